From an optimization exercise on the open Yosys and OpenROAD flow, aimed at small area, a short achievable clock period and few clock cycles per item; shortcuts taken in it are not production practice. In this exercise RTL edits were held to simulation tests only and were not proved equivalent to the original. Runs are listed by start time; runs that overlapped did not see each other's results, and the first one shown may already differ from the original design. Some runs may be left out. An edit can pass the tests and still lose a function that they never use.

## config.mk

```make
export PLATFORM = sky130hd
export DESIGN_NAME = load_store_buffer
export DESIGN_NICKNAME = load_store_buffer
export VERILOG_FILES = /design/flow/design.v
export SDC_FILE = /design/flow/constraint.sdc
export NUM_CORES = 4
export LEC_CHECK = 0
export CAP_MARGIN = 20
export CORE_MARGIN = 2
export CORE_UTILIZATION = 40
export SLEW_MARGIN = 20
```

## constraint.sdc

```tcl
create_clock -name core_clock -period 6.0 [get_ports {clk}]
set_input_delay 1.2000 -clock core_clock [delete_from_list [all_inputs] [get_ports {clk}]]
set_output_delay 1.2000 -clock core_clock [all_outputs]
set_load 0.01 [all_outputs]
```

## design.v

```verilog
`timescale 1ns/1ps
package lsb_pkg;
    typedef logic [32-1:0] word_t;
    typedef logic [4-1:0] rob_tag_t;
    typedef logic [$clog2(8)-1:0] lsb_index_t;
    typedef enum logic [3:0] {
        LB, LBU, LH, LHU, LW, SB, SH, SW
    } ls_op_e;
    typedef enum logic [2:0] {
        MEM_SIZE_1 = 3'd1,
        MEM_SIZE_2 = 3'd2,
        MEM_SIZE_4 = 3'd4
    } mem_size_e;
    typedef union packed {
        word_t word;
        struct packed {
            logic [15:0] high_half;
            struct packed {
                logic [7:0] high_byte;
                logic [7:0] low_byte;
            } low_half;
        } lanes;
    } mem_word_u;
endpackage
`timescale 1ns/1ps
module lsb_entry_queue (
    input  logic     clk,
    input  logic     rst,
    input  logic     dis_valid,
    input  lsb_pkg::ls_op_e   dis_op,
    input  lsb_pkg::rob_tag_t dis_tag,
    input  lsb_pkg::word_t    dis_vj,
    input  lsb_pkg::word_t    dis_vk,
    input  lsb_pkg::word_t    dis_imm,
    input  lsb_pkg::rob_tag_t dis_qj,
    input  lsb_pkg::rob_tag_t dis_qk,
    input  logic     alu_cdb_valid,
    input  lsb_pkg::word_t    alu_cdb_value,
    input  lsb_pkg::rob_tag_t alu_cdb_tag,
    input  logic     rob_cdb_valid,
    input  lsb_pkg::word_t    rob_cdb_value,
    input  lsb_pkg::rob_tag_t rob_cdb_tag,
    input  logic     lsb_cdb_valid,
    input  lsb_pkg::word_t    lsb_cdb_value,
    input  lsb_pkg::rob_tag_t lsb_cdb_tag,
    input  logic     pop,
    output logic     full,
    output logic     head_valid,
    output lsb_pkg::ls_op_e   head_op,
    output lsb_pkg::rob_tag_t head_tag,
    output lsb_pkg::rob_tag_t head_qj,
    output lsb_pkg::rob_tag_t head_qk,
    output lsb_pkg::word_t    head_address,
    output lsb_pkg::word_t    head_vk
);
    localparam int NUM_BUSES = 3;
    lsb_pkg::ls_op_e   op_q  [8];
    lsb_pkg::rob_tag_t tag_q [8];
    lsb_pkg::word_t    vj_q  [8];
    lsb_pkg::word_t    vk_q  [8];
    lsb_pkg::word_t    imm_q [8];
    lsb_pkg::rob_tag_t qj_q  [8];
    lsb_pkg::rob_tag_t qk_q  [8];
    lsb_pkg::lsb_index_t head;
    lsb_pkg::lsb_index_t tail;
    lsb_pkg::lsb_index_t count;
    logic [8-1:0] occupied;
    logic     bus_valid [NUM_BUSES];
    lsb_pkg::word_t    bus_value [NUM_BUSES];
    lsb_pkg::rob_tag_t bus_tag   [NUM_BUSES];
    function automatic logic bus_hit(lsb_pkg::rob_tag_t q, int b);
        bus_hit = bus_valid[b] && q != {4{1'b0}} && q == bus_tag[b];
    endfunction
    always_comb begin
        bus_valid[0] = alu_cdb_valid;
        bus_value[0] = alu_cdb_value;
        bus_tag[0]   = alu_cdb_tag;
        bus_valid[1] = rob_cdb_valid;
        bus_value[1] = rob_cdb_value;
        bus_tag[1]   = rob_cdb_tag;
        bus_valid[2] = lsb_cdb_valid;
        bus_value[2] = lsb_cdb_value;
        bus_tag[2]   = lsb_cdb_tag;
    end
    assign count = tail - head;
    always_comb begin
        for (int s = 0; s < 8; s++) begin
            occupied[s] = lsb_pkg::lsb_index_t'(lsb_pkg::lsb_index_t'(s) - head) < count;
        end
    end
    assign full       = lsb_pkg::lsb_index_t'(tail + 1'b1) == head;
    assign head_valid = count != '0;
    always_ff @(posedge clk) begin
        if (rst) begin
            head <= '0;
            tail <= '0;
        end else begin
            if (dis_valid) begin
                tail <= tail + 1'b1;
            end
            if (pop) begin
                head <= head + 1'b1;
            end
        end
    end
    always_ff @(posedge clk) begin
        for (int s = 0; s < 8; s++) begin
            if (occupied[s]) begin
                for (int b = 0; b < NUM_BUSES; b++) begin
                    if (bus_hit(qj_q[s], b)) begin
                        qj_q[s] <= {4{1'b0}};
                        vj_q[s] <= bus_value[b];
                    end
                    if (bus_hit(qk_q[s], b)) begin
                        qk_q[s] <= {4{1'b0}};
                        vk_q[s] <= bus_value[b];
                    end
                end
            end
        end
        if (dis_valid) begin
            op_q[tail]  <= dis_op;
            tag_q[tail] <= dis_tag;
            imm_q[tail] <= dis_imm;
            vj_q[tail]  <= dis_vj;
            vk_q[tail]  <= dis_vk;
            qj_q[tail]  <= dis_qj;
            qk_q[tail]  <= dis_qk;
            for (int b = 0; b < NUM_BUSES; b++) begin
                if (bus_hit(dis_qj, b)) begin
                    qj_q[tail] <= {4{1'b0}};
                    vj_q[tail] <= bus_value[b];
                end
                if (bus_hit(dis_qk, b)) begin
                    qk_q[tail] <= {4{1'b0}};
                    vk_q[tail] <= bus_value[b];
                end
            end
        end
    end
    assign head_op      = op_q[head];
    assign head_tag     = tag_q[head];
    assign head_qj      = qj_q[head];
    assign head_qk      = qk_q[head];
    assign head_address = vj_q[head] + imm_q[head];
    assign head_vk      = vk_q[head];
endmodule
`timescale 1ns/1ps
module lsb_commit_counter (
    input  logic clk,
    input  logic rst,
    input  logic rob_commit,
    input  logic store_issue,
    output logic has_commit
);
    logic [$clog2(8):0] count;
    always_ff @(posedge clk) begin
        if (rst) begin
            count <= '0;
        end else if (rob_commit && !store_issue) begin
            count <= count + 1'b1;
        end else if (store_issue && !rob_commit) begin
            count <= count - 1'b1;
        end
    end
    assign has_commit = count != '0;
endmodule
`timescale 1ns/1ps
module lsb_mem_fsm (
    input  logic      clk,
    input  logic      rst,
    input  logic      head_valid,
    input  lsb_pkg::ls_op_e    head_op,
    input  lsb_pkg::rob_tag_t  head_tag,
    input  lsb_pkg::rob_tag_t  head_qj,
    input  lsb_pkg::rob_tag_t  head_qk,
    input  lsb_pkg::word_t     head_address,
    input  lsb_pkg::word_t     head_vk,
    input  logic      has_commit,
    input  logic      mem_ready,
    input  lsb_pkg::word_t     load_value,
    output logic      pop,
    output logic      store_issue,
    output logic      mem_request,
    output logic      mem_write,
    output lsb_pkg::word_t     mem_address,
    output lsb_pkg::mem_size_e mem_size,
    output lsb_pkg::word_t     mem_wdata,
    output lsb_pkg::ls_op_e    cur_op,
    output logic      lsb_cdb_valid,
    output lsb_pkg::word_t     lsb_cdb_value,
    output lsb_pkg::rob_tag_t  lsb_cdb_tag
);
    typedef enum logic [1:0] {
        IDLE,
        LOAD,
        STORE
    } state_e;
    state_e   state;
    lsb_pkg::rob_tag_t cur_tag;
    logic     head_is_store;
    logic     issue;
    function automatic logic op_is_store(lsb_pkg::ls_op_e op);
        op_is_store = (op == lsb_pkg::SB) || (op == lsb_pkg::SH) || (op == lsb_pkg::SW);
    endfunction
    function automatic lsb_pkg::mem_size_e op_size(lsb_pkg::ls_op_e op);
        case (op)
            lsb_pkg::LB, lsb_pkg::LBU, lsb_pkg::SB: op_size = lsb_pkg::MEM_SIZE_1;
            lsb_pkg::LH, lsb_pkg::LHU, lsb_pkg::SH: op_size = lsb_pkg::MEM_SIZE_2;
            default:     op_size = lsb_pkg::MEM_SIZE_4;
        endcase
    endfunction
    assign head_is_store = op_is_store(head_op);
    assign issue = state == IDLE && head_valid && head_qj == {4{1'b0}} &&
                   (!head_is_store || (head_qk == {4{1'b0}} && has_commit));
    assign pop         = issue;
    assign store_issue = issue && head_is_store;
    always_ff @(posedge clk) begin
        if (rst) begin
            state         <= IDLE;
            mem_request   <= 1'b0;
            lsb_cdb_valid <= 1'b0;
        end else begin
            mem_request   <= issue;
            lsb_cdb_valid <= 1'b0;
            case (state)
                IDLE: begin
                    if (issue) begin
                        state <= head_is_store ? STORE : LOAD;
                    end
                end
                LOAD: begin
                    if (mem_ready) begin
                        state         <= IDLE;
                        lsb_cdb_valid <= 1'b1;
                    end
                end
                STORE: begin
                    if (mem_ready) begin
                        state <= IDLE;
                    end
                end
                default: state <= IDLE;
            endcase
        end
    end
    always_ff @(posedge clk) begin
        if (issue) begin
            mem_write   <= head_is_store;
            mem_address <= head_address;
            mem_size    <= op_size(head_op);
            mem_wdata   <= head_vk;
            cur_op      <= head_op;
            cur_tag     <= head_tag;
        end
        if (state == LOAD && mem_ready) begin
            lsb_cdb_value <= load_value;
            lsb_cdb_tag   <= cur_tag;
        end
    end
endmodule
`timescale 1ns/1ps
module load_align (
    input  lsb_pkg::word_t  mem_rdata,
    input  lsb_pkg::ls_op_e cur_op,
    output lsb_pkg::word_t  load_value
);
    lsb_pkg::mem_word_u rdata;
    assign rdata = mem_rdata;
    always_comb begin
        case (cur_op)
            lsb_pkg::LB: load_value = {{24{rdata.lanes.low_half.low_byte[7]}},
                              rdata.lanes.low_half.low_byte};
            lsb_pkg::LBU: load_value = {24'b0, rdata.lanes.low_half.low_byte};
            lsb_pkg::LH: load_value = {{16{rdata.lanes.low_half.high_byte[7]}},
                              rdata.lanes.low_half};
            lsb_pkg::LHU: load_value = {16'b0, rdata.lanes.low_half};
            default: load_value = rdata.word;
        endcase
    end
endmodule
`timescale 1ns/1ps
module load_store_buffer (
    input  logic       clk,
    input  logic       rst,
    input  logic       dis_valid,
    input  logic [3:0]  dis_op,
    input  logic [3:0] dis_tag,
    input  logic [31:0] dis_vj,
    input  logic [31:0] dis_vk,
    input  logic [31:0] dis_imm,
    input  logic [3:0] dis_qj,
    input  logic [3:0] dis_qk,
    input  logic       alu_cdb_valid,
    input  logic [31:0] alu_cdb_value,
    input  logic [3:0] alu_cdb_tag,
    input  logic       rob_cdb_valid,
    input  logic [31:0] rob_cdb_value,
    input  logic [3:0] rob_cdb_tag,
    input  logic       rob_commit,
    input  logic       mem_ready,
    input  logic [31:0] mem_rdata,
    output logic       mem_request,
    output logic       mem_write,
    output logic [31:0] mem_address,
    output logic [2:0]  mem_size,
    output logic [31:0] mem_wdata,
    output logic       lsb_cdb_valid,
    output logic [31:0] lsb_cdb_value,
    output logic [3:0] lsb_cdb_tag,
    output logic       full
);
    logic     pop;
    logic     store_issue;
    logic     has_commit;
    logic     head_valid;
    lsb_pkg::ls_op_e   head_op;
    lsb_pkg::rob_tag_t head_tag;
    lsb_pkg::rob_tag_t head_qj;
    lsb_pkg::rob_tag_t head_qk;
    lsb_pkg::word_t    head_address;
    lsb_pkg::word_t    head_vk;
    lsb_pkg::ls_op_e   cur_op;
    lsb_pkg::word_t    load_value;
    lsb_pkg::mem_size_e mem_size_int;
    assign mem_size = mem_size_int;
    lsb_entry_queue i_queue (
        .clk(clk), .rst(rst),
        .dis_valid(dis_valid), .dis_op(lsb_pkg::ls_op_e'(dis_op)), .dis_tag(dis_tag),
        .dis_vj(dis_vj), .dis_vk(dis_vk), .dis_imm(dis_imm),
        .dis_qj(dis_qj), .dis_qk(dis_qk),
        .alu_cdb_valid(alu_cdb_valid), .alu_cdb_value(alu_cdb_value),
        .alu_cdb_tag(alu_cdb_tag),
        .rob_cdb_valid(rob_cdb_valid), .rob_cdb_value(rob_cdb_value),
        .rob_cdb_tag(rob_cdb_tag),
        .lsb_cdb_valid(lsb_cdb_valid), .lsb_cdb_value(lsb_cdb_value),
        .lsb_cdb_tag(lsb_cdb_tag),
        .pop(pop), .full(full), .head_valid(head_valid),
        .head_op(head_op), .head_tag(head_tag),
        .head_qj(head_qj), .head_qk(head_qk),
        .head_address(head_address), .head_vk(head_vk)
    );
    lsb_commit_counter i_commit_counter (
        .clk(clk), .rst(rst),
        .rob_commit(rob_commit), .store_issue(store_issue),
        .has_commit(has_commit)
    );
    lsb_mem_fsm i_mem_fsm (
        .clk(clk), .rst(rst),
        .head_valid(head_valid), .head_op(head_op), .head_tag(head_tag),
        .head_qj(head_qj), .head_qk(head_qk),
        .head_address(head_address), .head_vk(head_vk),
        .has_commit(has_commit), .mem_ready(mem_ready), .load_value(load_value),
        .pop(pop), .store_issue(store_issue),
        .mem_request(mem_request), .mem_write(mem_write),
        .mem_address(mem_address), .mem_size(mem_size_int), .mem_wdata(mem_wdata),
        .cur_op(cur_op),
        .lsb_cdb_valid(lsb_cdb_valid), .lsb_cdb_value(lsb_cdb_value),
        .lsb_cdb_tag(lsb_cdb_tag)
    );
    load_align i_load_align (
        .mem_rdata(mem_rdata),
        .cur_op(cur_op),
        .load_value(load_value)
    );
endmodule
```

## run.sh

```bash
#!/bin/bash
# synth_recipe.tcl (not shown) runs the flow's synth.tcl, then flattens the netlist and writes it again
# the make line also repeats each setting of config.mk as NAME=value (left out here)
make -C /OpenROAD-flow-scripts/flow DESIGN_CONFIG=/design/flow/config.mk WORK_HOME=/design/flow/orfs CLKGATE_MAP_FILE= SYNTH_SCRIPT=/design/flow/synth_recipe.tcl finish
```

==> results of run 1 <==
## kinds of logic (layout without fill, tap and decap cells)
group	Yosys count	after routing	share of synthesized area [%]
other cells	0	5	0
buf+inv	679	745	4.91
mux	831	831	18.0
simple gates	1024	1024	6.99
xor+xnor	260	260	3.71
flops	1025	1025	49.9
compound gates	1328	1328	15.3
fa+ha+maj	57	57	1.20
## critical path, delay by kind of cell, from the launching register on
kind | cells | cell delay [ns]
flip-flops | 1 | 0.64
buffers and inverters | 3 | 0.66
XOR/XNOR | 1 | 0.27
multiplexers | 1 | 0.22
adder cells (fa/ha/maj) | 3 | 0.89
AND/OR/NAND/NOR | 3 | 1.10
AO/OA/AOI/OAI | 3 | 0.65
## worst max path at each step
stage                           endpoint
2_1_floorplan         i_queue.qk_q[2][0]
3_3_place_gp   i_mem_fsm.mem_address[31]
3_5_place_dp   i_mem_fsm.mem_address[31]
4_1_cts        i_mem_fsm.mem_address[31]
5_1_grt        i_mem_fsm.mem_address[31]
6_report              i_queue.vj_q[5][6]
## synth_stat cells (all sizes together) (103+ instances only)
library cell  number
buf              241
edfxtp          1008
a211o            324
mux4             212
o21ai            536
o211ai           183
a21oi            103
xor2             182
clkbuf           388
mux2i            555
nand2            326
nor2             497
## cell type report
cell class              count  area share [%]
diodes                      5          0.0179
clock buffers             134            4.22
clock inverters            62           0.862
inverters                  50           0.294
multi-input cells        3500            40.0
flip-flops and latches   1025            43.9
well taps                2030            3.64
repair buffers            499            7.14
## per-layer routing
layer / part of all wire (%) / track usage [%] / up-vias / routed length [um]
met5: 0.040 / 0 / - / 92
met4: 4.9 / 13.5 / 14 / 11200
met3: 11 / 5.66 / 696 / 25000
met2: 45 / 44.0 / 3015 / 102000
met1: 39 / 38.0 / 22900 / 89400
li1: - / - / 19700 / -
## sequential cells by signal, summed over array words and instances (netlist names), 2 cells and up, named ones only
signal	flops
i_queue.tag_q	32
i_queue.imm_q	256
i_commit_counter.count	4
i_mem_fsm.mem_size	3
i_mem_fsm.cur_op	4
i_queue.vk_q	256
i_mem_fsm.state	2
i_queue.qj_q	32
i_mem_fsm.mem_address	32
i_queue.vj_q	256
i_queue.qk_q	32
i_queue.head	3
i_mem_fsm.lsb_cdb_tag	4
i_queue.tail	3
i_mem_fsm.mem_wdata	32
i_queue.op_q	32
i_mem_fsm.lsb_cdb_value	32
i_mem_fsm.cur_tag	4
## metrics by stage
stage / instance area, sq um / instances / setup WS (ns)
floorplan: 61400 / 5204 / 1.26
global placement: 66300 / 7104 / 1.13
detailed placement: 66300 / 7104 / 1.12
CTS: 69800 / 7300 / 1.11
global route: 69800 / 7303 / 1.02
finish: 69800 / 7305 / 1.26
==> impl_metrics.json, run 1 <==
{
  "syn-cell-area_sq_um": 61400,
  "post-route-util_pct": 45.9,
  "globalRouteOverflowTotal": 0,
  "maxSlewViolCount": 0,
  "ys_seq_area_share_pct": 49.9,
  "die_h_um": 396,
  "cts.clk_slew.worst_paths_ns": 0.06,
  "core_area_sq_um": 152000,
  "postRouteAntennaNets": 0,
  "routed_wl_um": 228000,
  "crit_slowest_cell": "and4_2",
  "initial_utilization_pct": 40.3,
  "cts.repair.resized": 0,
  "regArea_sq_um": 30600,
  "nNetsFinal": 5468,
  "synth_area_per_cell_sq_um": 11.8,
  "status": "finished clean",
  "syn-num-nets": 5484,
  "dr_total_vias": 46400,
  "grt_start_max_net_pins": 137,
  "antenna_found_initial": 12,
  "rsz0062_at_grt": "false",
  "cts-root-buf": "clkbuf_16",
  "dieWidth_um": 396,
  "cp_data_arrival_time_ns": 5.21,
  "min_to": "i_mem_fsm.lsb_cdb_tag[0]",
  "syn_to_final_growth_pct": 13.8,
  "regToRegStartpoint": "i_queue.tail[0]",
  "synth_top_area_share_pct": 49.3,
  "synth_top_cell_by_area": "edfxtp_1",
  "io_pins": 330,
  "reg2regPathDepth": 14,
  "drc_errors": 0,
  "drive_gt1_share_pct": 14.3,
  "cts_buffers": 112,
  "finalHoldViolCount": 0,
  "ys.warnings.count": 7,
  "synthFlopType": "edfxtp_1",
  "hold_path_depth": 0,
  "final_cell_mix": "1,008 x edfxtp_1, 555 x mux2i_1, 497 x nor2_1",
  "synth_cells": 5204,
  "fp.dieArea_sq_um": 157000,
  "clkSinkCount": 1025,
  "setup_viol": 0,
  "insertion_delay_ns": 0.75,
  "row_count": 143,
  "synth.distinct_cells": 74,
  "hold_buffers": 0,
  "gp_congestion": 0.886,
  "htree_levels": 3,
  "grt_pass1_wl_um": 325000,
  "grt_use_total_pct": 28.3,
  "via_per_inst": 6.35,
  "setup.worst_path.start": "i_queue.tail[0]",
  "period_minus_slack_ns": 4.74,
  "cts_tree": "built",
  "endpoint_kind": "register",
  "wl_per_cell_um": 31.1,
  "async_flop_share_pct": 0,
  "dr.pass1.iters": 10,
  "slew_headroom_pct": 16.4,
  "port_buffers": 329,
  "synth-edff-count": 1008,
  "skew_ns": 0.0423,
  "fill_cells": 13700,
  "multi_input_area_sq_um": 27900,
  "start_kind": "register",
  "first_iter_violations": 6534,
  "dp.final_hpwl_um": 139000,
  "min_from": "i_mem_fsm.cur_tag[0]",
  "clk_path_buf_depth": 3,
  "worst_pin_slew_ns": 1.25,
  "worst_path_largest_cell_delay_ns": 0.70,
  "cp_data_required_time_ns": 6.47,
  "min_path_type": "reg -> reg",
  "critPathMaxFanout": 21,
  "ys_seq_elements": 1025,
  "drv_cap": 0,
  "path_cells": "inv_1 > ha_1 > fa_1 > xnor2_1 > buf_4 > ha_1 > a21oi_1 > nor2b_1 > and4_2 > buf_12 > mux2i_1 > nand2_1 > o211ai_1 > o21ai_1",
  "fin_crit_sh_pct": 79.0,
  "hold_ws_ns": 0.419,
  "max_clock_freq_mhz": 211,
  "cpMostUsedCell": "ha_1",
  "ff2ff_setup_slack_ns": 1.26,
  "netlist_top_cells_area": "edfxtp_1 49%, mux2i_1 9.0%, mux4_2 7.8%",
  "setup_tns_ns": 0,
  "grt_pass1_vias": 45000,
  "critPathKind": "reg -> reg",
  "post_cts_buffers": 0,
  "final_common_cell": "edfxtp_1",
  "worstReg2RegEnd": "i_queue.vj_q[5][6]"
}
Testbench counts, summed over its fixed seeds: cycles 9,757, ops 2,560.
Power of run 1 is not shown: the default activity estimate is doubtful for this run.
==> run 2, diff against run 1 <==
==> design.v (replaced) <==
`timescale 1ns/1ps
package lsb_pkg;
    typedef logic [32-1:0] word_t;
    typedef logic [4-1:0] rob_tag_t;
    typedef logic [$clog2(8)-1:0] lsb_index_t;
    typedef enum logic [3:0] {
        LB, LBU, LH, LHU, LW, SB, SH, SW
    } ls_op_e;
    typedef enum logic [2:0] {
        MEM_SIZE_1 = 3'd1,
        MEM_SIZE_2 = 3'd2,
        MEM_SIZE_4 = 3'd4
    } mem_size_e;
    typedef union packed {
        word_t word;
        struct packed {
            logic [15:0] high_half;
            struct packed {
                logic [7:0] high_byte;
                logic [7:0] low_byte;
            } low_half;
        } lanes;
    } mem_word_u;
endpackage
`timescale 1ns/1ps
`timescale 1ns/1ps
`timescale 1ns/1ps
`timescale 1ns/1ps
module load_align (
    input  logic [31:0] mem_rdata,
    input  logic [2:0]  op,
    output logic [31:0] load_value
);
    logic byte_op;
    logic half_op;
    logic sign;
    assign byte_op = op[2:1] == 2'b00;
    assign half_op = op[2:1] == 2'b01;
    assign sign    = !op[0] && (byte_op ? mem_rdata[7] : mem_rdata[15]);
    assign load_value[7:0]   = mem_rdata[7:0];
    assign load_value[15:8]  = byte_op ? {8{sign}} : mem_rdata[15:8];
    assign load_value[31:16] = (byte_op || half_op) ? {16{sign}} : mem_rdata[31:16];
endmodule
`timescale 1ns/1ps
module load_store_buffer (
    input  logic       clk,
    input  logic       rst,
    input  logic       dis_valid,
    input  logic [3:0]  dis_op,
    input  logic [3:0] dis_tag,
    input  logic [31:0] dis_vj,
    input  logic [31:0] dis_vk,
    input  logic [31:0] dis_imm,
    input  logic [3:0] dis_qj,
    input  logic [3:0] dis_qk,
    input  logic       alu_cdb_valid,
    input  logic [31:0] alu_cdb_value,
    input  logic [3:0] alu_cdb_tag,
    input  logic       rob_cdb_valid,
    input  logic [31:0] rob_cdb_value,
    input  logic [3:0] rob_cdb_tag,
    input  logic       rob_commit,
    input  logic       mem_ready,
    input  logic [31:0] mem_rdata,
    output logic       mem_request,
    output logic       mem_write,
    output logic [31:0] mem_address,
    output logic [2:0]  mem_size,
    output logic [31:0] mem_wdata,
    output logic       lsb_cdb_valid,
    output logic [31:0] lsb_cdb_value,
    output logic [3:0] lsb_cdb_tag,
    output logic       full
);
    localparam int N = 7;
    logic [2:0]  op_q [N];
    logic [3:0]  qj_q [N];
    logic [3:0]  qk_q [N];    
    logic [31:0] vj_q [N];
    logic [31:0] vk_q [N];
    logic [31:0] ai_q [N];    
    logic [N-1:0] pend;       
    logic [2:0] head;
    logic [2:0] tail;
    logic [2:0] aptr;
    logic [2:0] count;
    logic [2:0] commits;      
    logic       busy;         
    logic       cur_load;     
    logic [2:0] cur_op;
    logic [3:0] cur_tag;
    function automatic logic [2:0] inc(logic [2:0] p);
        inc = (p == 3'd6) ? 3'd0 : p + 3'd1;
    endfunction
    function automatic logic is_store(logic [2:0] op);
        is_store = op[2] && (op[1] || op[0]);
    endfunction
    logic [2:0] h_op;
    logic       h_store;
    logic       h_ok;
    logic       has_commit;
    assign h_op       = op_q[head];
    assign h_store    = is_store(h_op);
    assign has_commit = commits != 3'd0 || rob_commit;
    assign h_ok       = count != 3'd0 && !pend[head] &&
                        (!h_store || (qk_q[head] == 4'd0 && has_commit));
    assign mem_request = h_ok && (!busy || mem_ready);
    assign mem_write   = h_store;
    assign mem_address = ai_q[head];
    assign mem_size    = (h_op[2:1] == 2'b00 || h_op == 3'd5) ? 3'd1 :
                         (h_op[2:1] == 2'b01 || h_op == 3'd6) ? 3'd2 : 3'd4;
    assign mem_wdata   = vk_q[head];
    assign full = count == 3'd7 && !mem_request;
    assign lsb_cdb_valid = mem_ready && cur_load;
    assign lsb_cdb_tag   = cur_tag;
    load_align i_align (
        .mem_rdata(mem_rdata), .op(cur_op), .load_value(lsb_cdb_value)
    );
    always_ff @(posedge clk) begin
        if (rst) begin
            head     <= '0;
            tail     <= '0;
            count    <= '0;
            commits  <= '0;
            busy     <= 1'b0;
            cur_load <= 1'b0;
        end else begin
            if (dis_valid) tail <= inc(tail);
            if (mem_request) head <= inc(head);
            count <= count + 3'(dis_valid) - 3'(mem_request);
            commits <= commits + 3'(rob_commit) - 3'(mem_request && h_store);
            if (mem_request) begin
                busy     <= 1'b1;
                cur_load <= !h_store;
            end else if (mem_ready) begin
                busy     <= 1'b0;
                cur_load <= 1'b0;
            end
        end
    end
    always_ff @(posedge clk) begin
        if (mem_request) begin
            cur_op  <= h_op;
            cur_tag <= qk_q[head];
        end
    end
    function automatic logic hit(logic [3:0] q, logic v, logic [3:0] t);
        hit = v && q != 4'd0 && q == t;
    endfunction
    logic        dj_a, dj_r, dj_l, dk_a, dk_r, dk_l;
    logic [31:0] dis_j, dis_k;
    logic        dis_store;
    assign dis_store = is_store(dis_op[2:0]);
    assign dj_a = hit(dis_qj, alu_cdb_valid, alu_cdb_tag);
    assign dj_r = hit(dis_qj, rob_cdb_valid, rob_cdb_tag);
    assign dj_l = hit(dis_qj, lsb_cdb_valid, lsb_cdb_tag);
    assign dk_a = hit(dis_qk, alu_cdb_valid, alu_cdb_tag);
    assign dk_r = hit(dis_qk, rob_cdb_valid, rob_cdb_tag);
    assign dk_l = hit(dis_qk, lsb_cdb_valid, lsb_cdb_tag);
    assign dis_j = dj_a ? alu_cdb_value : dj_r ? rob_cdb_value :
                   dj_l ? lsb_cdb_value : dis_vj;
    assign dis_k = dk_a ? alu_cdb_value : dk_r ? rob_cdb_value :
                   dk_l ? lsb_cdb_value : dis_vk;
    logic        add_go;
    logic [31:0] add_sum;
    assign add_go  = pend[aptr] && qj_q[aptr] == 4'd0;
    assign add_sum = vj_q[aptr] + ai_q[aptr];
    always_ff @(posedge clk) begin
        if (rst) begin
            aptr <= '0;
            pend <= '0;
        end else begin
            if (add_go) begin
                aptr       <= inc(aptr);
                pend[aptr] <= 1'b0;
            end
            if (dis_valid) pend[tail] <= 1'b1;
        end
    end
    always_ff @(posedge clk) begin
        for (int s = 0; s < N; s++) begin
            if (dis_valid && tail == 3'(s)) begin
                op_q[s] <= dis_op[2:0];
                qj_q[s] <= (dj_a || dj_r || dj_l) ? 4'd0 : dis_qj;
                vj_q[s] <= dis_j;
                qk_q[s] <= !dis_store ? dis_tag : (dk_a || dk_r || dk_l) ? 4'd0 : dis_qk;
                vk_q[s] <= dis_k;
                ai_q[s] <= dis_imm;
            end else begin
                if (hit(qj_q[s], alu_cdb_valid, alu_cdb_tag)) begin
                    qj_q[s] <= 4'd0;
                    vj_q[s] <= alu_cdb_value;
                end else if (hit(qj_q[s], rob_cdb_valid, rob_cdb_tag)) begin
                    qj_q[s] <= 4'd0;
                    vj_q[s] <= rob_cdb_value;
                end else if (hit(qj_q[s], lsb_cdb_valid, lsb_cdb_tag)) begin
                    qj_q[s] <= 4'd0;
                    vj_q[s] <= lsb_cdb_value;
                end
                if (is_store(op_q[s])) begin
                    if (hit(qk_q[s], alu_cdb_valid, alu_cdb_tag)) begin
                        qk_q[s] <= 4'd0;
                        vk_q[s] <= alu_cdb_value;
                    end else if (hit(qk_q[s], rob_cdb_valid, rob_cdb_tag)) begin
                        qk_q[s] <= 4'd0;
                        vk_q[s] <= rob_cdb_value;
                    end else if (hit(qk_q[s], lsb_cdb_valid, lsb_cdb_tag)) begin
                        qk_q[s] <= 4'd0;
                        vk_q[s] <= lsb_cdb_value;
                    end
                end
                if (add_go && aptr == 3'(s)) begin
                    ai_q[s] <= add_sum;
                end
            end
        end
    end
endmodule
==> run 2 against run 1 <==
Against the previous run: core utilization increased by 0.94 points; sequential share of layout area down 6.3 points; via count up 6.1%; critical path depth rose by 2; critical endpoint is now ai_q[2][30]; global-route usage rose by 3.0 points; critical path type unchanged; routed wire length down 2.3%; non-clock buffer count increased by 57; area after synthesis is 13% lower; largest cell class is now multi-input gates; worst setup slack lost 0.67 ns; hold slack improved by 0.077 ns; final area shrank 12%.
==> impl_metrics.json, run 2 <==
{
  "worst_slack_ns": 0.586,
  "post-synth-top-count-cell": "nand2_1",
  "cp_data_required_time_ns": 6.41,
  "globalRouteOverflowTotal": 0,
  "row_count": 133,
  "syn-num-nets": 6142,
  "nNetsFinal": 6079,
  "synth-adder-area-share_pct": 1.33,
  "endpoint_kind": "register",
  "placed_cell_area_sq_um": 58700,
  "stdcell_area_sq_um": 61700,
  "cts_tree": "built",
  "synth_comb_area_leader": "compound AO/OA/AOI/OAI gates",
  "critPathKind": "reg -> reg",
  "fill_cells": 12400,
  "cts.repair.resized": 0,
  "syn_to_final_growth_pct": 15.8,
  "port_buffers": 328,
  "synth.distinct_cells": 71,
  "ys.warnings.count": 7,
  "die_h_um": 369,
  "placedCellCount": 7462,
  "via_per_inst": 6.45,
  "synthSimpleGateAreaFrac_pct": 12.4,
  "grt_pass1_vias": 46300,
  "clkSinkCount": 780,
  "start_kind": "register",
  "io_pins": 330,
  "ys_seq_area_share_pct": 43.5,
  "instances_no_fill": 7633,
  "core_area_sq_um": 132000,
  "synth_area_per_cell_sq_um": 9.09,
  "syn-cell-area_sq_um": 53300,
  "postRouteAntennaNets": 0,
  "rsz0062_at_grt": "false",
  "insertion_delay_ns": 0.69,
  "htree_levels": 3,
  "cts-root-buf": "clkbuf_16",
  "synth_commonest_cells": "841 x nand2_1, 756 x edfxtp_1, 599 x clkbuf_1",
  "setup_tns_ns": 0,
  "maxSlewViolCount": 0,
  "wl_per_cell_um": 29.1,
  "clk_path_buf_depth": 3,
  "status": "finished clean",
  "cts_buffers": 92,
  "ys_seq_elements": 780,
  "drc_errors": 0,
  "finalHoldViolCount": 0,
  "dieWidth_um": 369,
  "synth_top_area_share_pct": 42.6,
  "skew_ns": 0.0240,
  "min_path_type": "reg -> reg",
  "fp.dieArea_sq_um": 136000,
  "synth-edff-count": 756,
  "synth_xor_xnor_area_share_pct": 2.91,
  "gp_congestion": 0.947,
  "regArea_sq_um": 23200,
  "grt_use_total_pct": 31.4,
  "synth_cells": 5864,
  "final_common_cell": "nand2_1",
  "cts.clk_slew.worst_paths_ns": 0.06,
  "synthFlopType": "edfxtp_1",
  "critPathMaxFanout": 38,
  "worst_pin_slew_ns": 1.06,
  "cp_data_arrival_time_ns": 5.82,
  "fin_crit_sh_pct": 90.2,
  "biggestRegsByFlops": "ai_q: 224 flops, vj_q: 224 flops, vk_q: 224 flops",
  "dr_total_vias": 49200,
  "dp.final_hpwl_um": 139000,
  "synth.area.mux_share_pct": 10.0,
  "netlist_top_cells_area": "edfxtp_1 43%, mux2i_1 9.1%, nand2_1 5.9%",
  "max_clock_freq_mhz": 185,
  "pre_cts_ws_ns": 0.700,
  "final_cell_mix": "837 x nand2_1, 756 x edfxtp_1, 500 x o21ai_0",
  "antenna_found_initial": 10,
  "synth_compound_area_share_pct": 24.3,
  "multi_input_area_sq_um": 27700,
  "drive_gt1_share_pct": 8.38,
  "setup_viol": 0,
  "first_iter_violations": 6851,
  "synth_top_cell_by_area": "edfxtp_1",
  "async_flop_share_pct": 0,
  "dr.pass1.iters": 6,
  "slew_headroom_pct": 28.6,
  "drv_cap": 0,
  "initial_utilization_pct": 40.4,
  "post_cts_buffers": 0,
  "hold_buffers": 0,
  "period_minus_slack_ns": 5.41,
  "grt_start_max_net_pins": 106,
  "grt_pass1_wl_um": 318000,
  "routed_wl_um": 222000
}
==> run 2: cell count changes after synthesis, sizes merged, moves of 142 or more <==
cell and delta:
a22oi +219, mux4 -210, clkbuf +211, xor2 -142, a211o -322, nand2 +515
o21a +171, edfxtp -252, a21oi +232
==> run 2: kinds of logic (layout without fill, tap and decap cells) <==
group                      after synthesis  in the layout
and+or+nand+nor                       1600           1600
adders and majority gates               55             55
AOI/OAI and AO/OA                     1969           1969
xor gates and xnor gates               177            177
DFF                                    780            780
other                                    0              4
muxes                                  527            527
buffers and inverters                  756            766
==> run 2: per-stage QoR <==
step                      hold slack (ns)  utilization, %
final                               0.496            46.8
after global routing                0.532            46.8
after CTS                           0.492            46.8
after detailed placement            0.484            44.6
after global placement              0.480            44.6
after floorplan                     0.444               -
==> run 2: final cells by class <==
type                    instances  share of cell area [%]
diodes                          4                  0.0162
clock buffers                 120                    4.06
clock inverters                47                   0.710
inverters                      43                   0.290
multi-input cells            4328                    44.9
flip-flops and latches        780                    37.6
well taps                    1755                    3.56
repair buffers                556                    8.88
==> run 2: critical path: stages (launching register included) <==
cell      delay (ns)
dfxtp_1         0.55
inv_1           0.16
ha_1            0.26
ha_2            0.21
or4_4           0.78
nor2_1          0.19
a41oi_1         0.13
ha_1            0.35
fa_1            0.49
a21o_1          0.23
a31oi_1         0.34
o211ai_1        0.23
nand3_1         0.17
nand2_1         0.13
o21ai_0         0.25
xor2_1          0.45
o21ai_0         0.16
==> run 2: final timing paths <==
check,start,endpoint,slack (ns),cells after the start
worst max-delay path,aptr[0],ai_q[2][30],0.59,16
worst min-delay path,cur_load,cur_load,0.50,2
worst max register to register,aptr[0],ai_q[2][30],0.59,16
worst min register to register,cur_load,cur_load,0.50,2
==> run 2: metal layers <==
layer	track usage (%)	part of all wire, %	vias to the layer above
met3	5.31	11	605
met1	41.7	39	23800
met2	49.6	45	3078
li1	-	-	21700
met4	14.8	5.0	8
met5	0	0.021	-
Testbench counts for the RTL of run 2, summed over its fixed seeds: cycles 4,932, ops 2,560.
Power of run 2 is not shown: the default activity estimate is doubtful for this run.
==> run 3, diff against run 2 <==
==> design.v (replaced) <==
`timescale 1ns/1ps
package lsb_pkg;
    typedef logic [32-1:0] word_t;
    typedef logic [4-1:0] rob_tag_t;
    typedef logic [$clog2(8)-1:0] lsb_index_t;
    typedef enum logic [3:0] {
        LB, LBU, LH, LHU, LW, SB, SH, SW
    } ls_op_e;
    typedef enum logic [2:0] {
        MEM_SIZE_1 = 3'd1,
        MEM_SIZE_2 = 3'd2,
        MEM_SIZE_4 = 3'd4
    } mem_size_e;
    typedef union packed {
        word_t word;
        struct packed {
            logic [15:0] high_half;
            struct packed {
                logic [7:0] high_byte;
                logic [7:0] low_byte;
            } low_half;
        } lanes;
    } mem_word_u;
endpackage
`timescale 1ns/1ps
`timescale 1ns/1ps
`timescale 1ns/1ps
`timescale 1ns/1ps
module load_align (
    input  logic [31:0] mem_rdata,
    input  logic        word,
    input  logic        byte_op,
    input  logic        sign_b,
    input  logic        sign_h,
    output logic [31:0] load_value
);
    logic ext;
    assign ext = (sign_b && mem_rdata[7]) || (sign_h && mem_rdata[15]);
    assign load_value[7:0]   = mem_rdata[7:0];
    assign load_value[15:8]  = ({8{!byte_op}} & mem_rdata[15:8]) | {8{sign_b && mem_rdata[7]}};
    assign load_value[31:16] = ({16{word}} & mem_rdata[31:16]) | {16{ext}};
endmodule
`timescale 1ns/1ps
module load_store_buffer (
    input  logic       clk,
    input  logic       rst,
    input  logic       dis_valid,
    input  logic [3:0]  dis_op,
    input  logic [3:0] dis_tag,
    input  logic [31:0] dis_vj,
    input  logic [31:0] dis_vk,
    input  logic [31:0] dis_imm,
    input  logic [3:0] dis_qj,
    input  logic [3:0] dis_qk,
    input  logic       alu_cdb_valid,
    input  logic [31:0] alu_cdb_value,
    input  logic [3:0] alu_cdb_tag,
    input  logic       rob_cdb_valid,
    input  logic [31:0] rob_cdb_value,
    input  logic [3:0] rob_cdb_tag,
    input  logic       rob_commit,
    input  logic       mem_ready,
    input  logic [31:0] mem_rdata,
    output logic       mem_request,
    output logic       mem_write,
    output logic [31:0] mem_address,
    output logic [2:0]  mem_size,
    output logic [31:0] mem_wdata,
    output logic       lsb_cdb_valid,
    output logic [31:0] lsb_cdb_value,
    output logic [3:0] lsb_cdb_tag,
    output logic       full
);
    localparam int N = 6;
    function automatic logic [N-1:0] rot(logic [N-1:0] p);
        rot = {p[N-2:0], p[N-1]};
    endfunction
    function automatic logic is_store(logic [2:0] op);
        is_store = op[2] && (op[1] || op[0]);
    endfunction
    function automatic logic hit(logic [3:0] q, logic v, logic [3:0] t);
        hit = v && q != 4'd0 && q == t;
    endfunction
    logic [2:0]  op_q [N];
    logic [3:0]  qj_q [N];
    logic [3:0]  qk_q [N];    
    logic [31:0] vj_q [N];
    logic [31:0] vk_q [N];
    logic [31:0] ai_q [N];    
    logic [N-1:0] qhead;      
    logic [N-1:0] qtail;      
    logic [2:0]   qcnt;
    logic        hv;
    logic [2:0]  h_op;
    logic [3:0]  h_qj;
    logic [3:0]  h_qk;
    logic [31:0] h_vj;
    logic [31:0] h_vk;
    logic [31:0] h_ai;        
    logic        h_aok;       
    logic [2:0]  commits;     
    logic        busy;        
    logic        cur_load;    
    logic        cur_word, cur_byte, cur_sb, cur_sh;
    logic [3:0]  cur_tag;
    logic h_store;
    logic has_commit;
    logic move;
    assign h_store    = is_store(h_op);
    assign has_commit = commits != 3'd0 || rob_commit;
    assign mem_request = hv && h_aok && (!h_store || (h_qk == 4'd0 && has_commit)) &&
                         (!busy || mem_ready);
    assign mem_write   = h_store;
    assign mem_address = h_ai;
    assign mem_size    = (h_op[2:1] == 2'b00 || h_op == 3'd5) ? 3'd1 :
                         (h_op[2:1] == 2'b01 || h_op == 3'd6) ? 3'd2 : 3'd4;
    assign mem_wdata   = h_vk;
    assign full = hv && qcnt == 3'd6 && !mem_request;
    assign lsb_cdb_valid = mem_ready && cur_load;
    assign lsb_cdb_tag   = cur_tag;
    load_align i_align (
        .mem_rdata(mem_rdata), .word(cur_word), .byte_op(cur_byte),
        .sign_b(cur_sb), .sign_h(cur_sh), .load_value(lsb_cdb_value)
    );
    always_ff @(posedge clk) begin
        if (rst) begin
            commits  <= '0;
            busy     <= 1'b0;
            cur_load <= 1'b0;
        end else begin
            commits <= commits + 3'(rob_commit) - 3'(mem_request && h_store);
            if (mem_request) begin
                busy     <= 1'b1;
                cur_load <= !h_store;
            end else if (mem_ready) begin
                busy     <= 1'b0;
                cur_load <= 1'b0;
            end
        end
    end
    always_ff @(posedge clk) begin
        if (mem_request) begin
            cur_word <= h_op[2];
            cur_byte <= h_op[2:1] == 2'b00;
            cur_sb   <= h_op == 3'd0;
            cur_sh   <= h_op == 3'd2;
            cur_tag  <= h_qk;
        end
    end
    logic [2:0]  m_op;
    logic [3:0]  m_qj, m_qk;
    logic [31:0] m_vj, m_vk, m_ai;
    logic [N-1:0] sj_a, sj_r, sj_l, sk_a, sk_r, sk_l;    
    logic        mj_a, mj_r, mj_l, mk_a, mk_r, mk_l;
    always_comb begin
        m_op = '0; m_qj = '0; m_qk = '0; m_vj = '0; m_vk = '0; m_ai = '0;
        mj_a = 1'b0; mj_r = 1'b0; mj_l = 1'b0; mk_a = 1'b0; mk_r = 1'b0; mk_l = 1'b0;
        for (int s = 0; s < N; s++) begin
            sj_a[s] = hit(qj_q[s], alu_cdb_valid, alu_cdb_tag);
            sj_r[s] = hit(qj_q[s], rob_cdb_valid, rob_cdb_tag);
            sj_l[s] = hit(qj_q[s], lsb_cdb_valid, lsb_cdb_tag);
            sk_a[s] = is_store(op_q[s]) && hit(qk_q[s], alu_cdb_valid, alu_cdb_tag);
            sk_r[s] = is_store(op_q[s]) && hit(qk_q[s], rob_cdb_valid, rob_cdb_tag);
            sk_l[s] = is_store(op_q[s]) && hit(qk_q[s], lsb_cdb_valid, lsb_cdb_tag);
            m_op |= {3{qhead[s]}} & op_q[s];
            m_qj |= {4{qhead[s]}} & qj_q[s];
            m_qk |= {4{qhead[s]}} & qk_q[s];
            m_vj |= {32{qhead[s]}} & vj_q[s];
            m_vk |= {32{qhead[s]}} & vk_q[s];
            m_ai |= {32{qhead[s]}} & ai_q[s];
            mj_a |= qhead[s] & sj_a[s];
            mj_r |= qhead[s] & sj_r[s];
            mj_l |= qhead[s] & sj_l[s];
            mk_a |= qhead[s] & sk_a[s];
            mk_r |= qhead[s] & sk_r[s];
            mk_l |= qhead[s] & sk_l[s];
        end
    end
    assign move = qcnt != 3'd0 && (!hv || mem_request);
    logic        add_h;
    logic        m_base;
    logic [31:0] add_a, add_b, add_sum;
    assign add_h   = hv && !h_aok;
    assign m_base  = m_qj == 4'd0;
    assign add_a   = add_h ? h_vj : m_vj;
    assign add_b   = add_h ? h_ai : m_ai;
    assign add_sum = add_a + add_b;
    logic hj_a, hj_r, hj_l, hk_a, hk_r, hk_l;
    logic tj_a, tj_r, tj_l, tj_m, tk_a, tk_r, tk_l, tk_m;
    assign hj_a = hit(h_qj, alu_cdb_valid, alu_cdb_tag);
    assign hj_r = hit(h_qj, rob_cdb_valid, rob_cdb_tag);
    assign hj_l = hit(h_qj, lsb_cdb_valid, lsb_cdb_tag);
    assign hk_a = h_store && hit(h_qk, alu_cdb_valid, alu_cdb_tag);
    assign hk_r = h_store && hit(h_qk, rob_cdb_valid, rob_cdb_tag);
    assign hk_l = h_store && hit(h_qk, lsb_cdb_valid, lsb_cdb_tag);
    assign tj_a = move ? mj_a : hj_a;
    assign tj_r = move ? mj_r : hj_r;
    assign tj_l = move ? mj_l : hj_l;
    assign tj_m = move && !(mj_a || mj_r || mj_l);
    assign tk_a = move ? mk_a : hk_a;
    assign tk_r = move ? mk_r : hk_r;
    assign tk_l = move ? mk_l : hk_l;
    assign tk_m = move && !(mk_a || mk_r || mk_l);
    always_ff @(posedge clk) begin
        if (rst) begin
            hv    <= 1'b0;
            h_aok <= 1'b0;
        end else begin
            if (move) begin
                hv    <= 1'b1;
                h_aok <= m_base;
            end else begin
                if (mem_request) hv <= 1'b0;
                if (add_h && h_qj == 4'd0) h_aok <= 1'b1;
            end
        end
    end
    always_ff @(posedge clk) begin
        if (move) begin
            h_op <= m_op;
            h_qj <= (mj_a || mj_r || mj_l) ? 4'd0 : m_qj;
            h_qk <= (mk_a || mk_r || mk_l) ? 4'd0 : m_qk;
        end else begin
            if (hj_a || hj_r || hj_l) h_qj <= 4'd0;
            if (hk_a || hk_r || hk_l) h_qk <= 4'd0;
        end
        if (move || (add_h && h_qj == 4'd0)) begin
            h_ai <= (move && !m_base) ? m_ai : add_sum;
        end
        if (tj_a || tj_r || tj_l || tj_m) begin
            h_vj <= ({32{tj_a}} & alu_cdb_value) | ({32{tj_r}} & rob_cdb_value) |
                    ({32{tj_l}} & lsb_cdb_value) | ({32{tj_m}} & m_vj);
        end
        if (tk_a || tk_r || tk_l || tk_m) begin
            h_vk <= ({32{tk_a}} & alu_cdb_value) | ({32{tk_r}} & rob_cdb_value) |
                    ({32{tk_l}} & lsb_cdb_value) | ({32{tk_m}} & m_vk);
        end
    end
    logic        dj_a, dj_r, dj_l, dk_a, dk_r, dk_l;
    logic [31:0] dis_j, dis_k;
    logic        dis_store;
    assign dis_store = is_store(dis_op[2:0]);
    assign dj_a = hit(dis_qj, alu_cdb_valid, alu_cdb_tag);
    assign dj_r = hit(dis_qj, rob_cdb_valid, rob_cdb_tag);
    assign dj_l = hit(dis_qj, lsb_cdb_valid, lsb_cdb_tag);
    assign dk_a = hit(dis_qk, alu_cdb_valid, alu_cdb_tag);
    assign dk_r = hit(dis_qk, rob_cdb_valid, rob_cdb_tag);
    assign dk_l = hit(dis_qk, lsb_cdb_valid, lsb_cdb_tag);
    assign dis_j = ({32{dj_a}} & alu_cdb_value) | ({32{dj_r}} & rob_cdb_value) |
                   ({32{dj_l}} & lsb_cdb_value) | ({32{!(dj_a || dj_r || dj_l)}} & dis_vj);
    assign dis_k = ({32{dk_a}} & alu_cdb_value) | ({32{dk_r}} & rob_cdb_value) |
                   ({32{dk_l}} & lsb_cdb_value) | ({32{!(dk_a || dk_r || dk_l)}} & dis_vk);
    always_ff @(posedge clk) begin
        if (rst) begin
            qhead <= N'(1);
            qtail <= N'(1);
            qcnt  <= '0;
        end else begin
            if (dis_valid) qtail <= rot(qtail);
            if (move) qhead <= rot(qhead);
            qcnt <= qcnt + 3'(dis_valid) - 3'(move);
        end
    end
    always_ff @(posedge clk) begin
        for (int s = 0; s < N; s++) begin
            logic d, ja, jr, jl, ka, kr, kl;
            d  = dis_valid && qtail[s];
            ja = !d && sj_a[s];
            jr = !d && sj_r[s];
            jl = !d && sj_l[s];
            ka = !d && sk_a[s];
            kr = !d && sk_r[s];
            kl = !d && sk_l[s];
            if (d) begin
                op_q[s] <= dis_op[2:0];
                qj_q[s] <= (dj_a || dj_r || dj_l) ? 4'd0 : dis_qj;
                qk_q[s] <= !dis_store ? dis_tag : (dk_a || dk_r || dk_l) ? 4'd0 : dis_qk;
                ai_q[s] <= dis_imm;
            end else begin
                if (ja || jr || jl) qj_q[s] <= 4'd0;
                if (ka || kr || kl) qk_q[s] <= 4'd0;
            end
            if (d || ja || jr || jl) begin
                vj_q[s] <= ({32{d}} & dis_j) | ({32{ja}} & alu_cdb_value) |
                           ({32{jr}} & rob_cdb_value) | ({32{jl}} & lsb_cdb_value);
            end
            if (d || ka || kr || kl) begin
                vk_q[s] <= ({32{d}} & dis_k) | ({32{ka}} & alu_cdb_value) |
                           ({32{kr}} & rob_cdb_value) | ({32{kl}} & lsb_cdb_value);
            end
        end
    end
endmodule
--- a/config.mk
+++ b/config.mk
@@ -8,4 +8,6 @@
 export CAP_MARGIN = 20
 export CORE_MARGIN = 2
 export CORE_UTILIZATION = 40
+export SETUP_SLACK_MARGIN = 3.0
 export SLEW_MARGIN = 20
+export TNS_END_PERCENT = 0
==> run 3 against run 2 <==
Against the previous run: sequential share of layout area increased by 5.1 points; count of clock-buffer cells in the layout shrank 20; area after synthesis is 19% lower; non-clock buffer count up 104; worst setup slack better by 1.8 ns; first-iteration DRC count increased by 43%; final area decreased by 12%.
==> impl_metrics.json, run 3 <==
{
  "synthSimpleGateAreaFrac_pct": 8.32,
  "netlist_top_cells_area": "edfxtp_1 53%, a222oi_1 10%, a22oi_1 7.2%",
  "dieWidth_um": 332,
  "status": "finished clean",
  "skew_ns": 0.0372,
  "ff2ff_setup_slack_ns": 2.37,
  "worst_pin_slew_ns": 1.19,
  "grt_pass1_wl_um": 278000,
  "synthFlopType": "edfxtp_1",
  "critPathKind": "in -> out",
  "initial_utilization_pct": 40.3,
  "dr_total_vias": 41400,
  "synth_commonest_cells": "757 x edfxtp_1, 446 x a222oi_1, 414 x a22oi_1",
  "setup_viol": 0,
  "syn-num-nets": 4221,
  "row_count": 120,
  "synth_comb_area_leader": "compound AO/OA/AOI/OAI gates",
  "start_kind": "input pin",
  "path_cells": "buf_12 > buf_12 > a22oi_2 > buf_6 > buf_12 > buf_8 > nand2_4 > buf_8 > buf_6",
  "clkSinkCount": 779,
  "hold_buffers": 0,
  "min_to": "qtail[5]",
  "ys.warnings.count": 7,
  "crit_slowest_cell": "a22oi_2",
  "ys_seq_area_share_pct": 53.7,
  "synth-adder-area-share_pct": 1.15,
  "grt_pass1_vias": 39100,
  "final_common_cell": "edfxtp_1",
  "cts.clk_slew.worst_paths_ns": 0.06,
  "post-synth-top-count-cell": "edfxtp_1",
  "cp_data_required_time_ns": 4.80,
  "port_buffers": 328,
  "routed_wl_um": 200000,
  "period_minus_slack_ns": 3.63,
  "synth-edff-count": 757,
  "drive_gt1_share_pct": 17.9,
  "reg2regPathDepth": 23,
  "cpMostUsedCell": "buf_12",
  "rsz0062_at_grt": "true",
  "hold_path_depth": 2,
  "finalHoldViolCount": 0,
  "synth_xor_xnor_area_share_pct": 4.31,
  "dp.final_hpwl_um": 113000,
  "nNetsFinal": 4502,
  "drc_errors": 0,
  "via_per_inst": 7.23,
  "globalRouteOverflowTotal": 0,
  "antenna_found_initial": 5,
  "min_from": "qtail[5]",
  "ys_seq_elements": 779,
  "first_iter_violations": 9784,
  "max_clock_freq_mhz": 275,
  "critPathMaxFanout": 7,
  "syn-cell-area_sq_um": 43100,
  "synth_top_area_share_pct": 52.7,
  "synth_compound_area_share_pct": 27.0,
  "gp_congestion": 0.972,
  "cp_data_arrival_time_ns": 2.43,
  "syn_to_final_growth_pct": 25.9,
  "post-route-util_pct": 50.7,
  "fill_cells": 9569,
  "cts_buffers": 90,
  "biggestRegsByFlops": "ai_q: 192 flops, vj_q: 192 flops, vk_q: 192 flops",
  "synth_area_per_cell_sq_um": 10.9,
  "fp.dieArea_sq_um": 110000,
  "slew_headroom_pct": 20.5,
  "synth.area.mux_share_pct": 0.273,
  "multi_input_area_sq_um": 19100,
  "regToRegStartpoint": "qhead[3]",
  "die_h_um": 332,
  "grt_use_total_pct": 34.2,
  "dr.pass1.iters": 17,
  "synth_cells": 3960,
  "insertion_delay_ns": 0.71,
  "core_area_sq_um": 107000,
  "synth_top_cell_by_area": "edfxtp_1",
  "grt_start_max_net_pins": 67,
  "endpoint_kind": "output pin",
  "synth.distinct_cells": 69,
  "clk_path_buf_depth": 3,
  "async_flop_share_pct": 0,
  "worstReg2RegEnd": "h_ai[4]",
  "fin_crit_sh_pct": 60.5,
  "final_cell_mix": "757 x edfxtp_1, 446 x a222oi_1, 402 x o21ai_0",
  "cts-root-buf": "clkbuf_16",
  "drv_cap": 0,
  "min_path_type": "reg -> reg",
  "worst_path_largest_cell_delay_ns": 0.20,
  "wl_per_cell_um": 35.0,
  "io_pins": 330,
  "postRouteAntennaNets": 0,
  "htree_levels": 3,
  "regArea_sq_um": 23200,
  "setup_tns_ns": 0,
  "cts_tree": "built",
  "maxSlewViolCount": 0
}
-- run 3: metrics by stage --
step	cells	instance area [sq um]	setup slack [ns]	hold WS [ns]
after floorplan	3960	43300	2.48	0.437
after global placement	5419	48300	0.885	0.455
after detailed placement	5419	48300	0.871	0.462
after CTS	5672	53000	2.35	0.476
after global routing	5720	54300	2.27	0.503
final	5721	54300	2.37	0.480
-- run 3: how the worst max path moves through the flow --
stage / start / to / slack [ns] / depth (start not counted)
after global routing: qhead[0] / h_ai[4] / 2.27 / 23
after floorplan: rob_commit / qcnt[2] / 2.48 / 14
after detailed placement: alu_cdb_tag[2] / h_vk[4] / 0.87 / 10
final: mem_rdata[7] / lsb_cdb_value[27] / 2.37 / 9
after global placement: alu_cdb_tag[2] / h_vk[18] / 0.88 / 10
after CTS: rob_commit / full / 2.35 / 6
-- run 3: cell type report --
type	count	area share, %
diodes	2	0.00922
clock buffers	100	4.26
clock inverters	67	1.40
inverters	97	0.691
multi-input cells	2613	35.2
flip-flops and latches	779	42.7
well taps	1403	3.23
repair buffers	660	12.5
-- run 3: cells by family (layout without fill, tap and decap cells) --
kind of cell | count (synthesis) | in the layout
simple gates | 804 | 806
flops | 779 | 779
fa+ha+maj | 38 | 38
mux | 11 | 11
xor+xnor | 212 | 212
buf+inv | 570 | 924
other cells | 0 | 2
compound gates | 1546 | 1546
-- run 3: per-layer routing --
metal	global-route usage, %	up-vias	wire length, um
met3	10.8	846	30600
met5	0	-	27
met2	51.2	3937	86200
met1	43.1	20000	68400
li1	-	16600	-
met4	20.8	4	14700
-- run 3: critical path, delay by kind of cell --
family / cells / cell delay, ns
simple gates: 1 / 0.04
buf+inv: 7 / 0.98
compound gates: 1 / 0.20
-- run 3: repair_timing --
item | in CTS | in global routing
pin swaps | 31 | 94
resized for setup | 229 | 242
gates cloned | 2 | 7
setup buffers | 84 | 40
setup endpoints to repair | 1159 | 1162
Testbench counts for the RTL of run 3, summed over its fixed seeds: cycles 4,932, ops 2,560.
Power of run 3 is not shown: the default activity estimate is doubtful for this run.
==> run 4, diff against run 3 <==
==> design.v (replaced) <==
`timescale 1ns/1ps
package lsb_pkg;
    typedef logic [32-1:0] word_t;
    typedef logic [4-1:0] rob_tag_t;
    typedef logic [$clog2(8)-1:0] lsb_index_t;
    typedef enum logic [3:0] {
        LB, LBU, LH, LHU, LW, SB, SH, SW
    } ls_op_e;
    typedef enum logic [2:0] {
        MEM_SIZE_1 = 3'd1,
        MEM_SIZE_2 = 3'd2,
        MEM_SIZE_4 = 3'd4
    } mem_size_e;
    typedef union packed {
        word_t word;
        struct packed {
            logic [15:0] high_half;
            struct packed {
                logic [7:0] high_byte;
                logic [7:0] low_byte;
            } low_half;
        } lanes;
    } mem_word_u;
endpackage
`timescale 1ns/1ps
`timescale 1ns/1ps
`timescale 1ns/1ps
`timescale 1ns/1ps
module load_align (
    input  logic [31:0] mem_rdata,
    input  logic        word,
    input  logic        byte_op,
    input  logic        sign_b,
    input  logic        sign_h,
    output logic [31:0] load_value
);
    logic ext;
    assign ext = (sign_b && mem_rdata[7]) || (sign_h && mem_rdata[15]);
    assign load_value[7:0]   = mem_rdata[7:0];
    assign load_value[15:8]  = ({8{!byte_op}} & mem_rdata[15:8]) | {8{sign_b && mem_rdata[7]}};
    assign load_value[31:16] = ({16{word}} & mem_rdata[31:16]) | {16{ext}};
endmodule
`timescale 1ns/1ps
module load_store_buffer (
    input  logic       clk,
    input  logic       rst,
    input  logic       dis_valid,
    input  logic [3:0]  dis_op,
    input  logic [3:0] dis_tag,
    input  logic [31:0] dis_vj,
    input  logic [31:0] dis_vk,
    input  logic [31:0] dis_imm,
    input  logic [3:0] dis_qj,
    input  logic [3:0] dis_qk,
    input  logic       alu_cdb_valid,
    input  logic [31:0] alu_cdb_value,
    input  logic [3:0] alu_cdb_tag,
    input  logic       rob_cdb_valid,
    input  logic [31:0] rob_cdb_value,
    input  logic [3:0] rob_cdb_tag,
    input  logic       rob_commit,
    input  logic       mem_ready,
    input  logic [31:0] mem_rdata,
    output logic       mem_request,
    output logic       mem_write,
    output logic [31:0] mem_address,
    output logic [2:0]  mem_size,
    output logic [31:0] mem_wdata,
    output logic       lsb_cdb_valid,
    output logic [31:0] lsb_cdb_value,
    output logic [3:0] lsb_cdb_tag,
    output logic       full
);
    localparam int N = 6;
    function automatic logic [N-1:0] rot(logic [N-1:0] p);
        rot = {p[N-2:0], p[N-1]};
    endfunction
    function automatic logic is_store(logic [2:0] op);
        is_store = op[2] && (op[1] || op[0]);
    endfunction
    function automatic logic [31:0] add32(logic [31:0] a, logic [31:0] b);
        logic [31:0] g, p, x;
        x = a ^ b;
        g = a & b;
        p = x;
        for (int d = 1; d < 32; d = d * 2) begin
            for (int i = 31; i >= d; i--) begin
                g[i] = g[i] | (p[i] & g[i-d]);
                p[i] = p[i] & p[i-d];
            end
        end
        add32 = x ^ {g[30:0], 1'b0};
    endfunction
    function automatic logic hit(logic w, logic [3:0] q, logic v, logic [3:0] t);
        hit = w && v && q == t;
    endfunction
    logic [2:0]  op_q [N];
    logic [3:0]  qj_q [N];
    logic [3:0]  qk_q [N];    
    logic [N-1:0] jw;         
    logic [N-1:0] kw;         
    logic [31:0] vj_q [N];
    logic [31:0] vk_q [N];
    logic [31:0] ai_q [N];    
    logic [N-1:0] qhead;      
    logic [N-1:0] qtail;      
    logic [2:0]   qcnt;
    logic        hv;
    logic [2:0]  h_op;
    logic        h_st;        
    logic [3:0]  h_qj;
    logic [3:0]  h_qk;
    logic        h_jw, h_kw;
    logic [31:0] h_vj;
    logic [31:0] h_vk;
    logic [31:0] h_ai;        
    logic        h_aok;       
    logic        lsb_v;       
    logic [31:0] lsb_val;     
    logic [2:0]  commits;     
    logic        busy;        
    logic        cur_load;    
    logic        cur_word, cur_byte, cur_sb, cur_sh;
    logic [3:0]  cur_tag;
    logic        h_go;        
    logic        q_full;      
    logic [31:0] pa, pb;      
    logic        p_base;      
    logic        hv_n, h_aok_n, h_st_n, h_kw_n;
    logic [31:0] h_vj_n;
    logic [N-1:0] qhead_n, jw_n;
    logic [2:0]  qcnt_n, commits_n;
    logic        add_h_n;
    logic move;
    assign mem_request = h_go && (!busy || mem_ready);
    assign mem_write   = h_st;
    assign mem_address = h_ai;
    assign mem_size    = (h_op[2:1] == 2'b00 || h_op == 3'd5) ? 3'd1 :
                         (h_op[2:1] == 2'b01 || h_op == 3'd6) ? 3'd2 : 3'd4;
    assign mem_wdata   = h_vk;
    assign full = q_full && !mem_request;
    assign lsb_v = mem_ready && cur_load;
    load_align i_align (
        .mem_rdata(mem_rdata), .word(cur_word), .byte_op(cur_byte),
        .sign_b(cur_sb), .sign_h(cur_sh), .load_value(lsb_val)
    );
    always_ff @(posedge clk) begin
        if (rst) lsb_cdb_valid <= 1'b0;
        else     lsb_cdb_valid <= lsb_v;
        lsb_cdb_value <= lsb_val;
        lsb_cdb_tag   <= cur_tag;
    end
    assign commits_n = rst ? 3'd0 : commits + 3'(rob_commit) - 3'(mem_request && h_st);
    always_ff @(posedge clk) begin
        commits <= commits_n;
        if (rst) begin
            busy     <= 1'b0;
            cur_load <= 1'b0;
        end else begin
            if (mem_request) begin
                busy     <= 1'b1;
                cur_load <= !h_st;
            end else if (mem_ready) begin
                busy     <= 1'b0;
                cur_load <= 1'b0;
            end
        end
    end
    always_ff @(posedge clk) begin
        if (mem_request) begin
            cur_word <= h_op[2];
            cur_byte <= h_op[2:1] == 2'b00;
            cur_sb   <= h_op == 3'd0;
            cur_sh   <= h_op == 3'd2;
            cur_tag  <= h_qk;
        end
    end
    logic [2:0]  m_op;
    logic [3:0]  m_qj, m_qk;
    logic        m_jw, m_kw;
    logic [31:0] m_vj, m_vk;
    logic [N-1:0] sj_a, sj_r, sj_l, sk_a, sk_r, sk_l;    
    logic        mj_a, mj_r, mj_l, mk_a, mk_r, mk_l;
    always_comb begin
        m_op = '0; m_qj = '0; m_qk = '0; m_vj = '0; m_vk = '0; m_jw = 1'b0; m_kw = 1'b0;
        mj_a = 1'b0; mj_r = 1'b0; mj_l = 1'b0; mk_a = 1'b0; mk_r = 1'b0; mk_l = 1'b0;
        for (int s = 0; s < N; s++) begin
            sj_a[s] = hit(jw[s], qj_q[s], alu_cdb_valid, alu_cdb_tag);
            sj_r[s] = hit(jw[s], qj_q[s], rob_cdb_valid, rob_cdb_tag);
            sj_l[s] = hit(jw[s], qj_q[s], lsb_v, cur_tag);
            sk_a[s] = hit(kw[s], qk_q[s], alu_cdb_valid, alu_cdb_tag);
            sk_r[s] = hit(kw[s], qk_q[s], rob_cdb_valid, rob_cdb_tag);
            sk_l[s] = hit(kw[s], qk_q[s], lsb_v, cur_tag);
            m_op |= {3{qhead[s]}} & op_q[s];
            m_qj |= {4{qhead[s]}} & qj_q[s];
            m_qk |= {4{qhead[s]}} & qk_q[s];
            m_jw |= qhead[s] & jw[s];
            m_kw |= qhead[s] & kw[s];
            m_vj |= {32{qhead[s]}} & vj_q[s];
            m_vk |= {32{qhead[s]}} & vk_q[s];
        end
        mj_a = hit(m_jw, m_qj, alu_cdb_valid, alu_cdb_tag);
        mj_r = hit(m_jw, m_qj, rob_cdb_valid, rob_cdb_tag);
        mj_l = hit(m_jw, m_qj, lsb_v, cur_tag);
        mk_a = hit(m_kw, m_qk, alu_cdb_valid, alu_cdb_tag);
        mk_r = hit(m_kw, m_qk, rob_cdb_valid, rob_cdb_tag);
        mk_l = hit(m_kw, m_qk, lsb_v, cur_tag);
    end
    assign move = qcnt != 3'd0 && (!hv || mem_request);
    logic        add_h;
    logic [31:0] add_sum;
    assign add_h = hv && !h_aok;
    assign add_sum = add32(pa, pb);
    logic hj_a, hj_r, hj_l, hk_a, hk_r, hk_l;
    logic tj_a, tj_r, tj_l, tj_m, tk_a, tk_r, tk_l, tk_m;
    assign hj_a = hit(h_jw, h_qj, alu_cdb_valid, alu_cdb_tag);
    assign hj_r = hit(h_jw, h_qj, rob_cdb_valid, rob_cdb_tag);
    assign hj_l = hit(h_jw, h_qj, lsb_v, cur_tag);
    assign hk_a = hit(h_kw, h_qk, alu_cdb_valid, alu_cdb_tag);
    assign hk_r = hit(h_kw, h_qk, rob_cdb_valid, rob_cdb_tag);
    assign hk_l = hit(h_kw, h_qk, lsb_v, cur_tag);
    assign tj_a = move ? mj_a : hj_a;
    assign tj_r = move ? mj_r : hj_r;
    assign tj_l = move ? mj_l : hj_l;
    assign tj_m = move && !(mj_a || mj_r || mj_l);
    assign tk_a = move ? mk_a : hk_a;
    assign tk_r = move ? mk_r : hk_r;
    assign tk_l = move ? mk_l : hk_l;
    assign tk_m = move && !(mk_a || mk_r || mk_l);
    assign hv_n    = rst ? 1'b0 : move ? 1'b1 : mem_request ? 1'b0 : hv;
    assign h_aok_n = rst ? 1'b0 : move ? p_base : (add_h && !h_jw) ? 1'b1 : h_aok;
    assign h_st_n  = move ? is_store(m_op) : h_st;
    assign h_kw_n  = move ? m_kw && !(mk_a || mk_r || mk_l) :
                     h_kw && !(hk_a || hk_r || hk_l);
    assign add_h_n = hv_n && !h_aok_n;
    assign h_vj_n  = (move || hj_a || hj_r || hj_l) ?
                     ({32{tj_a}} & alu_cdb_value) | ({32{tj_r}} & rob_cdb_value) |
                     ({32{tj_l}} & lsb_val) | ({32{tj_m}} & m_vj) : h_vj;
    always_ff @(posedge clk) begin
        hv    <= hv_n;
        h_aok <= h_aok_n;
        h_st  <= h_st_n;
        h_kw  <= h_kw_n;
        h_go  <= hv_n && h_aok_n && (!h_st_n || (!h_kw_n && commits_n != 3'd0));
        pa     <= add_h_n ? h_vj_n : r_base ? r_vj : '0;
        pb     <= add_h_n ? (move ? pb : h_ai) : r_ai;
        p_base <= r_base;
        q_full <= hv_n && qcnt_n == 3'd6;
    end
    always_ff @(posedge clk) begin
        if (move) begin
            h_op <= m_op;
            h_qj <= m_qj;
            h_qk <= m_qk;
            h_jw <= m_jw && !(mj_a || mj_r || mj_l);
        end else begin
            if (hj_a || hj_r || hj_l) h_jw <= 1'b0;
        end
        if (move || (add_h && !h_jw)) begin
            h_ai <= add_sum;
        end
        h_vj <= h_vj_n;
        if (move || hk_a || hk_r || hk_l) begin
            h_vk <= ({32{tk_a}} & alu_cdb_value) | ({32{tk_r}} & rob_cdb_value) |
                    ({32{tk_l}} & lsb_val) | ({32{tk_m}} & m_vk);
        end
    end
    logic        dis_store;
    logic        dis_jw, dis_kw;
    logic        dj_a, dj_r, dj_l, dj_o, dk_a, dk_r, dk_l, dk_o;
    logic [31:0] dis_j, dis_k;
    assign dis_store = is_store(dis_op[2:0]);
    assign dis_jw = dis_qj != 4'd0;
    assign dis_kw = dis_qk != 4'd0;    
    assign dj_a = hit(dis_jw, dis_qj, alu_cdb_valid, alu_cdb_tag);
    assign dj_r = hit(dis_jw, dis_qj, rob_cdb_valid, rob_cdb_tag);
    assign dj_l = hit(dis_jw, dis_qj, lsb_v, cur_tag);
    assign dj_o = hit(dis_jw, dis_qj, lsb_cdb_valid, lsb_cdb_tag);
    assign dk_a = hit(dis_kw, dis_qk, alu_cdb_valid, alu_cdb_tag);
    assign dk_r = hit(dis_kw, dis_qk, rob_cdb_valid, rob_cdb_tag);
    assign dk_l = hit(dis_kw, dis_qk, lsb_v, cur_tag);
    assign dk_o = hit(dis_kw, dis_qk, lsb_cdb_valid, lsb_cdb_tag);
    assign dis_j = ({32{dj_a}} & alu_cdb_value) | ({32{dj_r}} & rob_cdb_value) |
                   ({32{dj_l}} & lsb_val) | ({32{dj_o}} & lsb_cdb_value) |
                   ({32{!(dj_a || dj_r || dj_l || dj_o)}} & dis_vj);
    assign dis_k = ({32{dk_a}} & alu_cdb_value) | ({32{dk_r}} & rob_cdb_value) |
                   ({32{dk_l}} & lsb_val) | ({32{dk_o}} & lsb_cdb_value) |
                   ({32{!(dk_a || dk_r || dk_l || dk_o)}} & dis_vk);
    assign qhead_n = rst ? N'(1) : move ? rot(qhead) : qhead;
    assign qcnt_n  = rst ? 3'd0 : qcnt + 3'(dis_valid) - 3'(move);
    logic [31:0] r_vj, r_ai;
    logic        r_a, r_r, r_l, r_base, r_dis;
    always_comb begin
        r_vj = '0; r_ai = '0; r_a = 1'b0; r_r = 1'b0; r_l = 1'b0; r_base = 1'b0;
        r_dis = dis_valid && (qhead_n & qtail) != '0;
        for (int s = 0; s < N; s++) begin
            r_vj   |= {32{qhead_n[s]}} & vj_q[s];
            r_ai   |= {32{qhead_n[s]}} & ai_q[s];
            r_a    |= qhead_n[s] & sj_a[s];
            r_r    |= qhead_n[s] & sj_r[s];
            r_l    |= qhead_n[s] & sj_l[s];
            r_base |= qhead_n[s] & !jw[s];
        end
        r_base = (r_base || r_a || r_r || r_l) && !r_dis;
        if (r_a || r_r || r_l) begin
            r_vj = ({32{r_a}} & alu_cdb_value) | ({32{r_r}} & rob_cdb_value) |
                   ({32{r_l}} & lsb_val);
        end
        if (r_dis) r_ai = dis_imm;
    end
    always_comb begin
        for (int s = 0; s < N; s++) begin
            if (dis_valid && qtail[s]) jw_n[s] = dis_jw && !(dj_a || dj_r || dj_l || dj_o);
            else if (sj_a[s] || sj_r[s] || sj_l[s]) jw_n[s] = 1'b0;
            else jw_n[s] = jw[s];
        end
    end
    always_ff @(posedge clk) begin
        qhead <= qhead_n;
        qcnt  <= qcnt_n;
        jw    <= jw_n;
        if (rst) begin
            qtail <= N'(1);
        end else begin
            if (dis_valid) qtail <= rot(qtail);
        end
    end
    always_ff @(posedge clk) begin
        for (int s = 0; s < N; s++) begin
            logic d, ja, jr, jl, ka, kr, kl;
            d  = dis_valid && qtail[s];
            ja = !d && sj_a[s];
            jr = !d && sj_r[s];
            jl = !d && sj_l[s];
            ka = !d && sk_a[s];
            kr = !d && sk_r[s];
            kl = !d && sk_l[s];
            if (d) begin
                op_q[s] <= dis_op[2:0];
                qj_q[s] <= dis_qj;
                qk_q[s] <= dis_store ? dis_qk : dis_tag;
                kw[s]   <= dis_kw && !(dk_a || dk_r || dk_l || dk_o);
                ai_q[s] <= dis_imm;
            end else begin
                if (ka || kr || kl) kw[s] <= 1'b0;
            end
            if (d || ja || jr || jl) begin
                vj_q[s] <= ({32{d}} & dis_j) | ({32{ja}} & alu_cdb_value) |
                           ({32{jr}} & rob_cdb_value) | ({32{jl}} & lsb_val);
            end
            if (d || ka || kr || kl) begin
                vk_q[s] <= ({32{d}} & dis_k) | ({32{ka}} & alu_cdb_value) |
                           ({32{kr}} & rob_cdb_value) | ({32{kl}} & lsb_val);
            end
        end
    end
endmodule
==> flow/run.sh (new file) <==
#!/bin/bash
# The standard layout (standard.sh, all steps), with the port buffers that
# buffer_ports inserts made plain buf_2 cells instead of the tool's default
# choice (a delay cell); every port is still buffered. Make's full output goes
# to flow_make.log here; ORFS keeps each step's log under orfs/logs.
set -euo pipefail
cd "$(dirname "$0")/.."
bash ./standard.sh "BUFFER_PORTS_ARGS=-buffer_cell sky130_fd_sc_hd__buf_2" finish > flow_make.log 2>&1
==> standard.sh (new file) <==
#!/bin/bash
# synth_recipe.tcl (not shown) runs the flow's synth.tcl, then flattens the netlist and writes it again
# the make line also repeats each setting of config.mk as NAME=value (left out here)
make -C /OpenROAD-flow-scripts/flow DESIGN_CONFIG=/design/flow/config.mk WORK_HOME=/design/flow/orfs CLKGATE_MAP_FILE= SYNTH_SCRIPT=/design/flow/synth_recipe.tcl "${@:-finish}"
--- a/config.mk
+++ b/config.mk
@@ -10,4 +10,4 @@
 export CORE_UTILIZATION = 40
 export SETUP_SLACK_MARGIN = 3.0
 export SLEW_MARGIN = 20
-export TNS_END_PERCENT = 0
+export TNS_END_PERCENT = 25
removed: run.sh
==> run 4 against run 3 <==
Against the previous run: die area increased by 12%; final cell count is 13% higher; sequential share of layout area up 0.96 points; via count increased by 13%.
==> impl_metrics.json, run 4 <==
{
  "status": "finished clean",
  "routed_wl_um": 234000,
  "period_minus_slack_ns": 3.33,
  "pre_cts_ws_ns": 1.24,
  "first_iter_violations": 10300,
  "postRouteAntennaNets": 0,
  "clk_path_buf_depth": 3,
  "synth.distinct_cells": 73,
  "slew_headroom_pct": 15.7,
  "synth_cells": 4600,
  "clkSinkCount": 898,
  "cp_data_required_time_ns": 4.80,
  "instances_no_fill": 6457,
  "globalRouteOverflowTotal": 0,
  "fp.dieArea_sq_um": 124000,
  "setup_viol": 0,
  "cts_buffers": 101,
  "dp.final_hpwl_um": 128000,
  "critPathMaxFanout": 6,
  "cts.clk_slew.worst_paths_ns": 0.06,
  "worst_slack_ns": 2.67,
  "start_kind": "input pin",
  "final_cell_mix": "770 x edfxtp_1, 582 x a22oi_1, 528 x nand2_1",
  "synth_area_per_cell_sq_um": 10.5,
  "skew_ns": 0.0340,
  "synth_top_cell_by_area": "edfxtp_1",
  "drv_cap": 0,
  "rsz0062_at_grt": "true",
  "finalHoldViolCount": 0,
  "fin_crit_sh_pct": 55.5,
  "insertion_delay_ns": 0.70,
  "async_flop_share_pct": 0,
  "ys.warnings.count": 7,
  "dr_total_vias": 46700,
  "hold_buffers": 0,
  "synth_top_area_share_pct": 47.7,
  "placedCellCount": 6080,
  "port_buffers": 328,
  "syn_to_final_growth_pct": 21.4,
  "maxSlewViolCount": 0,
  "cts-root-buf": "clkbuf_16",
  "gp_congestion": 0.950,
  "post-route-util_pct": 49.0,
  "setup_tns_ns": 0,
  "ys_seq_elements": 898,
  "initial_utilization_pct": 40.3,
  "synthFlopType": "edfxtp_1",
  "core_area_sq_um": 120000,
  "syn-num-nets": 4861,
  "endpoint_kind": "output pin",
  "via_per_inst": 7.24,
  "wl_per_cell_um": 36.2,
  "grt_start_max_net_pins": 66,
  "syn-cell-area_sq_um": 48500,
  "ys_seq_area_share_pct": 53.0,
  "min_path_type": "reg -> reg",
  "cts_tree": "built",
  "die_h_um": 352,
  "dieWidth_um": 352,
  "htree_levels": 3,
  "max_clock_freq_mhz": 300,
  "nNetsFinal": 5002,
  "biggestRegsByFlops": "ai_q: 192 flops, vj_q: 192 flops, vk_q: 192 flops",
  "synth-edff-count": 770,
  "grt_pass1_vias": 44500,
  "final_common_cell": "edfxtp_1",
  "drc_errors": 0,
  "post-synth-top-count-cell": "edfxtp_1",
  "dr.pass1.iters": 12,
  "grt_pass1_wl_um": 321000,
  "drive_gt1_share_pct": 22.9,
  "grt_use_total_pct": 35.4,
  "cp_data_arrival_time_ns": 2.13,
  "antenna_found_initial": 26,
  "worst_pin_slew_ns": 1.26,
  "row_count": 127,
  "critPathKind": "in -> out",
  "io_pins": 330,
  "netlist_top_cells_area": "edfxtp_1 48%, a22oi_1 9.4%, a222oi_1 7.0%",
  "synth_commonest_cells": "770 x edfxtp_1, 604 x a22oi_1, 550 x nand2_1"
}
[run 4: changes by cell type after synthesis, sizes merged, moves of 80 or more]
cell / before / now
a22oi: 414 / 605
a222oi: 446 / 340
dfxtp: 22 / 128
a21oi: 64 / 231
nand2: 229 / 550
a31oi: 4 / 104
o21ai: 418 / 263
clkbuf: 397 / 477
nor2: 281 / 145
[run 4: path summary, 6_finish.rpt]
path	start	endpoint	slack [ns]	cells after the start
setup / recovery	mem_ready	mem_request	2.67	6
hold reg to reg	h_vj[14]	h_vj[14]	0.49	2
hold / removal	h_vj[14]	h_vj[14]	0.49	2
setup reg to reg	qj_q[3][2]	pa[4]	2.84	10
[run 4: per-stage QoR]
| step | hold slack (ns) | area (sq um) |
|---|---|---|
| detailed placement | 0.479 | 51700 |
| global placement | 0.479 | 51700 |
| global route | 0.512 | 58800 |
| CTS | 0.487 | 57900 |
| floorplan | 0.343 | 49700 |
| finish | 0.486 | 58800 |
[run 4: layer usage]
| layer | up-vias | track usage, % | part of all wire, % |
|---|---|---|---|
| li1 | 18700 | - | - |
| met2 | 4598 | 52.4 | 42 |
| met3 | 1186 | 11.3 | 16 |
| met4 | 20 | 24.6 | 8.5 |
| met5 | - | 0 | 0.069 |
| met1 | 22200 | 43.9 | 34 |
[run 4: final cells by class]
cell class,count,area (sq um)
Inverter,82,439
Tap cell,1612,2020
Clock inverter,61,707
Fill cell,10700,61300
Sequential cell,898,25700
Antenna cell,15,37.5
Clock buffer,131,2830
Multi-Input combinational cell,3058,22300
Timing Repair Buffer,600,4770
[run 4: cells by family after synthesis]
family | synth area share [%]
AOI/OAI and AO/OA | 27.2
xor gates and xnor gates | 3.92
adders and majority gates | 1.03
buffers and inverters | 5.30
DFF | 53.0
muxes | 0.865
and+or+nand+nor | 8.70
[run 4: critical path: stages]
cell and delay (ns):
buf_8 0.09, nand2b_4 0.18, buf_4 0.15, nand2_2 0.11, clkinvlp_4 0.21, buf_6 0.18
[run 4: timing repair]
item                                    4_1_cts  5_1_grt
gates resized for setup                     260       98
pin swaps                                    58       28
setup buffers                               109       36
gates cloned                                 15       10
endpoints found under the hold margin         0        0
endpoints found under the setup margin      956      803
Testbench counts for the RTL of run 4, summed over its fixed seeds: cycles 4,956, ops 2,560.
Power of run 4 is not shown: the default activity estimate is doubtful for this run.
==> run 5, diff against run 4 <==
--- a/design.v
+++ b/design.v
@@ -122,8 +122,10 @@
     logic        cur_load;    
     logic        cur_word, cur_byte, cur_sb, cur_sh;
     logic [3:0]  cur_tag;
-    logic        h_go;        
-    logic        q_full;      
+    logic        rq_now;      
+    logic        rq_ready;    
+    logic        fl_hold;     
+    logic        fl_ready;    
     logic [31:0] pa, pb;      
     logic        p_base;      
     logic        hv_n, h_aok_n, h_st_n, h_kw_n;
@@ -132,13 +134,13 @@
     logic [2:0]  qcnt_n, commits_n;
     logic        add_h_n;
     logic move;
-    assign mem_request = h_go && (!busy || mem_ready);
+    assign mem_request = rq_now || (rq_ready && mem_ready);
     assign mem_write   = h_st;
     assign mem_address = h_ai;
     assign mem_size    = (h_op[2:1] == 2'b00 || h_op == 3'd5) ? 3'd1 :
                          (h_op[2:1] == 2'b01 || h_op == 3'd6) ? 3'd2 : 3'd4;
     assign mem_wdata   = h_vk;
-    assign full = q_full && !mem_request;
+    assign full = fl_hold || (fl_ready && !mem_ready);
     assign lsb_v = mem_ready && cur_load;
     load_align i_align (
         .mem_rdata(mem_rdata), .word(cur_word), .byte_op(cur_byte),
@@ -150,18 +152,18 @@
         lsb_cdb_value <= lsb_val;
         lsb_cdb_tag   <= cur_tag;
     end
+    logic busy_n;
     assign commits_n = rst ? 3'd0 : commits + 3'(rob_commit) - 3'(mem_request && h_st);
+    assign busy_n    = rst ? 1'b0 : mem_request ? 1'b1 : mem_ready ? 1'b0 : busy;
     always_ff @(posedge clk) begin
         commits <= commits_n;
+        busy    <= busy_n;
         if (rst) begin
-            busy     <= 1'b0;
             cur_load <= 1'b0;
         end else begin
             if (mem_request) begin
-                busy     <= 1'b1;
                 cur_load <= !h_st;
             end else if (mem_ready) begin
-                busy     <= 1'b0;
                 cur_load <= 1'b0;
             end
         end
@@ -233,6 +235,9 @@
     assign h_kw_n  = move ? m_kw && !(mk_a || mk_r || mk_l) :
                      h_kw && !(hk_a || hk_r || hk_l);
     assign add_h_n = hv_n && !h_aok_n;
+    logic go_n, full_n;
+    assign go_n    = hv_n && h_aok_n && (!h_st_n || (!h_kw_n && commits_n != 3'd0));
+    assign full_n  = hv_n && qcnt_n == 3'd6;
     assign h_vj_n  = (move || hj_a || hj_r || hj_l) ?
                      ({32{tj_a}} & alu_cdb_value) | ({32{tj_r}} & rob_cdb_value) |
                      ({32{tj_l}} & lsb_val) | ({32{tj_m}} & m_vj) : h_vj;
@@ -241,11 +246,13 @@
         h_aok <= h_aok_n;
         h_st  <= h_st_n;
         h_kw  <= h_kw_n;
-        h_go  <= hv_n && h_aok_n && (!h_st_n || (!h_kw_n && commits_n != 3'd0));
+        rq_now   <= go_n && !busy_n;
+        rq_ready <= go_n && busy_n;
+        fl_hold  <= full_n && !go_n;
+        fl_ready <= full_n && go_n && busy_n;
         pa     <= add_h_n ? h_vj_n : r_base ? r_vj : '0;
         pb     <= add_h_n ? (move ? pb : h_ai) : r_ai;
         p_base <= r_base;
-        q_full <= hv_n && qcnt_n == 3'd6;
     end
     always_ff @(posedge clk) begin
         if (move) begin
==> run 5 against run 4 <==
Against the previous run: clock skew shrank 0.0012 ns; flip-flop and latch count rose by 2; area after synthesis up 0.51%; highest routed layer unchanged; via count shrank 0.77%; die area rose by 0.50%; sequential share of layout area rose by 0.91 points.
==> impl_metrics.json, run 5 <==
{
  "status": "finished clean",
  "nNetsFinal": 5020,
  "synth_commonest_cells": "770 x edfxtp_1, 601 x nand2_1, 502 x a22oi_1",
  "drc_errors": 0,
  "synth_cells": 4638,
  "final_cell_mix": "770 x edfxtp_1, 589 x nand2_1, 497 x a22oi_1",
  "die_h_um": 353,
  "async_flop_share_pct": 0,
  "max_clock_freq_mhz": 299,
  "first_iter_violations": 9856,
  "cp_data_arrival_time_ns": 3.94,
  "grt_use_total_pct": 34.8,
  "multi_input_area_sq_um": 21700,
  "start_kind": "input pin",
  "maxSlewViolCount": 0,
  "gp_congestion": 0.920,
  "final_common_cell": "edfxtp_1",
  "synth_area_per_cell_sq_um": 10.5,
  "min_path_type": "reg -> reg",
  "cts_buffers": 101,
  "critPathMaxFanout": 22,
  "biggestRegsByFlops": "ai_q: 192 flops, vj_q: 192 flops, vk_q: 192 flops",
  "grt_pass1_vias": 43600,
  "synth-edff-count": 770,
  "synthFlopType": "edfxtp_1",
  "htree_levels": 3,
  "fin_crit_sh_pct": 55.8,
  "row_count": 128,
  "syn-num-nets": 4899,
  "dp.final_hpwl_um": 126000,
  "initial_utilization_pct": 40.2,
  "cp_data_required_time_ns": 6.59,
  "io_pins": 330,
  "clk_path_buf_depth": 3,
  "ys_seq_area_share_pct": 52.8,
  "port_buffers": 328,
  "dieWidth_um": 353,
  "ys_seq_elements": 900,
  "dr.pass1.iters": 12,
  "rsz0062_at_grt": "true",
  "syn-cell-area_sq_um": 48700,
  "post-synth-top-count-cell": "edfxtp_1",
  "slew_headroom_pct": 17.0,
  "cts_tree": "built",
  "setup_tns_ns": 0,
  "ys.warnings.count": 7,
  "syn_to_final_growth_pct": 18.5,
  "clkSinkCount": 900,
  "setup_viol": 0,
  "routed_wl_um": 229000,
  "grt_start_max_net_pins": 58,
  "globalRouteOverflowTotal": 0,
  "worst_pin_slew_ns": 1.25,
  "period_minus_slack_ns": 3.35,
  "dr_total_vias": 46400,
  "ff2ff_setup_slack_ns": 2.72,
  "wl_per_cell_um": 35.3,
  "cts.clk_slew.worst_paths_ns": 0.06,
  "synth_top_area_share_pct": 47.5,
  "fill_cells": 11000,
  "synth_top_cell_by_area": "edfxtp_1",
  "insertion_delay_ns": 0.71,
  "drv_cap": 0,
  "regArea_sq_um": 25700,
  "netlist_top_cells_area": "edfxtp_1 47%, a22oi_1 7.7%, a222oi_1 7.5%",
  "fp.dieArea_sq_um": 125000,
  "cts-root-buf": "clkbuf_16",
  "finalHoldViolCount": 0,
  "synth.distinct_cells": 72,
  "critPathKind": "in -> reg",
  "postRouteAntennaNets": 0,
  "skew_ns": 0.0328,
  "core_area_sq_um": 121000,
  "via_per_inst": 7.16,
  "drive_gt1_share_pct": 20.7,
  "grt_pass1_wl_um": 318000,
  "antenna_found_initial": 25,
  "endpoint_kind": "register"
}
run 5: cell count changes after synthesis, moves of 19 or more:
cell	delta
nand2_1	+51
a22o_1	+26
a22oi_1	-102
a21boi_1	+30
xnor2_1	+19
o21ai_0	-51
a221o_1	-26
o2bb2ai_1	+21
a2bb2oi_1	+20
a222oi_1	+24
a31oi_1	-32
nor2_1	+20
inv_1	-22
run 5: path summary, 6_finish.rpt:
check | to | depth (start not counted) | startpoint
max | pa[0] | 11 | alu_cdb_tag[3]
max reg2reg | pa[0] | 11 | cur_tag[2]
min reg2reg | h_vj[26] | 2 | h_vj[26]
min | h_vj[26] | 2 | h_vj[26]
run 5: cell type report:
class | count | area share, %
Inverter | 63 | 0.620
Timing Repair Buffer | 586 | 7.73
Antenna cell | 9 | 0.0390
Clock inverter | 57 | 0.990
Tap cell | 1625 | 3.52
Multi-Input combinational cell | 3105 | 37.6
Clock buffer | 133 | 4.84
Timing Repair inverter | 2 | 0.0303
Sequential cell | 900 | 44.6
run 5: stage by stage:
stage / std cells / instance area [sq um] / worst slack, ns / hold slack [ns] / util [%]
after floorplan: 4638 / 49100 / 2.55 / 0.343 / -
after global placement: 6139 / 51600 / 1.15 / 0.447 / 42.5
after detailed placement: 6139 / 51600 / 1.04 / 0.458 / 42.5
after CTS: 6435 / 57000 / 2.67 / 0.473 / 47.0
after global routing: 6476 / 57700 / 2.72 / 0.495 / 47.6
final: 6480 / 57700 / 2.65 / 0.471 / 47.6
run 5: cell families (layout without fill, tap and decap cells):
family                     Yosys count  in the layout  synth area share, %
AOI/OAI and AO/OA                 1692           1694                 26.1
xor gates and xnor gates           228            228                 4.10
adders and majority gates           38             38                 1.02
buffers and inverters              642            841                 5.23
DFF                                900            900                 52.8
muxes                               43             44                0.927
other                                0              9                    0
and+or+nand+nor                   1095           1101                 9.84
run 5: repair_timing:
action,4_1_cts,5_1_grt
setup endpoints to repair,929,801
pin swaps,44,11
resized for setup,189,87
hold buffers,0,0
setup buffers,84,31
cloned,22,4
run 5: layer usage:
layer	wire [um]	vias up	part of all wire, %	track usage, %
met4	17200	26	7.5	22.9
met5	172	-	0.075	0.0377
met1	79200	22200	35	43.3
met2	97800	4339	43	51.5
met3	34500	1090	15	11.7
li1	-	18700	-	-
run 5: worst max-delay path, stage by stage:
cell	delay, ns
buf_6	0.27
xor2_1	0.11
nor3_1	0.52
nand4_1	0.36
o22ai_1	0.27
or3_4	0.18
nor3_4	0.05
buf_12	0.13
a211o_4	0.39
buf_12	0.18
o2bb2ai_2	0.24
Testbench counts for the RTL of run 5, summed over its fixed seeds: cycles 4,956, ops 2,560.
Power of run 5 is not shown: the default activity estimate is doubtful for this run.

## separate check: timing with driven ports
In the flow no input, the clock included, has a driving cell. The finished layouts below were timed again as built, in two steps.
Step 1 (the two cells are an assumption about what drives the block):
set clk [get_ports {clk}]
set_driving_cell -lib_cell sky130_fd_sc_hd__clkbuf_16 $clk
set_driving_cell -lib_cell sky130_fd_sc_hd__buf_2 [delete_from_list [all_inputs] $clk]
Step 2, shift: input delay + t, output delay - t, t = (earliest + latest rising clock arrival at the registers) / 2. This alone moves slack from input paths to output paths.
Slacks: ideal ports / drivers / drivers and shift; pairs: ideal ports / drivers.
run	shift t [ns]	setup WS [ns]	cell pins on the clock port's net
run 1	0.810	1.259 / 1.259 / 1.112	1
run 2	0.765	0.586 / 0.586 / 0.586	1
run 3	0.770	2.370 / 2.324 / 1.661	1
run 4	0.770	2.669 / 2.624 / 2.001	1
run 5	0.774	2.652 / 2.685 / 1.911	1
After both steps every run listed still meets setup and hold. The setup slack of run 5, which loses most, moves by +0.033 ns with the drivers and by -0.741 ns with both steps.
